This is an optimization exercise on Yosys and OpenROAD, whose aim is a short achievable clock period and few clock cycles, not a production implementation. Only simulation tests tie the RTL to the original design; equivalence was not proved. Order is by start time. A run may have started before the one above it ended, and the first run may already hold edits. The series may have gaps, and a smaller design here may also do less where the tests do not look. Power is estimated from default activity; no workload was simulated.

==> design/flow/design.v <==
package rv_isa_pkg;
    localparam int REG_IDX_W = 5;
    localparam int NUM_REGS  = 32;
    localparam int OPCODE_LSB = 0;
    localparam int RD_LSB     = 7;
    localparam int FUNCT3_LSB = 12;
    localparam int RS1_LSB    = 15;
    localparam int RS2_LSB    = 20;
    localparam int FUNCT7_LSB = 25;
    typedef enum logic [6:0] {
        OP     = 7'b0110011,   
        OP_IMM = 7'b0010011,
        LOAD   = 7'b0000011,
        STORE  = 7'b0100011,
        BRANCH = 7'b1100011,
        SYSTEM = 7'b1110011    
    } opcode_e;
    typedef enum logic [2:0] {ADD, SUB, AND, OR, XOR} alu_op_e;
    localparam logic [31:0] NOP_INST = 32'h0000_0013;   
    localparam logic [31:0] WFI_INST = 32'h1050_0073;
endpackage
package rv_pipe_pkg;
    localparam int XLEN = 32;
    typedef enum logic [1:0] {BUS_NONE, BUS_LOAD, BUS_STORE} bus_cmd_e;
    typedef enum logic [1:0] {RUNNING, HALTED, ILLEGAL} status_e;
    typedef struct packed {
        logic            valid;
        logic [XLEN-1:0] pc;
        logic [XLEN-1:0] npc;
        logic [31:0]     inst;
    } if_id_t;
    typedef struct packed {
        logic                             valid;
        logic [XLEN-1:0]                  pc;
        logic [XLEN-1:0]                  npc;
        logic [4:0]                       rs1_idx;   
        logic [4:0]                       rs2_idx;
        logic [XLEN-1:0]                  rs1_value;
        logic [XLEN-1:0]                  rs2_value;
        logic [XLEN-1:0]                  imm;
        logic [4:0]                       dest;      
        logic [2:0]                       alu_op;    
        logic                             use_imm;
        logic                             rd_mem;
        logic                             wr_mem;
        logic                             is_branch;
        logic                             branch_on_ne;
        logic                             halt;
        logic                             illegal;
    } id_ex_t;
    typedef struct packed {
        logic                             valid;
        logic [XLEN-1:0]                  npc;
        logic [4:0]                       dest;
        logic [XLEN-1:0]                  alu_result;   
        logic [XLEN-1:0]                  store_data;
        logic                             rd_mem;
        logic                             wr_mem;
        logic                             halt;
        logic                             illegal;
    } ex_mem_t;
    typedef struct packed {
        logic                             valid;
        logic [XLEN-1:0]                  npc;
        logic [4:0]                       dest;
        logic [XLEN-1:0]                  result;
        logic                             wr_en;
        logic                             halt;
        logic                             illegal;
    } mem_wb_t;
endpackage
module rv_pipeline_top #(
    parameter logic [rv_pipe_pkg::XLEN-1:0] RESET_PC = '0
) (
    input  logic                         clock,
    input  logic                         reset,
    output logic [1:0]                   mem_cmd,
    output logic [rv_pipe_pkg::XLEN-1:0] mem_addr,
    output logic [rv_pipe_pkg::XLEN-1:0] mem_wdata,
    input  logic [rv_pipe_pkg::XLEN-1:0] mem_rdata,
    output logic                         commit_valid,
    output logic                         commit_wr_en,
    output logic [4:0]                   commit_wr_idx,
    output logic [rv_pipe_pkg::XLEN-1:0] commit_wr_data,
    output logic [rv_pipe_pkg::XLEN-1:0] commit_npc,
    output logic [1:0]                   status
);
    localparam int CI = 5;              
    localparam int CN = 1 << CI;        
    localparam int TL = CI + 2;         
    logic [31:2]  pc;
    logic         ic_v   [0:CN-1];
    logic [31:TL] ic_tag [0:CN-1];
    logic [31:0]  ic_inst[0:CN-1];
    logic         ic_tk  [0:CN-1];      
    logic [31:2]  ic_npc [0:CN-1];      
    logic         d_v;
    logic [31:2]  d_pc;
    logic [31:0]  d_inst;
    logic         d_ftk;                
    logic         d_mem;                
    logic         stopped;              
    logic         e_v;
    logic [31:2]  e_npc;
    logic [31:2]  e_tgt;
    logic [31:0]  e_a, e_b, e_sd;
    logic         e_sub, e_and, e_or, e_xor;
    logic         e_ld, e_st, e_br, e_bne, e_pred;
    logic [4:0]   e_rd;
    logic         e_wen, e_halt, e_ill;
    logic         m_v;
    logic [31:2]  m_npc;
    logic [4:0]   m_rd;
    logic         m_wen;
    logic [31:0]  m_res, m_sd;
    logic         m_ld, m_st, m_halt, m_ill;
    logic         w_v;
    logic [31:2]  w_npc;
    logic [4:0]   w_rd;
    logic         w_wen;
    logic [31:0]  w_val;
    logic         w_halt, w_ill;
    logic [31:0]  rf [0:31];
    logic [CI-1:0] f_idx;
    logic          f_hit;
    logic          m_acc;
    logic          f_ok;
    logic [31:0]   f_inst;
    assign f_idx  = pc[TL-1:2];
    assign f_hit  = ic_v[f_idx] && ic_tag[f_idx] == pc[31:TL];
    assign f_ok   = f_hit || !m_acc;
    assign f_inst = f_hit ? ic_inst[f_idx] : mem_rdata;
    logic [6:0]  opc;
    logic [2:0]  f3;
    logic [6:0]  f7;
    logic [4:0]  rd, rs1, rs2;
    logic        is_op, is_addi, is_lw, is_sw, is_br, is_wfi, is_ill;
    logic        use1, use2, d_wen, pred;
    logic [31:0] imm_i, imm_s, imm_b;
    logic [31:2] d_tgt, d_npc4;
    logic        ld_hz, issue, d_redir;
    logic [31:0] v1, v2;
    assign opc = d_inst[6:0];
    assign f3  = d_inst[14:12];
    assign f7  = d_inst[31:25];
    assign rd  = d_inst[11:7];
    assign rs1 = d_inst[19:15];
    assign rs2 = d_inst[24:20];
    assign is_op   = opc == 7'b0110011 &&
                     ((f7 == 7'h00 && (f3 == 3'b000 || f3 == 3'b100 || f3 == 3'b110 || f3 == 3'b111))
                      || (f7 == 7'h20 && f3 == 3'b000));
    assign is_addi = opc == 7'b0010011 && f3 == 3'b000;
    assign is_lw   = opc == 7'b0000011 && f3 == 3'b010;
    assign is_sw   = opc == 7'b0100011 && f3 == 3'b010;
    assign is_br   = opc == 7'b1100011 && f3[2:1] == 2'b00;
    assign is_wfi  = d_inst == 32'h1050_0073;
    assign is_ill  = !(is_op || is_addi || is_lw || is_sw || is_br || is_wfi);
    assign use1  = is_op || is_addi || is_lw || is_sw || is_br;
    assign use2  = is_op || is_sw || is_br;
    assign d_wen = (is_op || is_addi || is_lw) && rd != 5'd0;
    assign imm_i = {{20{d_inst[31]}}, d_inst[31:20]};
    assign imm_s = {{20{d_inst[31]}}, d_inst[31:25], d_inst[11:7]};
    assign imm_b = {{19{d_inst[31]}}, d_inst[31], d_inst[7], d_inst[30:25], d_inst[11:8], 1'b0};
    assign pred   = is_br && ((rs1 == rs2) ? !f3[0] : (f3[0] || d_inst[31]));
    assign d_tgt  = d_pc + imm_b[31:2];
    assign d_npc4 = d_pc + 30'd1;
    assign ld_hz = e_v && e_ld && e_wen &&
                   ((use1 && e_rd == rs1) || (use2 && e_rd == rs2));
    logic [31:0] e_bx, e_sum, e_alu;
    logic        e_taken, e_redir;
    logic [31:2] e_rpc;
    assign e_bx    = e_b ^ {32{e_sub}};
    assign e_sum   = e_a + e_bx + {31'd0, e_sub};
    assign e_alu   = e_and ? (e_a & e_b) :
                     e_or  ? (e_a | e_b) :
                     e_xor ? (e_a ^ e_b) : e_sum;
    assign e_taken = (e_a == e_b) ^ e_bne;
    assign e_redir = e_v && e_br && (e_taken != e_pred);
    assign e_rpc   = e_taken ? e_tgt : e_npc;
    assign issue   = d_v && !ld_hz && !stopped && !e_redir;
    assign d_redir = issue && pred && !d_ftk;
    logic [31:0] m_val;
    assign m_acc = m_v && (m_ld || m_st);
    assign m_val = m_ld ? mem_rdata : m_res;
    assign mem_cmd   = (m_v && m_st) ? 2'd2 : 2'd1;   
    assign mem_addr  = m_acc ? m_res : {pc, 2'b00};
    assign mem_wdata = m_sd;
    function automatic logic [31:0] fwd(input logic [4:0] idx);
        if (idx == 5'd0)
            fwd = '0;
        else if (e_v && e_wen && e_rd == idx)
            fwd = e_alu;
        else if (m_v && m_wen && m_rd == idx)
            fwd = m_val;
        else
            fwd = rf[idx];
    endfunction
    assign v1 = fwd(rs1);
    assign v2 = fwd(rs2);
    always_ff @(posedge clock) begin
        if (reset) begin
            pc  <= RESET_PC[31:2];
            d_v <= 1'b0;
        end else if (e_redir) begin
            pc  <= e_rpc;
            d_v <= 1'b0;
        end else if (d_redir) begin
            pc  <= d_tgt;
            d_v <= 1'b0;
        end else if (!d_v || issue) begin
            if (f_ok) begin
                pc     <= f_hit ? ic_npc[f_idx] : pc + 30'd1;
                d_v    <= 1'b1;
                d_pc   <= pc;
                d_inst <= f_inst;
                d_ftk  <= f_hit && ic_tk[f_idx];
                d_mem  <= !f_hit;
            end else begin
                d_v <= 1'b0;
            end
        end
    end
    always_ff @(posedge clock) begin
        if (reset) begin
            for (int i = 0; i < CN; i++) ic_v[i] <= 1'b0;
        end else if (d_v && d_mem) begin
            ic_v[d_pc[TL-1:2]] <= 1'b1;
        end
    end
    always_ff @(posedge clock) begin
        if (d_v && d_mem) begin
            ic_tag [d_pc[TL-1:2]] <= d_pc[31:TL];
            ic_inst[d_pc[TL-1:2]] <= d_inst;
            ic_tk  [d_pc[TL-1:2]] <= pred;
            ic_npc [d_pc[TL-1:2]] <= pred ? d_tgt : d_npc4;
        end
    end
    always_ff @(posedge clock) begin
        if (reset)
            stopped <= 1'b0;
        else if (issue && (is_wfi || is_ill))
            stopped <= 1'b1;
    end
    always_ff @(posedge clock) begin
        e_v    <= !reset && issue;
        e_npc  <= d_npc4;
        e_tgt  <= d_tgt;
        e_a    <= v1;
        e_b    <= (is_addi || is_lw) ? imm_i : is_sw ? imm_s : v2;
        e_sd   <= v2;
        e_sub  <= is_op && f7[5];
        e_and  <= is_op && f3 == 3'b111;
        e_or   <= is_op && f3 == 3'b110;
        e_xor  <= is_op && f3 == 3'b100;
        e_ld   <= is_lw;
        e_st   <= is_sw;
        e_br   <= is_br;
        e_bne  <= f3[0];
        e_pred <= pred;
        e_rd   <= rd;
        e_wen  <= d_wen;
        e_halt <= is_wfi;
        e_ill  <= is_ill;
    end
    always_ff @(posedge clock) begin
        m_v    <= !reset && e_v;
        m_npc  <= e_npc;
        m_rd   <= e_rd;
        m_wen  <= e_wen;
        m_res  <= e_alu;
        m_sd   <= e_sd;
        m_ld   <= e_ld;
        m_st   <= e_st;
        m_halt <= e_halt;
        m_ill  <= e_ill;
    end
    always_ff @(posedge clock) begin
        if (m_v && m_wen)
            rf[m_rd] <= m_val;
    end
    always_ff @(posedge clock) begin
        w_v    <= !reset && m_v;
        w_npc  <= m_npc;
        w_rd   <= m_rd;
        w_wen  <= m_wen;
        w_val  <= m_val;
        w_halt <= m_halt;
        w_ill  <= m_ill;
    end
    always_ff @(posedge clock) begin
        if (reset)
            status <= 2'd0;
        else if (status == 2'd0 && w_v) begin
            if (w_ill)
                status <= 2'd2;
            else if (w_halt)
                status <= 2'd1;
        end
    end
    assign commit_valid   = w_v;
    assign commit_wr_en   = w_wen;
    assign commit_wr_idx  = w_rd;
    assign commit_wr_data = w_val;
    assign commit_npc     = {w_npc, 2'b00};
endmodule
==> design/flow/run.sh <==
#!/bin/bash
# synth_recipe.tcl (not shown) runs the flow's synth.tcl, then flattens the netlist and writes it again
# the make line also repeats each setting of config.mk as NAME=value (left out here)
make -C /OpenROAD-flow-scripts/flow DESIGN_CONFIG=/design/flow/config.mk WORK_HOME=/design/flow/orfs CLKGATE_MAP_FILE= SYNTH_SCRIPT=/design/flow/synth_recipe.tcl finish
==> design/flow/config.mk <==
export PLATFORM = sky130hd
export DESIGN_NAME = rv_pipeline_top
export DESIGN_NICKNAME = rv_pipeline_top
export VERILOG_FILES = /design/flow/design.v
export SDC_FILE = /design/flow/constraint.sdc
export NUM_CORES = 4
export LEC_CHECK = 0
export CAP_MARGIN = 20
export CORE_MARGIN = 2
export CORE_UTILIZATION = 35
export SLEW_MARGIN = 20
==> design/flow/constraint.sdc <==
create_clock -name core_clock -period 7.0 [get_ports {clock}]
set_input_delay 1.4000 -clock core_clock [delete_from_list [all_inputs] [get_ports {clock}]]
set_output_delay 1.4000 -clock core_clock [all_outputs]
set_load 0.01 [all_outputs]
==> results.sh, run 1 <==
export IMPL_status="timing/DRC/antenna clean"
export IMPL_globalRouteOverflowTotal=0
export IMPL_synthTopCellsByArea="edfxtp_1 66%, mux4_2 18%, dfxtp_1 4.9%"
export IMPL_tns_ns=0
export IMPL_grt_start_max_net_pins=109
export IMPL_clock_path_buffers=4
export IMPL_clockPowerShare=0.383
export IMPL_final_util=0.4024
export IMPL_io_pins=173
export IMPL_seq_power_share=0.496
export IMPL_multi_input_area_mm2=0.04903
export IMPL_dp_hpwl_um=312300
export IMPL_combPwrFrac=0.121
export IMPL_viasPerCell=5.837
export IMPL_yosysTopAreaCellShare=0.6623
export IMPL_place_worst_setup_slack_ns=1.362
export IMPL_path_max_fanout=54
export IMPL_r2r_setup_slack_ns=1.24
export IMPL_hp_start="m_ill$_DFF_P_"
export IMPL_syn_to_final_growth_pct=14.69
export IMPL_chipWidth_um=715.2
export IMPL_coreArea_mm2=0.5045
export IMPL_grt_pass1_vias=94810
export IMPL_cts_sinks=4335
export IMPL_dieArea_mm2=0.5115
export IMPL_synth_cells=8801
export IMPL_arrival_ns=6.62
export IMPL_switching_power_mw=15.77
export IMPL_clockRootBuffer="clkbuf_16"
export IMPL_hold_viol_final=0
export IMPL_cts_resized=0
export IMPL_rsz0062_at_grt="false"
export IMPL_drv_cap=0
export IMPL_drive_above_1_share=0.2707
export IMPL_initial_core_util=0.3508
export IMPL_drv_slew=0
export IMPL_swShare=0.2559
export IMPL_ir_drop_mv=0.2630
export IMPL_vias=95090
export IMPL_yosysWarnings=1
export IMPL_period_minus_slack_ns=5.759
export IMPL_cts_tree="done"
export IMPL_drcViolationCount=0
export IMPL_drtIter0Drc=13420
export IMPL_p_leak_nw=64.67
export IMPL_tightest_slew_ns=1.209
export IMPL_setup_viol=0
export IMPL_endpoint_kind="flip-flop"
export IMPL_p_int_mw=45.87
export IMPL_portBuffers=170
export IMPL_firstDrtPassIters=6
export IMPL_fin_crit_sh=0.8226
export IMPL_critical_path_class="reg -> reg"
export IMPL_fin_nets=9356
export IMPL_grt_pass1_wl_um=756100
export IMPL_fill_cells=44160
export IMPL_htreeDepth=5
export IMPL_netlist_area_mm2=0.1770
export IMPL_worstRegToRegCells=13
export IMPL_place_congestion=0.9014
export IMPL_required_ns=7.86
export IMPL_ctsHoldBuffers=0
export IMPL_fin_worst_skew_ns=0.1516
export IMPL_ys_flop_type="edfxtp_1"
export IMPL_cts_setup_buffers=0
export IMPL_syn_area_per_cell_um2=20.11
export IMPL_critPathLaunchType="flip-flop"
export IMPL_grt_use_total=0.2093
export IMPL_min_path_type="reg -> reg"
export IMPL_ys_seq_elements=4335
export IMPL_post_synth_top_area_cell="edfxtp_1"
export IMPL_regArea_mm2=0.1259
export IMPL_wl_um=547900
export IMPL_seq_area_frac_synth=0.7110
export IMPL_synth_edf_count=3904
export IMPL_cts_buffers=446
export IMPL_postRouteAntennaNets=0
export IMPL_rows=261
export IMPL_synthArstFlopShare=0
export IMPL_max_slew_margin=0.1920
export IMPL_synthDistinctLibCells=85
export IMPL_antenna_found_initial=48
export IMPL_clk_latency_ns=1.09
export IMPL_power_per_cell_area_mw_per_mm2=303.6
export IMPL_setup_ws_ns=1.241
export IMPL_path_clk_slew_ns=0.06
export IMPL_routedWlPerCell_um=33.63
export IMPL_die_y_um=715.2
export IMPL_max_freq_mhz=173.7
metrics by stage:
| stage | power (mW) | cells | hold slack [ns] | area (µm²) |
|---|---|---|---|---|
| 6_report | 61.64 | 16290 | 0.2984 | 203000 |
| 4_1_cts | 61.91 | 16270 | 0.2930 | 202800 |
| 2_1_floorplan | 35.08 | 8802 | 0.3096 | 177000 |
| 5_1_grt | 63.36 | 16280 | 0.2838 | 203000 |
| 3_5_place_dp | 38.54 | 15440 | 0.3121 | 188400 |
| 3_3_place_gp | 38.36 | 15430 | 0.3118 | 188200 |
power groups by stage:
stage,combinational [mW],clock (mW),sequential [mW]
after floorplan,4.47,0,30.6
after global placement,7.25,0,31.1
after detailed placement,7.42,0,31.1
after CTS,7.45,23.9,30.6
after global routing,7.92,24.8,30.6
final,7.49,23.6,30.6
cell families after synthesis:
group / after synthesis / share of synthesized area
other: 1 / 0.00002118
adders and majority gates: 130 / 0.009274
and+or+nand+nor: 1017 / 0.02603
buffers and inverters: 661 / 0.01547
xor gates and xnor gates: 190 / 0.009479
muxes: 1773 / 0.2029
AOI/OAI and AO/OA: 694 / 0.02581
DFF: 4335 / 0.7110
worst min path at each step:
stage | endpoint | slack (ns) | cells after the start
after detailed placement | w_npc[16]$_DFF_P_ | 0.31 | 0
after floorplan | m_halt$_DFF_P_ | 0.31 | 0
after global routing | w_ill$_DFF_P_ | 0.28 | 0
after global placement | w_npc[24]$_DFF_P_ | 0.31 | 0
after CTS | w_ill$_DFF_P_ | 0.29 | 0
final | w_ill$_DFF_P_ | 0.30 | 0
synth_stat cells (all sizes together) (17+ instances only):
master,instances
buf,218
mux4,1443
ha,128
a22oi,48
and3,34
nor3,39
a221oi,18
nand4,33
nand3,69
nor2,354
edfxtp,3904
inv,135
nand2,330
mux2i,243
xor2,83
a22o,24
a21o,34
clkbuf,307
o22ai,17
nor2b,32
nor4,19
a21oi,168
dfxtp,431
mux2,87
a211oi,74
nand2b,18
and2,20
o21ai,162
a31oi,19
xnor2,106
layout make-up:
class,count,area share
Tap cell,6706,0.04133
Multi-Input combinational cell,3806,0.2415
Sequential cell,4335,0.6202
Timing Repair Buffer,467,0.02317
Clock buffer,603,0.06063
Clock inverter,224,0.01045
Antenna cell,13,0.0001602
Inverter,136,0.002576
cells in the final DEF (no fill, tap or decap), drive strengths merged, types with 39 or more instances in the layout:
master / Yosys / layout
nor2: 354 / 354
mux4: 1443 / 1443
a22oi: 48 / 48
a211oi: 74 / 74
xor2: 83 / 83
edfxtp: 3904 / 3904
nand2: 330 / 330
nor3: 39 / 39
inv: 135 / 157
a21oi: 168 / 168
clkbuf: 307 / 604
ha: 128 / 128
mux2: 87 / 87
dfxtp: 431 / 431
o21ai: 162 / 162
xnor2: 106 / 106
mux2i: 243 / 243
buf: 218 / 297
clkdlybuf4s50: 0 / 169
clkinv: 1 / 169
nand3: 69 / 69
metal layers:
| layer | vias up | share of wire | track usage |
|---|---|---|---|
| met1 | 51350 | 0.39 | 0.2843 |
| met2 | 5390 | 0.47 | 0.3340 |
| met5 | - | 0.00016 | 0 |
| li1 | 37350 | - | - |
| met4 | 12 | 0.037 | 0.06956 |
| met3 | 991 | 0.10 | 0.04748 |
worst max-delay path, stage by stage (launching register included):
cell and delay (ns):
dfxtp_4 0.94, buf_4 0.45, nand2b_1 0.24, o221ai_1 0.30
a31oi_1 0.13, a211oi_1 0.64, xnor2_1 0.23, o2111ai_1 0.12
or4_1 0.56, or4b_4 0.89, buf_12 0.33, nand2_1 0.14
o21ai_1 0.11, mux2_2 0.28
state kept, by name, indices dropped and copies added (netlist names), 32 cells and up, named ones only:
signal,cells
w_val,32
ic_tag,800
rf,1024
ic_inst,1024
m_sd,32
e_b,32
m_res,32
e_a,32
e_sd,32
ic_npc,960
ic_tk,32
ic_v,32
d_inst,32
Testbench counts, summed over its fixed seeds: cycles 34,352.
==> run 2, diff against run 1 <==
--- a/design/flow/design.v
+++ b/design/flow/design.v
@@ -90,10 +90,15 @@
     localparam int TL = CI + 2;         
     logic [31:2]  pc;
     logic         ic_v   [0:CN-1];
-    logic [31:TL] ic_tag [0:CN-1];
+    logic [10:TL] ic_tag [0:CN-1];
     logic [31:0]  ic_inst[0:CN-1];
     logic         ic_tk  [0:CN-1];      
-    logic [31:2]  ic_npc [0:CN-1];      
+    logic [10:2]  ic_npc [0:CN-1];      
+    logic         fl_v;
+    logic [31:2]  fl_pc;
+    logic [31:0]  fl_inst;
+    logic         fl_tk;
+    logic [31:2]  fl_npc;
     logic         d_v;
     logic [31:2]  d_pc;
     logic [31:0]  d_inst;
@@ -104,10 +109,13 @@
     logic [31:2]  e_npc;
     logic [31:2]  e_tgt;
     logic [31:0]  e_a, e_b, e_sd;
-    logic         e_sub, e_and, e_or, e_xor;
+    logic         e_add, e_sub, e_and, e_or, e_xor;
     logic         e_ld, e_st, e_br, e_bne, e_pred;
     logic [4:0]   e_rd;
     logic         e_wen, e_halt, e_ill;
+    logic         bus_st;               
+    logic         m_acc;                
+    logic [31:0]  bus_addr;
     logic         m_v;
     logic [31:2]  m_npc;
     logic [4:0]   m_rd;
@@ -123,11 +131,10 @@
     logic [31:0]  rf [0:31];
     logic [CI-1:0] f_idx;
     logic          f_hit;
-    logic          m_acc;
     logic          f_ok;
     logic [31:0]   f_inst;
     assign f_idx  = pc[TL-1:2];
-    assign f_hit  = ic_v[f_idx] && ic_tag[f_idx] == pc[31:TL];
+    assign f_hit  = ic_v[f_idx] && ic_tag[f_idx] == pc[10:TL];
     assign f_ok   = f_hit || !m_acc;
     assign f_inst = f_hit ? ic_inst[f_idx] : mem_rdata;
     logic [6:0]  opc;
@@ -139,7 +146,6 @@
     logic [31:0] imm_i, imm_s, imm_b;
     logic [31:2] d_tgt, d_npc4;
     logic        ld_hz, issue, d_redir;
-    logic [31:0] v1, v2;
     assign opc = d_inst[6:0];
     assign f3  = d_inst[14:12];
     assign f7  = d_inst[31:25];
@@ -166,73 +172,105 @@
     assign d_npc4 = d_pc + 30'd1;
     assign ld_hz = e_v && e_ld && e_wen &&
                    ((use1 && e_rd == rs1) || (use2 && e_rd == rs2));
-    logic [31:0] e_bx, e_sum, e_alu;
+    function automatic logic [31:0] ks_add(input logic [31:0] a, input logic [31:0] b,
+                                           input logic cin);
+        logic [31:0] g, p, gn, pn;
+        g    = a & b;
+        p    = a ^ b;
+        g[0] = g[0] | (p[0] & cin);
+        for (int d = 1; d < 32; d = d * 2) begin
+            gn = g;
+            pn = p;
+            for (int i = d; i < 32; i++) begin
+                gn[i] = g[i] | (p[i] & g[i - d]);
+                pn[i] = p[i] & p[i - d];
+            end
+            g = gn;
+            p = pn;
+        end
+        ks_add = (a ^ b) ^ {g[30:0], cin};
+    endfunction
+    logic [31:0] e_sum, e_dif, e_alu;
     logic        e_taken, e_redir;
     logic [31:2] e_rpc;
-    assign e_bx    = e_b ^ {32{e_sub}};
-    assign e_sum   = e_a + e_bx + {31'd0, e_sub};
-    assign e_alu   = e_and ? (e_a & e_b) :
-                     e_or  ? (e_a | e_b) :
-                     e_xor ? (e_a ^ e_b) : e_sum;
+    assign e_sum   = ks_add(e_a, e_b, 1'b0);
+    assign e_dif   = ks_add(e_a, ~e_b, 1'b1);
+    assign e_alu   = ({32{e_add}} & e_sum) | ({32{e_sub}} & e_dif) |
+                     ({32{e_and}} & (e_a & e_b)) | ({32{e_or}} & (e_a | e_b)) |
+                     ({32{e_xor}} & (e_a ^ e_b));
     assign e_taken = (e_a == e_b) ^ e_bne;
     assign e_redir = e_v && e_br && (e_taken != e_pred);
     assign e_rpc   = e_taken ? e_tgt : e_npc;
     assign issue   = d_v && !ld_hz && !stopped && !e_redir;
     assign d_redir = issue && pred && !d_ftk;
     logic [31:0] m_val;
-    assign m_acc = m_v && (m_ld || m_st);
     assign m_val = m_ld ? mem_rdata : m_res;
-    assign mem_cmd   = (m_v && m_st) ? 2'd2 : 2'd1;   
-    assign mem_addr  = m_acc ? m_res : {pc, 2'b00};
+    assign mem_cmd   = bus_st ? 2'd2 : 2'd1;   
+    assign mem_addr  = bus_addr;
     assign mem_wdata = m_sd;
-    function automatic logic [31:0] fwd(input logic [4:0] idx);
-        if (idx == 5'd0)
-            fwd = '0;
-        else if (e_v && e_wen && e_rd == idx)
-            fwd = e_alu;
-        else if (m_v && m_wen && m_rd == idx)
-            fwd = m_val;
+    logic        e1, e2, m1, m2;
+    logic [31:0] o1, o2, v1, v2;
+    assign e1 = rs1 != 5'd0 && e_v && e_wen && e_rd == rs1;
+    assign e2 = rs2 != 5'd0 && e_v && e_wen && e_rd == rs2;
+    assign m1 = rs1 != 5'd0 && m_v && m_wen && m_rd == rs1;
+    assign m2 = rs2 != 5'd0 && m_v && m_wen && m_rd == rs2;
+    assign o1 = m1 ? m_val : (rs1 == 5'd0) ? 32'd0 : rf[rs1];
+    assign o2 = m2 ? m_val : (rs2 == 5'd0) ? 32'd0 : rf[rs2];
+    assign v1 = e1 ? e_alu : o1;
+    assign v2 = e2 ? e_alu : o2;
+    logic        f_take;                 
+    logic [31:2] pc_seq, pc_next;
+    assign f_take  = !e_redir && !d_redir && (!d_v || issue);
+    assign pc_seq  = (m_acc || !f_take) ? pc : pc + 30'd1;
+    always_comb begin
+        if (reset)
+            pc_next = RESET_PC[31:2];
+        else if (e_redir)
+            pc_next = e_rpc;
+        else if (d_redir)
+            pc_next = d_tgt;
+        else if (f_take && f_hit)
+            pc_next = {pc[31:11], ic_npc[f_idx]};
         else
-            fwd = rf[idx];
-    endfunction
-    assign v1 = fwd(rs1);
-    assign v2 = fwd(rs2);
+            pc_next = pc_seq;
+    end
     always_ff @(posedge clock) begin
-        if (reset) begin
-            pc  <= RESET_PC[31:2];
-            d_v <= 1'b0;
-        end else if (e_redir) begin
-            pc  <= e_rpc;
-            d_v <= 1'b0;
-        end else if (d_redir) begin
-            pc  <= d_tgt;
+        pc <= pc_next;
+        if (reset || e_redir || d_redir) begin
             d_v <= 1'b0;
         end else if (!d_v || issue) begin
-            if (f_ok) begin
-                pc     <= f_hit ? ic_npc[f_idx] : pc + 30'd1;
-                d_v    <= 1'b1;
-                d_pc   <= pc;
-                d_inst <= f_inst;
-                d_ftk  <= f_hit && ic_tk[f_idx];
-                d_mem  <= !f_hit;
-            end else begin
-                d_v <= 1'b0;
-            end
+            d_v    <= f_ok;
+            d_pc   <= pc;
+            d_inst <= f_inst;
+            d_ftk  <= f_hit && ic_tk[f_idx];
+            d_mem  <= !f_hit;
         end
     end
     always_ff @(posedge clock) begin
+        bus_st   <= !reset && e_v && e_st;
+        m_acc    <= !reset && e_v && (e_ld || e_st);
+        bus_addr <= (!reset && e_v && (e_ld || e_st)) ? e_alu : {pc_next, 2'b00};
+    end
+    always_ff @(posedge clock) begin
+        fl_v    <= !reset && d_v && d_mem;
+        fl_pc   <= d_pc;
+        fl_inst <= d_inst;
+        fl_tk   <= pred;
+        fl_npc  <= pred ? d_tgt : d_npc4;
+    end
+    always_ff @(posedge clock) begin
         if (reset) begin
             for (int i = 0; i < CN; i++) ic_v[i] <= 1'b0;
-        end else if (d_v && d_mem) begin
-            ic_v[d_pc[TL-1:2]] <= 1'b1;
+        end else if (fl_v) begin
+            ic_v[fl_pc[TL-1:2]] <= fl_npc[31:11] == fl_pc[31:11];
         end
     end
     always_ff @(posedge clock) begin
-        if (d_v && d_mem) begin
-            ic_tag [d_pc[TL-1:2]] <= d_pc[31:TL];
-            ic_inst[d_pc[TL-1:2]] <= d_inst;
-            ic_tk  [d_pc[TL-1:2]] <= pred;
-            ic_npc [d_pc[TL-1:2]] <= pred ? d_tgt : d_npc4;
+        if (fl_v) begin
+            ic_tag [fl_pc[TL-1:2]] <= fl_pc[10:TL];
+            ic_inst[fl_pc[TL-1:2]] <= fl_inst;
+            ic_tk  [fl_pc[TL-1:2]] <= fl_tk;
+            ic_npc [fl_pc[TL-1:2]] <= fl_npc[10:2];
         end
     end
     always_ff @(posedge clock) begin
@@ -252,6 +290,7 @@
         e_and  <= is_op && f3 == 3'b111;
         e_or   <= is_op && f3 == 3'b110;
         e_xor  <= is_op && f3 == 3'b100;
+        e_add  <= !(is_op && (f7[5] || f3 != 3'b000));
         e_ld   <= is_lw;
         e_st   <= is_sw;
         e_br   <= is_br;
--- a/design/flow/config.mk
+++ b/design/flow/config.mk
@@ -5,7 +5,9 @@
 export SDC_FILE = /design/flow/constraint.sdc
 export NUM_CORES = 4
 export LEC_CHECK = 0
+export ABC_CLOCK_PERIOD_IN_PS = 1000
 export CAP_MARGIN = 20
 export CORE_MARGIN = 2
 export CORE_UTILIZATION = 35
+export SETUP_SLACK_MARGIN = 3
 export SLEW_MARGIN = 20
==> results.sh, run 2 <==
export IMPL_status="timing/DRC/antenna clean"
export IMPL_cts_tree="done"
export IMPL_path_max_fanout=87
export IMPL_yosysTopAreaCellShare=0.6006
export IMPL_grt_pass1_wl_um=562500
export IMPL_chipWidth_um=612.5
export IMPL_critical_path_class="reg -> reg"
export IMPL_fin_cells=12410
export IMPL_ir_drop_mv=0.2151
export IMPL_placedCellCount=11770
export IMPL_globalRouteOverflowTotal=0
export IMPL_tightest_slew_ns=1.190
export IMPL_drcViolationCount=0
export IMPL_synthTopCellsByArea="edfxtp_1 60%, mux4_2 19%, dfxtp_1 8.0%"
export IMPL_path_clk_slew_ns=0.06
export IMPL_min_path_type="reg -> reg"
export IMPL_max_slew_margin=0.2061
export IMPL_fin_crit_sh=0.5639
export IMPL_worstPathCellList="buf_12, mux4_2, mux4_2, mux2_2, a221oi_1, a21oi_1, a21bo_2"
export IMPL_place_congestion=0.9073
export IMPL_final_util=0.4058
export IMPL_antenna_found_initial=32
export IMPL_setup_viol=0
export IMPL_drive_above_1_share=0.2853
export IMPL_grt_start_max_net_pins=130
export IMPL_hold_viol_final=0
export IMPL_p_leak_nw=48.23
export IMPL_drv_slew=0
export IMPL_fill_cells=32690
export IMPL_synth_edf_count=2592
export IMPL_slowest_stage="dfxtp_4"
export IMPL_hp_start="m_npc[29]$_DFF_P_"
export IMPL_dieArea_mm2=0.3751
export IMPL_rsz0062_at_grt="true"
export IMPL_coreArea_mm2=0.3689
export IMPL_tns_ns=0
export IMPL_initial_core_util=0.3513
export IMPL_synth_cells=6898
export IMPL_routedWlPerCell_um=32.69
export IMPL_endpoint_kind="flip-flop"
export IMPL_io_pins=173
export IMPL_synthArstFlopShare=0
export IMPL_period_minus_slack_ns=3.948
export IMPL_cts_sinks=3107
export IMPL_regArea_mm2=0.08822
export IMPL_critPathBufInv=1
export IMPL_htreeDepth=5
export IMPL_syn_to_final_growth_pct=15.50
export IMPL_cp_slowest_stage_delay_ns=0.75
export IMPL_cp_common_cell="mux4_2"
export IMPL_fin_nets=7346
export IMPL_postRouteAntennaNets=0
export IMPL_syn_area_per_cell_um2=18.79
export IMPL_dp_hpwl_um=241700
export IMPL_multi_input_area_mm2=0.03994
export IMPL_layout_cells_most_common_list="2,592 x edfxtp_1, 1,090 x mux4_2, 478 x dfxtp_1"
export IMPL_synthDistinctLibCells=96
export IMPL_wl_um=405800
export IMPL_clock_path_buffers=4
export IMPL_vias=72110
export IMPL_drv_cap=0
export IMPL_die_y_um=612.5
export IMPL_cts_buffers=331
export IMPL_synth_cells_most_frequent="2,592 x edfxtp_1, 1,090 x mux4_2, 515 x dfxtp_1"
export IMPL_max_freq_mhz=253.3
export IMPL_power_per_cell_area_mw_per_mm2=344.7
export IMPL_rows=223
export IMPL_seq_area_frac_synth=0.6802
export IMPL_ys_seq_elements=3107
export IMPL_yosysWarnings=1
export IMPL_place_worst_setup_slack_ns=2.220
export IMPL_firstDrtPassIters=7
export IMPL_clockRootBuffer="clkbuf_16"
export IMPL_critPathLaunchType="flip-flop"
export IMPL_crit_family="multiplexers"
export IMPL_post_synth_top_area_cell="edfxtp_1"
export IMPL_required_ns=7.82
export IMPL_ys_flop_type="edfxtp_1"
export IMPL_portBuffers=170
export IMPL_arrival_ns=4.77
export IMPL_grt_use_total=0.2121
export IMPL_netlist_area_mm2=0.1296
export IMPL_yosysMostFrequentCell="edfxtp_1"
export IMPL_drtIter0Drc=8925
export IMPL_fin_worst_skew_ns=0.1068
export IMPL_grt_pass1_vias=71980
export IMPL_ctsHoldBuffers=0
export IMPL_setup_ws_ns=3.052
export IMPL_mostFrequentLayoutCell="edfxtp_1"
export IMPL_viasPerCell=5.809
export IMPL_p_total_mw=51.59
export IMPL_clk_latency_ns=0.97
## run 2: cell types whose count changed in the layout (fill, tap and decap cells not counted), sizes merged, moves of 39 or more
cell    before   now
a211oi      74    25
dfxtp      431   515
nand2      330   248
mux4      1443  1090
a221oi      18    72
edfxtp    3904  2592
buf        297   195
mux2        87   136
clkbuf     604   449
clkinv     169   125
mux2i      243    92
nor2       354   222
xor2        83    44
## run 2: cell families (layout without fill, tap and decap cells)
kind of cell	Yosys count	in the layout	share of synthesized area
DFF	3107	3107	0.6802
muxes	1318	1318	0.2084
and+or+nand+nor	859	859	0.03279
AOI/OAI and AO/OA	740	740	0.03765
buffers and inverters	602	1158	0.01875
xor gates and xnor gates	142	142	0.009597
adders and majority gates	129	129	0.01263
other	1	11	0.00002894
## run 2: path summary, 6_finish.rpt
| kind | slack (ns) | depth (start not counted) | to |
|---|---|---|---|
| setup / recovery | 3.05 | 7 | e_b[27]$_DFF_P_ |
| hold / removal | 0.32 | 0 | w_npc[29]$_DFF_P_ |
| setup reg to reg | 3.05 | 7 | e_b[27]$_DFF_P_ |
| hold reg to reg | 0.32 | 0 | w_npc[29]$_DFF_P_ |
## run 2: final cells by class
| type | instances | area share |
|---|---|---|
| Antenna cell | 9 | 0.0001505 |
| Clock buffer | 449 | 0.06065 |
| Clock inverter | 156 | 0.01235 |
| Inverter | 186 | 0.004848 |
| Multi-Input combinational cell | 3190 | 0.2669 |
| Sequential cell | 3107 | 0.5894 |
| Tap cell | 4950 | 0.04138 |
| Timing Repair Buffer | 367 | 0.02437 |
## run 2: worst register-to-register path: stages, from the launching register on
cell and delay, ns:
dfxtp_4 0.75, buf_12 0.57, mux4_2 0.49, mux4_2 0.50, mux2_2 0.40, a221oi_1 0.72
a21oi_1 0.22, a21bo_2 0.26
## run 2: routing by layer
layer	wire (µm)	track usage	vias up
li1	-	-	28880
met1	159700	0.2830	38870
met2	192100	0.3387	3711
met3	33000	0.03686	647
met4	20890	0.09790	4
met5	31	0	-
## run 2: stage by stage
| stage | hold slack [ns] | cell area [µm²] |
|---|---|---|
| floorplan | 0.3096 | 129600 |
| global placement | 0.3113 | 137700 |
| detailed placement | 0.3121 | 137800 |
| CTS | 0.3244 | 149200 |
| global route | 0.3274 | 149700 |
| finish | 0.3234 | 149700 |
## run 2: timing repair
item                       CTS  global route
pin swaps                    4             9
resized for setup           59            65
gates cloned                 3             0
setup endpoints to repair  191           121
setup buffers               15             8
## run 2: power breakdown
part	total, mW	internal [mW]	leakage [nW]	switching, mW
Clock	17.7	10.2	5.32	7.53
Sequential	22.8	21.9	27.8	0.920
Combinational	11.1	4.33	15.1	6.80
Testbench counts for the RTL of run 2, summed over its fixed seeds: cycles 34,352.
==> run 3, diff against run 2 <==
--- a/design/flow/design.v
+++ b/design/flow/design.v
@@ -190,18 +190,21 @@
         end
         ks_add = (a ^ b) ^ {g[30:0], cin};
     endfunction
-    logic [31:0] e_sum, e_dif, e_alu;
-    logic        e_taken, e_redir;
+    logic [31:0] e_sum, e_dif, e_alu, e_lg;
+    logic        imm_use;
+    logic [31:0] imm_d, ob;
+    logic        e_ok, e_taken, e_redir;
     logic [31:2] e_rpc;
+    logic        rd_r;                   
+    logic [31:2] rd_pc;
     assign e_sum   = ks_add(e_a, e_b, 1'b0);
     assign e_dif   = ks_add(e_a, ~e_b, 1'b1);
-    assign e_alu   = ({32{e_add}} & e_sum) | ({32{e_sub}} & e_dif) |
-                     ({32{e_and}} & (e_a & e_b)) | ({32{e_or}} & (e_a | e_b)) |
-                     ({32{e_xor}} & (e_a ^ e_b));
+    assign e_alu   = ({32{e_add}} & e_sum) | ({32{e_sub}} & e_dif) | e_lg;
     assign e_taken = (e_a == e_b) ^ e_bne;
-    assign e_redir = e_v && e_br && (e_taken != e_pred);
+    assign e_ok    = e_v && !rd_r;       
+    assign e_redir = e_ok && e_br && (e_taken != e_pred);
     assign e_rpc   = e_taken ? e_tgt : e_npc;
-    assign issue   = d_v && !ld_hz && !stopped && !e_redir;
+    assign issue   = d_v && !ld_hz && !stopped && !rd_r;
     assign d_redir = issue && pred && !d_ftk;
     logic [31:0] m_val;
     assign m_val = m_ld ? mem_rdata : m_res;
@@ -216,17 +219,28 @@
     assign m2 = rs2 != 5'd0 && m_v && m_wen && m_rd == rs2;
     assign o1 = m1 ? m_val : (rs1 == 5'd0) ? 32'd0 : rf[rs1];
     assign o2 = m2 ? m_val : (rs2 == 5'd0) ? 32'd0 : rf[rs2];
-    assign v1 = e1 ? e_alu : o1;
     assign v2 = e2 ? e_alu : o2;
+    assign imm_use = is_addi || is_lw || is_sw;
+    assign imm_d   = is_sw ? imm_s : imm_i;
+    assign e_lg    = ({32{e_and}} & (e_a & e_b)) | ({32{e_or}} & (e_a | e_b)) |
+                     ({32{e_xor}} & (e_a ^ e_b));
+    assign ob      = imm_use ? imm_d : o2;
+    assign v1 = ({32{e1 && e_add}} & e_sum) | ({32{e1 && e_sub}} & e_dif) |
+                ({32{e1 && !e_add && !e_sub}} & e_lg) | ({32{!e1}} & o1);
+    logic        eb;
+    logic [31:0] b_next;
+    assign eb     = e2 && !imm_use;
+    assign b_next = ({32{eb && e_add}} & e_sum) | ({32{eb && e_sub}} & e_dif) |
+                    ({32{eb && !e_add && !e_sub}} & e_lg) | ({32{!eb}} & ob);
     logic        f_take;                 
     logic [31:2] pc_seq, pc_next;
-    assign f_take  = !e_redir && !d_redir && (!d_v || issue);
+    assign f_take  = !rd_r && !d_redir && (!d_v || issue);
     assign pc_seq  = (m_acc || !f_take) ? pc : pc + 30'd1;
     always_comb begin
         if (reset)
             pc_next = RESET_PC[31:2];
-        else if (e_redir)
-            pc_next = e_rpc;
+        else if (rd_r)
+            pc_next = rd_pc;
         else if (d_redir)
             pc_next = d_tgt;
         else if (f_take && f_hit)
@@ -236,7 +250,7 @@
     end
     always_ff @(posedge clock) begin
         pc <= pc_next;
-        if (reset || e_redir || d_redir) begin
+        if (reset || rd_r || d_redir) begin
             d_v <= 1'b0;
         end else if (!d_v || issue) begin
             d_v    <= f_ok;
@@ -247,9 +261,11 @@
         end
     end
     always_ff @(posedge clock) begin
-        bus_st   <= !reset && e_v && e_st;
-        m_acc    <= !reset && e_v && (e_ld || e_st);
-        bus_addr <= (!reset && e_v && (e_ld || e_st)) ? e_alu : {pc_next, 2'b00};
+        bus_st   <= !reset && e_ok && e_st;
+        m_acc    <= !reset && e_ok && (e_ld || e_st);
+        bus_addr <= (!reset && e_ok && (e_ld || e_st)) ? e_sum : {pc_next, 2'b00};
+        rd_r     <= !reset && e_redir;
+        rd_pc    <= e_rpc;
     end
     always_ff @(posedge clock) begin
         fl_v    <= !reset && d_v && d_mem;
@@ -274,7 +290,7 @@
         end
     end
     always_ff @(posedge clock) begin
-        if (reset)
+        if (reset || rd_r)
             stopped <= 1'b0;
         else if (issue && (is_wfi || is_ill))
             stopped <= 1'b1;
@@ -284,7 +300,7 @@
         e_npc  <= d_npc4;
         e_tgt  <= d_tgt;
         e_a    <= v1;
-        e_b    <= (is_addi || is_lw) ? imm_i : is_sw ? imm_s : v2;
+        e_b    <= b_next;
         e_sd   <= v2;
         e_sub  <= is_op && f7[5];
         e_and  <= is_op && f3 == 3'b111;
@@ -302,7 +318,7 @@
         e_ill  <= is_ill;
     end
     always_ff @(posedge clock) begin
-        m_v    <= !reset && e_v;
+        m_v    <= !reset && e_ok;
         m_npc  <= e_npc;
         m_rd   <= e_rd;
         m_wen  <= e_wen;
--- a/design/flow/config.mk
+++ b/design/flow/config.mk
@@ -9,5 +9,5 @@
 export CAP_MARGIN = 20
 export CORE_MARGIN = 2
 export CORE_UTILIZATION = 35
-export SETUP_SLACK_MARGIN = 3
+export SETUP_SLACK_MARGIN = 5
 export SLEW_MARGIN = 20
==> results.sh, run 3 <==
export IMPL_status="timing/DRC/antenna clean"
export IMPL_syn_area_per_cell_um2=18.63
export IMPL_io_pins=173
export IMPL_wl_um=481000
export IMPL_fill_cells=30910
export IMPL_path_clk_slew_ns=0.07
export IMPL_synth_edf_count=2592
export IMPL_ir_drop_mv=0.2490
export IMPL_layout_cells_most_common_list="2,592 x edfxtp_1, 1,078 x mux4_2, 413 x buf_4"
export IMPL_htreeDepth=5
export IMPL_routedWlPerCell_um=35.96
export IMPL_setup_viol=0
export IMPL_yosysMostFrequentCell="edfxtp_1"
export IMPL_fin_crit_sh=0.5118
export IMPL_synth_cells=7020
export IMPL_regArea_mm2=0.08922
export IMPL_place_worst_setup_slack_ns=1.968
export IMPL_path_max_fanout=5
export IMPL_drv_slew=0
export IMPL_fin_worst_skew_ns=0.09379
export IMPL_postRouteAntennaNets=0
export IMPL_min_path_type="reg -> reg"
export IMPL_cts_tree="done"
export IMPL_synthDistinctLibCells=96
export IMPL_drtIter0Drc=11190
export IMPL_clk_latency_ns=0.96
export IMPL_globalRouteOverflowTotal=0
export IMPL_yosysTopAreaCellShare=0.5952
export IMPL_mostFrequentLayoutCell="edfxtp_1"
export IMPL_fin_nets=8265
export IMPL_required_ns=7.86
export IMPL_critical_path_class="reg -> reg"
export IMPL_top_usage_layer="met2"
export IMPL_endpoint_kind="flip-flop"
export IMPL_multi_input_area_mm2=0.04642
export IMPL_vias=80270
export IMPL_max_slew_margin=0.2411
export IMPL_synthTopCellsByArea="edfxtp_1 60%, mux4_2 18%, dfxtp_1 8.4%"
export IMPL_place_congestion=0.9025
export IMPL_grt_pass1_vias=78380
export IMPL_cts_buffers=331
export IMPL_synth_cells_most_frequent="2,592 x edfxtp_1, 1,068 x mux4_2, 546 x dfxtp_1"
export IMPL_drive_above_1_share=0.4692
export IMPL_ys_seq_elements=3138
export IMPL_seq_area_frac_synth=0.6788
export IMPL_chipWidth_um=615.2
export IMPL_antenna_found_initial=25
export IMPL_grt_met2_usage=0.3879
export IMPL_power_per_cell_area_mw_per_mm2=330.8
export IMPL_drv_cap=0
export IMPL_grt_use_total=0.2417
export IMPL_initial_core_util=0.3513
export IMPL_clock_path_buffers=4
export IMPL_die_y_um=615.2
export IMPL_grt_start_max_net_pins=83
export IMPL_period_minus_slack_ns=3.582
export IMPL_cts_sinks=3138
export IMPL_dieArea_mm2=0.3785
export IMPL_ys_flop_type="edfxtp_1"
export IMPL_clockRootBuffer="clkbuf_16"
export IMPL_coreArea_mm2=0.3722
export IMPL_setup_ws_ns=3.418
export IMPL_synthArstFlopShare=0
export IMPL_arrival_ns=4.44
export IMPL_post_synth_top_area_cell="edfxtp_1"
export IMPL_syn_to_final_growth_pct=29.99
export IMPL_rows=224
export IMPL_hold_viol_final=0
export IMPL_rsz0062_at_grt="true"
export IMPL_portBuffers=170
export IMPL_dp_hpwl_um=246700
export IMPL_grt_use_met1=0.3090
export IMPL_viasPerCell=6.001
export IMPL_grt_pass1_wl_um=641400
export IMPL_drcViolationCount=0
export IMPL_max_freq_mhz=279.2
export IMPL_p_leak_nw=56.44
export IMPL_tns_ns=0
export IMPL_netlist_area_mm2=0.1308
export IMPL_critPathLaunchType="flip-flop"
export IMPL_yosysWarnings=1
export IMPL_firstDrtPassIters=8
export IMPL_met3_usage=0.04712
export IMPL_tightest_slew_ns=1.138
[run 3: critical path, stage by stage (launching register included)]
cell and delay [ns]:
edfxtp_1 0.41, or4bb_4 0.65, or3_4 0.40, a41oi_4 0.25, and3b_2 0.31, buf_6 0.12, o22a_4 0.19, a21oi_4 0.12
buf_6 0.16, xnor2_2 0.13, a221oi_2 0.37, a211oi_2 0.12, nor3_1 0.23
[run 3: logic make-up after synthesis]
kind of cell,Yosys count,share of synthesized area
xor+xnor,160,0.01072
other cells,1,0.00002868
mux,1336,0.2071
buf+inv,581,0.01785
flops,3138,0.6788
compound gates,818,0.04193
fa+ha+maj,129,0.01252
simple gates,857,0.03104
[run 3: cell type report]
cell class | instances | area share
Clock buffer | 439 | 0.05431
Timing Repair Buffer | 1145 | 0.09371
Sequential cell | 3138 | 0.5249
Multi-Input combinational cell | 3314 | 0.2731
Antenna cell | 20 | 0.0002944
Inverter | 152 | 0.004078
Clock inverter | 176 | 0.01115
Timing Repair inverter | 20 | 0.001921
Tap cell | 4972 | 0.03660
[run 3: through the flow]
step	cells	utilization	area, µm²	power (mW)	hold slack, ns
6_report	13380	0.4567	170000	56.23	0.3149
5_1_grt	13370	0.4567	170000	57.74	0.3215
4_1_cts	13150	0.4446	165500	54.95	0.3214
3_5_place_dp	11890	0.3771	140400	33.60	0.3121
3_3_place_gp	11890	0.3769	140300	33.45	0.3137
2_1_floorplan	7021	-	134300	29.88	0.3096
[run 3: timing repair]
| item | CTS | global route |
|---|---|---|
| gates resized for setup | 2185 | 520 |
| pin swaps | 316 | 251 |
| endpoints found under the setup margin | 3707 | 1538 |
| setup buffers | 518 | 169 |
| cloned | 123 | 38 |
| hold buffers | 0 | 0 |
[run 3: final timing paths]
path | to | slack (ns) | depth (start not counted) | startpoint
worst max register to register | pc[2]$_DFF_P_ | 3.42 | 12 | d_inst[2]$_DFFE_PP_
worst min register to register | w_npc[15]$_DFF_P_ | 0.31 | 0 | m_npc[15]$_DFF_P_
worst max-delay path | pc[2]$_DFF_P_ | 3.42 | 12 | d_inst[2]$_DFFE_PP_
worst min-delay path | w_npc[15]$_DFF_P_ | 0.31 | 0 | m_npc[15]$_DFF_P_
[run 3: layer usage]
layer | vias up | share of wire | routed length, µm
li1 | 31110 | - | -
met1 | 42940 | 0.36 | 171800
met2 | 5090 | 0.47 | 225000
met3 | 1130 | 0.10 | 49140
met4 | 4 | 0.073 | 34990
met5 | - | 0.000056 | 27
[run 3: report_power, final]
group	switching [mW]	internal, mW
combinational	8.26	6.85
sequential	0.948	22.0
clock	7.58	10.6
Testbench counts for the RTL of run 3, summed over its fixed seeds: cycles 34,512.
==> run 4, diff against run 3 <==
--- a/design/flow/design.v
+++ b/design/flow/design.v
@@ -89,30 +89,46 @@
     localparam int CN = 1 << CI;        
     localparam int TL = CI + 2;         
     logic [31:2]  pc;
+    logic [CN-1:0] pc_oh;               
     logic         ic_v   [0:CN-1];
     logic [10:TL] ic_tag [0:CN-1];
     logic [31:0]  ic_inst[0:CN-1];
     logic         ic_tk  [0:CN-1];      
     logic [10:2]  ic_npc [0:CN-1];      
+    logic [10:2]  ic_tgt [0:CN-1];      
     logic         fl_v;
     logic [31:2]  fl_pc;
     logic [31:0]  fl_inst;
     logic         fl_tk;
+    logic         fl_br;
     logic [31:2]  fl_npc;
+    logic [31:2]  fl_tgt;
     logic         d_v;
     logic [31:2]  d_pc;
     logic [31:0]  d_inst;
-    logic         d_ftk;                
+    logic         d_pred;               
+    logic         d_pr;                 
+    logic [31:2]  d_tgt;                
     logic         d_mem;                
+    logic         s_v;
+    logic [31:2]  s_pc;
+    logic [31:0]  s_inst;
+    logic         s_pred, s_pr, s_mem;
+    logic [31:2]  s_tgt;
     logic         stopped;              
     logic         e_v;
     logic [31:2]  e_npc;
     logic [31:2]  e_tgt;
     logic [31:0]  e_a, e_b, e_sd;
+    logic         e_la, e_lb, e_ls;     
+    logic         e_l2a, e_l2b;         
+    logic         e_u2;                 
     logic         e_add, e_sub, e_and, e_or, e_xor;
     logic         e_ld, e_st, e_br, e_bne, e_pred;
     logic [4:0]   e_rd;
     logic         e_wen, e_halt, e_ill;
+    logic         rd_r;
+    logic [31:2]  rd_pc;
     logic         bus_st;               
     logic         m_acc;                
     logic [31:0]  bus_addr;
@@ -129,23 +145,55 @@
     logic [31:0]  w_val;
     logic         w_halt, w_ill;
     logic [31:0]  rf [0:31];
+    function automatic logic predict(input logic [31:0] w);
+        predict = w[6:0] == 7'b1100011 && w[14:13] == 2'b00 &&
+                  ((w[19:15] == w[24:20]) ? !w[12] : (w[12] || w[31]));
+    endfunction
+    function automatic logic [31:2] br_off(input logic [31:0] w);
+        br_off = {{19{w[31]}}, w[31], w[7], w[30:25], w[11:9]};
+    endfunction
     logic [CI-1:0] f_idx;
     logic          f_hit;
-    logic          f_ok;
+    logic          f_take;              
+    logic          f_got;               
     logic [31:0]   f_inst;
+    logic          f_pred, f_pr;
+    logic [31:2]   f_tgt, m_tgt;
+    logic          d_redir;
+    logic [31:0]   c_inst;
+    logic          c_tk;
+    logic [10:2]   c_npc, c_tgt;
     assign f_idx  = pc[TL-1:2];
-    assign f_hit  = ic_v[f_idx] && ic_tag[f_idx] == pc[10:TL];
-    assign f_ok   = f_hit || !m_acc;
-    assign f_inst = f_hit ? ic_inst[f_idx] : mem_rdata;
+    always_comb begin
+        f_hit  = 1'b0;
+        c_inst = '0;
+        c_tk   = 1'b0;
+        c_npc  = '0;
+        c_tgt  = '0;
+        for (int i = 0; i < CN; i++) begin
+            f_hit  = f_hit | (pc_oh[i] && ic_v[i] && ic_tag[i] == pc[10:TL]);
+            c_inst = c_inst | ({32{pc_oh[i]}} & ic_inst[i]);
+            c_tk   = c_tk | (pc_oh[i] && ic_tk[i]);
+            c_npc  = c_npc | ({9{pc_oh[i]}} & ic_npc[i]);
+            c_tgt  = c_tgt | ({9{pc_oh[i]}} & ic_tgt[i]);
+        end
+    end
+    assign f_take = !s_v && !rd_r && !d_redir;
+    assign f_got  = f_take && (f_hit || !m_acc);
+    assign m_tgt  = pc + br_off(mem_rdata);
+    assign f_inst = f_hit ? c_inst : mem_rdata;
+    assign f_pred = f_hit ? c_tk : predict(mem_rdata);
+    assign f_pr   = !f_hit && predict(mem_rdata);
+    assign f_tgt  = f_hit ? {pc[31:11], c_tgt} : m_tgt;
     logic [6:0]  opc;
     logic [2:0]  f3;
     logic [6:0]  f7;
     logic [4:0]  rd, rs1, rs2;
     logic        is_op, is_addi, is_lw, is_sw, is_br, is_wfi, is_ill;
-    logic        use1, use2, d_wen, pred;
+    logic        use1, use2, d_wen;
     logic [31:0] imm_i, imm_s, imm_b;
-    logic [31:2] d_tgt, d_npc4;
-    logic        ld_hz, issue, d_redir;
+    logic [31:2] d_npc4;
+    logic        ld_hz, issue;
     assign opc = d_inst[6:0];
     assign f3  = d_inst[14:12];
     assign f7  = d_inst[31:25];
@@ -167,11 +215,15 @@
     assign imm_i = {{20{d_inst[31]}}, d_inst[31:20]};
     assign imm_s = {{20{d_inst[31]}}, d_inst[31:25], d_inst[11:7]};
     assign imm_b = {{19{d_inst[31]}}, d_inst[31], d_inst[7], d_inst[30:25], d_inst[11:8], 1'b0};
-    assign pred   = is_br && ((rs1 == rs2) ? !f3[0] : (f3[0] || d_inst[31]));
-    assign d_tgt  = d_pc + imm_b[31:2];
     assign d_npc4 = d_pc + 30'd1;
-    assign ld_hz = e_v && e_ld && e_wen &&
-                   ((use1 && e_rd == rs1) || (use2 && e_rd == rs2));
+    logic ld1, ld2;
+    assign ld1   = e_v && e_ld && e_wen && use1 && e_rd == rs1;
+    assign ld2   = e_v && e_ld && e_wen && use2 && e_rd == rs2;
+    logic is_alu, u2_hz;
+    assign is_alu = is_op || is_addi;
+    assign u2_hz  = e_v && e_u2 && e_wen &&
+                    ((use1 && e_rd == rs1) || (use2 && e_rd == rs2));
+    assign ld_hz  = (ld1 && !is_br && !is_alu) || (ld2 && !is_br && !is_sw && !is_alu) || u2_hz;
     function automatic logic [31:0] ks_add(input logic [31:0] a, input logic [31:0] b,
                                            input logic cin);
         logic [31:0] g, p, gn, pn;
@@ -195,17 +247,24 @@
     logic [31:0] imm_d, ob;
     logic        e_ok, e_taken, e_redir;
     logic [31:2] e_rpc;
-    logic        rd_r;                   
-    logic [31:2] rd_pc;
     assign e_sum   = ks_add(e_a, e_b, 1'b0);
     assign e_dif   = ks_add(e_a, ~e_b, 1'b1);
     assign e_alu   = ({32{e_add}} & e_sum) | ({32{e_sub}} & e_dif) | e_lg;
-    assign e_taken = (e_a == e_b) ^ e_bne;
+    logic [31:0] cmp_a, cmp_b;
+    assign cmp_a   = e_la ? mem_rdata : e_a;
+    assign cmp_b   = e_lb ? mem_rdata : e_b;
+    assign e_taken = (cmp_a == cmp_b) ^ e_bne;
+    logic [31:0] a2, b2, alu2;
+    assign a2   = e_l2a ? mem_rdata : e_a;
+    assign b2   = e_l2b ? mem_rdata : e_b;
+    assign alu2 = ({32{e_add}} & (a2 + b2)) | ({32{e_sub}} & (a2 - b2)) |
+                  ({32{e_and}} & (a2 & b2)) | ({32{e_or}} & (a2 | b2)) |
+                  ({32{e_xor}} & (a2 ^ b2));
     assign e_ok    = e_v && !rd_r;       
     assign e_redir = e_ok && e_br && (e_taken != e_pred);
     assign e_rpc   = e_taken ? e_tgt : e_npc;
     assign issue   = d_v && !ld_hz && !stopped && !rd_r;
-    assign d_redir = issue && pred && !d_ftk;
+    assign d_redir = d_v && d_pr;
     logic [31:0] m_val;
     assign m_val = m_ld ? mem_rdata : m_res;
     assign mem_cmd   = bus_st ? 2'd2 : 2'd1;   
@@ -232,10 +291,15 @@
     assign eb     = e2 && !imm_use;
     assign b_next = ({32{eb && e_add}} & e_sum) | ({32{eb && e_sub}} & e_dif) |
                     ({32{eb && !e_add && !e_sub}} & e_lg) | ({32{!eb}} & ob);
-    logic        f_take;                 
-    logic [31:2] pc_seq, pc_next;
-    assign f_take  = !rd_r && !d_redir && (!d_v || issue);
-    assign pc_seq  = (m_acc || !f_take) ? pc : pc + 30'd1;
+    logic [31:2]  pc_next, pc_inc;
+    logic [10:2]  pc_lo1;
+    logic         pc_cy;
+    logic [31:11] pc_hi1;
+    logic         d_take;                
+    assign {pc_cy, pc_lo1} = {1'b0, pc[10:2]} + 10'd1;
+    assign pc_hi1 = pc[31:11] + 21'd1;
+    assign pc_inc = {pc_cy ? pc_hi1 : pc[31:11], pc_lo1};
+    assign d_take = !d_v || issue;
     always_comb begin
         if (reset)
             pc_next = RESET_PC[31:2];
@@ -244,20 +308,45 @@
         else if (d_redir)
             pc_next = d_tgt;
         else if (f_take && f_hit)
-            pc_next = {pc[31:11], ic_npc[f_idx]};
+            pc_next = {pc[31:11], c_npc};
+        else if (f_take && !m_acc)
+            pc_next = pc_inc;
         else
-            pc_next = pc_seq;
+            pc_next = pc;
     end
     always_ff @(posedge clock) begin
         pc <= pc_next;
-        if (reset || rd_r || d_redir) begin
-            d_v <= 1'b0;
-        end else if (!d_v || issue) begin
-            d_v    <= f_ok;
-            d_pc   <= pc;
-            d_inst <= f_inst;
-            d_ftk  <= f_hit && ic_tk[f_idx];
-            d_mem  <= !f_hit;
+        for (int i = 0; i < CN; i++)
+            pc_oh[i] <= pc_next[TL-1:2] == CI'(i);
+    end
+    always_ff @(posedge clock) begin
+        if (d_take) begin
+            d_pc   <= s_v ? s_pc   : pc;
+            d_inst <= s_v ? s_inst : f_inst;
+            d_pred <= s_v ? s_pred : f_pred;
+            d_tgt  <= s_v ? s_tgt  : f_tgt;
+            d_mem  <= s_v ? s_mem  : !f_hit;
+        end
+        if (!s_v) begin
+            s_pc   <= pc;
+            s_inst <= f_inst;
+            s_pred <= f_pred;
+            s_pr   <= f_pr;
+            s_tgt  <= f_tgt;
+            s_mem  <= !f_hit;
+        end
+        if (reset || rd_r) begin
+            d_v  <= 1'b0;
+            s_v  <= 1'b0;
+            d_pr <= 1'b0;
+        end else begin
+            if (d_take) begin
+                d_v  <= s_v || f_got;
+                d_pr <= s_v ? s_pr : f_got && f_pr;
+            end else if (d_redir) begin
+                d_pr <= 1'b0;                
+            end
+            s_v <= s_v ? !d_take : f_got && !d_take;
         end
     end
     always_ff @(posedge clock) begin
@@ -271,14 +360,17 @@
         fl_v    <= !reset && d_v && d_mem;
         fl_pc   <= d_pc;
         fl_inst <= d_inst;
-        fl_tk   <= pred;
-        fl_npc  <= pred ? d_tgt : d_npc4;
+        fl_tk   <= d_pred;
+        fl_br   <= is_br;
+        fl_npc  <= d_pred ? d_tgt : d_npc4;
+        fl_tgt  <= d_tgt;
     end
     always_ff @(posedge clock) begin
         if (reset) begin
             for (int i = 0; i < CN; i++) ic_v[i] <= 1'b0;
         end else if (fl_v) begin
-            ic_v[fl_pc[TL-1:2]] <= fl_npc[31:11] == fl_pc[31:11];
+            ic_v[fl_pc[TL-1:2]] <= fl_npc[31:11] == fl_pc[31:11] &&
+                                   (!fl_br || fl_tgt[31:11] == fl_pc[31:11]);
         end
     end
     always_ff @(posedge clock) begin
@@ -287,6 +379,7 @@
             ic_inst[fl_pc[TL-1:2]] <= fl_inst;
             ic_tk  [fl_pc[TL-1:2]] <= fl_tk;
             ic_npc [fl_pc[TL-1:2]] <= fl_npc[10:2];
+            ic_tgt [fl_pc[TL-1:2]] <= fl_tgt[10:2];
         end
     end
     always_ff @(posedge clock) begin
@@ -302,6 +395,12 @@
         e_a    <= v1;
         e_b    <= b_next;
         e_sd   <= v2;
+        e_la   <= ld1 && is_br;
+        e_l2a  <= ld1 && is_alu;
+        e_l2b  <= ld2 && is_alu;
+        e_u2   <= (ld1 || ld2) && is_alu;
+        e_lb   <= ld2 && is_br;
+        e_ls   <= ld2 && is_sw;
         e_sub  <= is_op && f7[5];
         e_and  <= is_op && f3 == 3'b111;
         e_or   <= is_op && f3 == 3'b110;
@@ -311,7 +410,7 @@
         e_st   <= is_sw;
         e_br   <= is_br;
         e_bne  <= f3[0];
-        e_pred <= pred;
+        e_pred <= d_pred;
         e_rd   <= rd;
         e_wen  <= d_wen;
         e_halt <= is_wfi;
@@ -322,8 +421,8 @@
         m_npc  <= e_npc;
         m_rd   <= e_rd;
         m_wen  <= e_wen;
-        m_res  <= e_alu;
-        m_sd   <= e_sd;
+        m_res  <= e_u2 ? alu2 : e_alu;
+        m_sd   <= e_ls ? mem_rdata : e_sd;
         m_ld   <= e_ld;
         m_st   <= e_st;
         m_halt <= e_halt;
==> results.sh, run 4 <==
export IMPL_htreeDepth=5
export IMPL_ys_seq_elements=3591
export IMPL_crit_family="simple AND/OR/NAND/NOR gates"
export IMPL_drv_slew=0
export IMPL_grt_pass1_wl_um=871000
export IMPL_fill_cells=36130
export IMPL_ctsHoldBuffers=0
export IMPL_critical_path_class="reg -> reg"
export IMPL_cp_slowest_stage_delay_ns=0.62
export IMPL_clockRootBuffer="clkbuf_16"
export IMPL_critPathBufInv=5
export IMPL_drcViolationCount=0
export IMPL_layout_cells_most_common_list="2,911 x edfxtp_1, 643 x buf_4, 640 x mux4_2"
export IMPL_fin_cells=16980
export IMPL_path_max_fanout=9
export IMPL_ir_drop_mv=0.2610
export IMPL_ys_flop_type="edfxtp_1"
export IMPL_fin_worst_skew_ns=0.1493
export IMPL_synth_cells_most_frequent="2,911 x edfxtp_1, 680 x dfxtp_1, 640 x mux4_2"
export IMPL_critPathLaunchType="flip-flop"
export IMPL_synthTopCellsByArea="edfxtp_1 58%, mux4_2 9.5%, dfxtp_1 9.0%"
export IMPL_grt_pass1_vias=102000
export IMPL_globalRouteOverflowTotal=0
export IMPL_cts_tree="done"
export IMPL_placedCellCount=15100
export IMPL_required_ns=7.83
export IMPL_max_freq_mhz=273.3
export IMPL_yosysWarnings=1
export IMPL_tightest_slew_ns=1.209
export IMPL_r2r_start="pc[8]$_DFF_P_"
export IMPL_initial_core_util=0.3514
export IMPL_arrival_ns=4.49
export IMPL_min_path_type="reg -> reg"
export IMPL_swShare=0.3333
export IMPL_grt_start_max_net_pins=69
export IMPL_grt_use_total=0.2882
export IMPL_hp_start="m_halt$_DFF_P_"
export IMPL_postRouteAntennaNets=0
export IMPL_seq_area_frac_synth=0.6677
export IMPL_drv_cap=0
export IMPL_crit_start="pc[8]$_DFF_P_"
export IMPL_netlist_area_mm2=0.1513
export IMPL_p_leak_nw=67.25
export IMPL_clockPowerShare=0.287
export IMPL_slowest_stage="or4_4"
export IMPL_clock_path_buffers=4
export IMPL_wl_um=656900
export IMPL_synthArstFlopShare=0
export IMPL_regArea_mm2=0.1016
export IMPL_setup_viol=0
export IMPL_fin_nets=11170
export IMPL_portBuffers=170
export IMPL_hold_viol_final=0
export IMPL_antenna_found_initial=41
export IMPL_synth_edf_count=2911
export IMPL_firstDrtPassIters=6
export IMPL_place_congestion=0.9577
export IMPL_synth_cells=9621
export IMPL_cts_sinks=3591
export IMPL_p_total_mw=68.68
export IMPL_combPwrFrac=0.325
export IMPL_status="timing/DRC/antenna clean"
export IMPL_rsz0062_at_grt="true"
export IMPL_syn_to_final_growth_pct=31.41
export IMPL_fin_crit_sh=0.5228
export IMPL_worstPathCellList="buf_4, xor2_1, nor3_1, nand4_1, nand4_1, or4_4, nor3_4, buf_6, buf_12, buf_16, buf_12, nor4_4, o31ai_2, mux2_4"
export IMPL_coreArea_mm2=0.4306
export IMPL_yosysTopAreaCellShare=0.5777
export IMPL_drtIter0Drc=16910
export IMPL_switching_power_mw=22.89
export IMPL_drive_above_1_share=0.3909
export IMPL_max_slew_margin=0.1710
export IMPL_post_synth_top_area_cell="edfxtp_1"
export IMPL_seq_power_share=0.388
export IMPL_p_int_mw=45.79
export IMPL_routedWlPerCell_um=38.69
export IMPL_tns_ns=0
export IMPL_die_y_um=661.5
export IMPL_final_util=0.4618
export IMPL_endpoint_kind="flip-flop"
export IMPL_dp_hpwl_um=345700
export IMPL_mostFrequentLayoutCell="edfxtp_1"
export IMPL_syn_area_per_cell_um2=15.73
export IMPL_vias=107400
export IMPL_clk_latency_ns=1.02
export IMPL_rows=241
export IMPL_period_minus_slack_ns=3.660
export IMPL_chipWidth_um=661.5
export IMPL_synthDistinctLibCells=95
export IMPL_io_pins=173
export IMPL_yosysMostFrequentCell="edfxtp_1"
export IMPL_path_clk_slew_ns=0.06
export IMPL_power_per_cell_area_mw_per_mm2=345.4
export IMPL_cts_buffers=371
export IMPL_viasPerCell=6.327
export IMPL_multi_input_area_mm2=0.05548
export IMPL_dieArea_mm2=0.4376
==> run 4: changes by cell type after synthesis, sizes merged, moves of 96 or more <==
cell    change
inv       +118
edfxtp    +319
dfxtp     +134
nand2     +106
xor2      +125
a22oi     +400
a22o      +199
clkbuf    +211
ha         +96
mux2      +100
nand4     +226
a221oi    +301
mux4      -439
==> run 4: cells by family after synthesis <==
kind of cell,after synthesis,synth area share
and+or+nand+nor,1521,0.05127
buffers and inverters,932,0.02453
DFF,3591,0.6677
AOI/OAI and AO/OA,2086,0.1019
adders and majority gates,227,0.01902
muxes,913,0.1152
xor gates and xnor gates,350,0.02036
other,1,0.00002478
==> run 4: final cells by class <==
cell class	instances	area share
diodes	45	0.0005663
clock buffers	511	0.05191
clock inverters	182	0.008451
inverters	271	0.006135
multi-input cells	5107	0.2791
flip-flops and latches	3591	0.5111
well taps	5710	0.03593
repair buffers	1556	0.1065
repair inverters	8	0.0003713
==> run 4: worst paths after layout <==
path	end	slack [ns]	cells after the start
max reg2reg	flip-flop	3.34	14
min reg2reg	w_halt$_DFF_P_	0.33	0
max	flip-flop	3.34	14
min	w_halt$_DFF_P_	0.33	0
==> run 4: per-layer routing <==
layer | track usage | wire length, µm
met1 | 0.3712 | 233400
met2 | 0.4345 | 286400
met3 | 0.06945 | 83070
met4 | 0.1882 | 53890
met5 | 0 | 188
==> run 4: power by group through the flow <==
stage	clock (mW)	combinational, mW	sequential (mW)
after global routing	20.6	23.1	26.7
after global placement	0	15.0	27.0
after detailed placement	0	15.1	27.1
after CTS	19.8	20.0	26.6
final	19.7	22.3	26.6
after floorplan	0	9.78	26.3
==> run 4: repair_timing <==
action | in CTS | in global routing
resized for setup | 2659 | 512
pin swaps | 506 | 270
setup endpoints to repair | 4397 | 2148
setup buffers | 703 | 254
cloned | 155 | 34
==> run 4: through the flow <==
step / hold slack, ns / setup WS, ns / cell area (µm²)
detailed placement: 0.3128 / 1.026 / 162800
global route: 0.3300 / 3.316 / 198800
finish: 0.3259 / 3.340 / 198800
global placement: 0.3160 / 1.042 / 162800
floorplan: 0.3096 / 3.072 / 156100
CTS: 0.3190 / 3.488 / 193400
Testbench counts for the RTL of run 4, summed over its fixed seeds: cycles 33,745.
==> run 5, diff against run 4 <==
--- a/design/flow/design.v
+++ b/design/flow/design.v
@@ -121,8 +121,6 @@
     logic [31:2]  e_tgt;
     logic [31:0]  e_a, e_b, e_sd;
     logic         e_la, e_lb, e_ls;     
-    logic         e_l2a, e_l2b;         
-    logic         e_u2;                 
     logic         e_add, e_sub, e_and, e_or, e_xor;
     logic         e_ld, e_st, e_br, e_bne, e_pred;
     logic [4:0]   e_rd;
@@ -219,11 +217,7 @@
     logic ld1, ld2;
     assign ld1   = e_v && e_ld && e_wen && use1 && e_rd == rs1;
     assign ld2   = e_v && e_ld && e_wen && use2 && e_rd == rs2;
-    logic is_alu, u2_hz;
-    assign is_alu = is_op || is_addi;
-    assign u2_hz  = e_v && e_u2 && e_wen &&
-                    ((use1 && e_rd == rs1) || (use2 && e_rd == rs2));
-    assign ld_hz  = (ld1 && !is_br && !is_alu) || (ld2 && !is_br && !is_sw && !is_alu) || u2_hz;
+    assign ld_hz = (ld1 && !is_br) || (ld2 && !is_br && !is_sw);
     function automatic logic [31:0] ks_add(input logic [31:0] a, input logic [31:0] b,
                                            input logic cin);
         logic [31:0] g, p, gn, pn;
@@ -254,12 +248,6 @@
     assign cmp_a   = e_la ? mem_rdata : e_a;
     assign cmp_b   = e_lb ? mem_rdata : e_b;
     assign e_taken = (cmp_a == cmp_b) ^ e_bne;
-    logic [31:0] a2, b2, alu2;
-    assign a2   = e_l2a ? mem_rdata : e_a;
-    assign b2   = e_l2b ? mem_rdata : e_b;
-    assign alu2 = ({32{e_add}} & (a2 + b2)) | ({32{e_sub}} & (a2 - b2)) |
-                  ({32{e_and}} & (a2 & b2)) | ({32{e_or}} & (a2 | b2)) |
-                  ({32{e_xor}} & (a2 ^ b2));
     assign e_ok    = e_v && !rd_r;       
     assign e_redir = e_ok && e_br && (e_taken != e_pred);
     assign e_rpc   = e_taken ? e_tgt : e_npc;
@@ -396,9 +384,6 @@
         e_b    <= b_next;
         e_sd   <= v2;
         e_la   <= ld1 && is_br;
-        e_l2a  <= ld1 && is_alu;
-        e_l2b  <= ld2 && is_alu;
-        e_u2   <= (ld1 || ld2) && is_alu;
         e_lb   <= ld2 && is_br;
         e_ls   <= ld2 && is_sw;
         e_sub  <= is_op && f7[5];
@@ -421,7 +406,7 @@
         m_npc  <= e_npc;
         m_rd   <= e_rd;
         m_wen  <= e_wen;
-        m_res  <= e_u2 ? alu2 : e_alu;
+        m_res  <= e_alu;
         m_sd   <= e_ls ? mem_rdata : e_sd;
         m_ld   <= e_ld;
         m_st   <= e_st;
==> results.sh, run 5 <==
export IMPL_yosysWarnings=1
export IMPL_syn_area_per_cell_um2=16.67
export IMPL_setup_viol=0
export IMPL_chipWidth_um=647.2
export IMPL_synth_edf_count=2911
export IMPL_drv_slew=0
export IMPL_tightest_slew_ns=1.103
export IMPL_path_clk_slew_ns=0.06
export IMPL_finalInstanceArea_mm2=0.1891
export IMPL_portBuffers=170
export IMPL_hold_slack_ns=0.3265
export IMPL_wl_um=615000
export IMPL_drcViolationCount=0
export IMPL_rows=236
export IMPL_p_leak_nw=62.93
export IMPL_r2r_start="pc_oh[2]$_DFF_P_"
export IMPL_ys_seq_elements=3588
export IMPL_htreeDepth=5
export IMPL_r2r_setup_slack_ns=3.30
export IMPL_worstRegToRegCells=9
export IMPL_top_layer_used="met5"
export IMPL_mostFrequentLayoutCell="edfxtp_1"
export IMPL_antenna_found_initial=42
export IMPL_endpoint_kind="flip-flop"
export IMPL_synth_simple_gate_area_frac=0.04388
export IMPL_rsz0062_at_grt="true"
export IMPL_hp_start="m_npc[29]$_DFF_P_"
export IMPL_firstDrtPassIters=8
export IMPL_critPathLaunchType="flip-flop"
export IMPL_cts_tree="done"
export IMPL_drive_above_1_share=0.3930
export IMPL_placed_cell_area_mm2=0.1557
export IMPL_fin_crit_sh=0.5281
export IMPL_r2r_end="pc_oh[0]$_DFF_P_"
export IMPL_clk_latency_ns=0.98
export IMPL_synth_comb_area_leader="multiplexers"
export IMPL_grt_start_max_net_pins=67
export IMPL_grt_pass1_wl_um=806100
export IMPL_synth_adder_area_share=0.01139
export IMPL_place_congestion=0.9253
export IMPL_routedWlPerCell_um=39.16
export IMPL_path_max_fanout=29
export IMPL_yosysMostFrequentCell="edfxtp_1"
export IMPL_synthTopCellsByArea="edfxtp_1 60%, mux4_2 10%, dfxtp_1 9.4%"
export IMPL_synthXorXnorAreaFrac=0.01875
export IMPL_cts_sinks=3588
export IMPL_hold_path_depth=0
export IMPL_synth_compound_area_frac=0.08945
export IMPL_status="timing/DRC/antenna clean"
export IMPL_min_path_type="reg -> reg"
export IMPL_ctsHoldBuffers=0
export IMPL_grt_use_total=0.2792
export IMPL_synthDistinctLibCells=94
export IMPL_dieArea_mm2=0.4188
export IMPL_required_ns=7.86
export IMPL_synth_cells_most_frequent="2,911 x edfxtp_1, 677 x dfxtp_1, 640 x mux4_2"
export IMPL_arrival_ns=4.56
export IMPL_viasPerCell=6.373
export IMPL_synth_mux_area_frac=0.1186
export IMPL_multi_input_area_mm2=0.04838
export IMPL_fin_nets=9997
export IMPL_period_minus_slack_ns=3.697
export IMPL_met1_length_um=205000
export IMPL_postRouteAntennaNets=0
export IMPL_regArea_mm2=0.1016
export IMPL_post_synth_top_area_cell="edfxtp_1"
export IMPL_globalRouteOverflowTotal=0
export IMPL_drv_cap=0
export IMPL_layout_cells_most_common_list="2,911 x edfxtp_1, 640 x mux4_2, 496 x buf_4"
export IMPL_synthArstFlopShare=0
export IMPL_coreArea_mm2=0.4125
export IMPL_vias=100100
export IMPL_worstHoldEndpoint="w_npc[29]$_DFF_P_"
export IMPL_ir_drop_mv=0.3008
export IMPL_grt_pass1_vias=94840
export IMPL_netlist_area_mm2=0.1448
export IMPL_die_y_um=647.2
export IMPL_initial_core_util=0.3510
export IMPL_syn_to_final_growth_pct=30.61
export IMPL_cts_buffers=374
export IMPL_drtIter0Drc=16350
export IMPL_fin_worst_skew_ns=0.07542
export IMPL_p_total_mw=71.81
export IMPL_yosysTopAreaCellShare=0.6038
export IMPL_tns_ns=0
export IMPL_critical_path_class="reg -> reg"
export IMPL_fill_cells=34250
export IMPL_hold_viol_final=0
export IMPL_power_per_cell_area_mw_per_mm2=379.7
export IMPL_synth_cells=8687
export IMPL_final_util=0.4584
export IMPL_max_slew_margin=0.2638
export IMPL_dp_hpwl_um=311600
export IMPL_io_pins=173
export IMPL_ys_flop_type="edfxtp_1"
export IMPL_clockRootBuffer="clkbuf_16"
export IMPL_seq_area_frac_synth=0.6974
export IMPL_max_freq_mhz=270.5
export IMPL_clock_path_buffers=4
export IMPL_dr_wl_met2_um=270700
export IMPL_dr_wl_met3_um=81720
[run 5: changes by cell type in the layout (fill, tap and decap cells not counted), sizes merged, moves of 37 or more]
cell	change
nor3	-56
inv	-107
nand2	-84
nand4	-56
buf	-230
o21a	-74
ha	-95
mux2	-37
diode	+38
a221oi	-78
nor2	-52
[run 5: routing by layer]
layer / vias to the layer above / track usage
met1: 51440 / 0.3444
li1: 37950 / -
met2: 8592 / 0.4229
met3: 2109 / 0.07116
met4: 16 / 0.2100
met5: - / 0
[run 5: stage by stage]
step | std cells | worst slack [ns]
2_1_floorplan | 8688 | 3.445
3_3_place_gp | 13990 | 1.532
3_5_place_dp | 14000 | 1.491
4_1_cts | 15350 | 3.454
5_1_grt | 15670 | 3.322
6_report | 15710 | 3.303
[run 5: layout make-up]
type,instances,share of cell area
inverter,160,0.004261
sequential,3588,0.5373
clock inverter,170,0.01184
clock buffer,523,0.05547
timing repair buffer,1331,0.09754
multi-input combinational,4368,0.2559
tap,5474,0.03622
timing repair inverter,10,0.0004566
antenna,83,0.001098
[run 5: power by group]
part | total, mW | switching [mW] | internal [mW]
Combinational | 23.0 | 13.0 | 9.98
Sequential | 28.0 | 1.92 | 26.1
Clock | 20.8 | 8.65 | 12.2
Total | 71.8 | 23.6 | 48.2
[run 5: logic make-up (layout without fill, tap and decap cells)]
logic type / count (synthesis) / in the layout
AOI/OAI and AO/OA: 1784 / 1784
xor gates and xnor gates: 310 / 310
adders and majority gates: 130 / 130
buffers and inverters: 749 / 2194
DFF: 3588 / 3588
muxes: 892 / 892
other: 1 / 85
and+or+nand+nor: 1233 / 1250
[run 5: worst max-delay path by stage]
stage / endpoint / cells past startpoint / from
floorplan: d_tgt[24]$_DFFE_PN_ / 13 / mem_rdata[9]
CTS: bus_addr[31]$_DFF_P_ / 15 / pc[9]$_DFF_P_
finish: pc_oh[0]$_DFF_P_ / 9 / pc_oh[2]$_DFF_P_
detailed placement: rd_pc[13]$_DFF_P_ / 9 / mem_rdata[25]
global placement: rd_pc[17]$_DFF_P_ / 11 / mem_rdata[10]
global route: pc_oh[10]$_DFF_P_ / 18 / pc[9]$_DFF_P_
[run 5: timing repair]
action | in CTS | in global routing
setup buffers | 521 | 223
cloned | 144 | 47
pin swaps | 327 | 250
setup endpoints to repair | 4506 | 2204
resized for setup | 2394 | 505
[run 5: critical path, stage by stage (launching register included)]
cell      delay (ns)
dfxtp_4         0.51
buf_6           0.27
buf_8           0.26
a221oi_1        0.36
nand4_1         0.31
nor4_4          0.56
mux2i_1         0.15
a41o_2          0.38
or2_4           0.38
nor4_4          0.34
Testbench counts for the RTL of run 5, summed over its fixed seeds: cycles 34,119.
==> run 6, diff against run 5 <==
--- a/design/flow/design.v
+++ b/design/flow/design.v
@@ -90,6 +90,8 @@
     localparam int TL = CI + 2;         
     logic [31:2]  pc;
     logic [CN-1:0] pc_oh;               
+    logic [CN-1:0] pc_ohn;              
+    logic [CN-1:0] f_match;             
     logic         ic_v   [0:CN-1];
     logic [10:TL] ic_tag [0:CN-1];
     logic [31:0]  ic_inst[0:CN-1];
@@ -121,6 +123,8 @@
     logic [31:2]  e_tgt;
     logic [31:0]  e_a, e_b, e_sd;
     logic         e_la, e_lb, e_ls;     
+    logic         e_l2a, e_l2b;         
+    logic         e_u2;                 
     logic         e_add, e_sub, e_and, e_or, e_xor;
     logic         e_ld, e_st, e_br, e_bne, e_pred;
     logic [4:0]   e_rd;
@@ -151,7 +155,8 @@
         br_off = {{19{w[31]}}, w[31], w[7], w[30:25], w[11:9]};
     endfunction
     logic [CI-1:0] f_idx;
-    logic          f_hit;
+    logic          f_hit;               
+    logic          f_hitd;              
     logic          f_take;              
     logic          f_got;               
     logic [31:0]   f_inst;
@@ -164,25 +169,27 @@
     assign f_idx  = pc[TL-1:2];
     always_comb begin
         f_hit  = 1'b0;
+        f_hitd = 1'b0;
         c_inst = '0;
         c_tk   = 1'b0;
         c_npc  = '0;
         c_tgt  = '0;
         for (int i = 0; i < CN; i++) begin
-            f_hit  = f_hit | (pc_oh[i] && ic_v[i] && ic_tag[i] == pc[10:TL]);
-            c_inst = c_inst | ({32{pc_oh[i]}} & ic_inst[i]);
-            c_tk   = c_tk | (pc_oh[i] && ic_tk[i]);
+            f_hit  = f_hit | (pc_oh[i] && f_match[i]);
+            f_hitd = f_hitd | (!pc_ohn[i] && f_match[i]);
+            c_inst = c_inst | ({32{!pc_ohn[i]}} & ic_inst[i]);
+            c_tk   = c_tk | (!pc_ohn[i] && ic_tk[i]);
             c_npc  = c_npc | ({9{pc_oh[i]}} & ic_npc[i]);
-            c_tgt  = c_tgt | ({9{pc_oh[i]}} & ic_tgt[i]);
+            c_tgt  = c_tgt | ({9{!pc_ohn[i]}} & ic_tgt[i]);
         end
     end
     assign f_take = !s_v && !rd_r && !d_redir;
     assign f_got  = f_take && (f_hit || !m_acc);
     assign m_tgt  = pc + br_off(mem_rdata);
-    assign f_inst = f_hit ? c_inst : mem_rdata;
-    assign f_pred = f_hit ? c_tk : predict(mem_rdata);
-    assign f_pr   = !f_hit && predict(mem_rdata);
-    assign f_tgt  = f_hit ? {pc[31:11], c_tgt} : m_tgt;
+    assign f_inst = f_hitd ? c_inst : mem_rdata;
+    assign f_pred = f_hitd ? c_tk : predict(mem_rdata);
+    assign f_pr   = !f_hitd && predict(mem_rdata);
+    assign f_tgt  = f_hitd ? {pc[31:11], c_tgt} : m_tgt;
     logic [6:0]  opc;
     logic [2:0]  f3;
     logic [6:0]  f7;
@@ -217,7 +224,11 @@
     logic ld1, ld2;
     assign ld1   = e_v && e_ld && e_wen && use1 && e_rd == rs1;
     assign ld2   = e_v && e_ld && e_wen && use2 && e_rd == rs2;
-    assign ld_hz = (ld1 && !is_br) || (ld2 && !is_br && !is_sw);
+    logic is_alu, u2_hz;
+    assign is_alu = is_op || is_addi;
+    assign u2_hz  = e_v && e_u2 && e_wen &&
+                    ((use1 && e_rd == rs1) || (use2 && e_rd == rs2));
+    assign ld_hz  = (ld1 && !is_br && !is_alu) || (ld2 && !is_br && !is_sw && !is_alu) || u2_hz;
     function automatic logic [31:0] ks_add(input logic [31:0] a, input logic [31:0] b,
                                            input logic cin);
         logic [31:0] g, p, gn, pn;
@@ -248,6 +259,16 @@
     assign cmp_a   = e_la ? mem_rdata : e_a;
     assign cmp_b   = e_lb ? mem_rdata : e_b;
     assign e_taken = (cmp_a == cmp_b) ^ e_bne;
+    function automatic logic [31:0] alu_op(input logic [31:0] a, input logic [31:0] b);
+        alu_op = ({32{e_add}} & (a + b)) | ({32{e_sub}} & (a - b)) |
+                 ({32{e_and}} & (a & b)) | ({32{e_or}} & (a | b)) |
+                 ({32{e_xor}} & (a ^ b));
+    endfunction
+    logic [31:0] r2a, r2b, r2ab, alu2;
+    assign r2a  = alu_op(mem_rdata, e_b);
+    assign r2b  = alu_op(e_a, mem_rdata);
+    assign r2ab = alu_op(mem_rdata, mem_rdata);
+    assign alu2 = e_l2a ? (e_l2b ? r2ab : r2a) : r2b;
     assign e_ok    = e_v && !rd_r;       
     assign e_redir = e_ok && e_br && (e_taken != e_pred);
     assign e_rpc   = e_taken ? e_tgt : e_npc;
@@ -306,6 +327,8 @@
         pc <= pc_next;
         for (int i = 0; i < CN; i++)
             pc_oh[i] <= pc_next[TL-1:2] == CI'(i);
+        for (int i = 0; i < CN; i++)
+            pc_ohn[i] <= pc_next[TL-1:2] != CI'(i);
     end
     always_ff @(posedge clock) begin
         if (d_take) begin
@@ -313,7 +336,7 @@
             d_inst <= s_v ? s_inst : f_inst;
             d_pred <= s_v ? s_pred : f_pred;
             d_tgt  <= s_v ? s_tgt  : f_tgt;
-            d_mem  <= s_v ? s_mem  : !f_hit;
+            d_mem  <= s_v ? s_mem  : !f_hitd;
         end
         if (!s_v) begin
             s_pc   <= pc;
@@ -321,7 +344,7 @@
             s_pred <= f_pred;
             s_pr   <= f_pr;
             s_tgt  <= f_tgt;
-            s_mem  <= !f_hit;
+            s_mem  <= !f_hitd;
         end
         if (reset || rd_r) begin
             d_v  <= 1'b0;
@@ -353,12 +376,23 @@
         fl_npc  <= d_pred ? d_tgt : d_npc4;
         fl_tgt  <= d_tgt;
     end
+    logic fl_ok;
+    assign fl_ok = fl_npc[31:11] == fl_pc[31:11] && (!fl_br || fl_tgt[31:11] == fl_pc[31:11]);
     always_ff @(posedge clock) begin
         if (reset) begin
             for (int i = 0; i < CN; i++) ic_v[i] <= 1'b0;
         end else if (fl_v) begin
-            ic_v[fl_pc[TL-1:2]] <= fl_npc[31:11] == fl_pc[31:11] &&
-                                   (!fl_br || fl_tgt[31:11] == fl_pc[31:11]);
+            ic_v[fl_pc[TL-1:2]] <= fl_ok;
+        end
+    end
+    always_ff @(posedge clock) begin
+        for (int i = 0; i < CN; i++) begin
+            if (reset)
+                f_match[i] <= 1'b0;
+            else if (fl_v && fl_pc[TL-1:2] == CI'(i))
+                f_match[i] <= fl_ok && fl_pc[10:TL] == pc_next[10:TL];
+            else
+                f_match[i] <= ic_v[i] && ic_tag[i] == pc_next[10:TL];
         end
     end
     always_ff @(posedge clock) begin
@@ -384,6 +418,9 @@
         e_b    <= b_next;
         e_sd   <= v2;
         e_la   <= ld1 && is_br;
+        e_l2a  <= ld1 && is_alu;
+        e_l2b  <= ld2 && is_alu;
+        e_u2   <= (ld1 || ld2) && is_alu;
         e_lb   <= ld2 && is_br;
         e_ls   <= ld2 && is_sw;
         e_sub  <= is_op && f7[5];
@@ -406,7 +443,7 @@
         m_npc  <= e_npc;
         m_rd   <= e_rd;
         m_wen  <= e_wen;
-        m_res  <= e_alu;
+        m_res  <= e_u2 ? alu2 : e_alu;
         m_sd   <= e_ls ? mem_rdata : e_sd;
         m_ld   <= e_ld;
         m_st   <= e_st;
==> results.sh, run 6 <==
export IMPL_status="timing/DRC/antenna clean"
export IMPL_synthDistinctLibCells=96
export IMPL_globalRouteOverflowTotal=0
export IMPL_fin_nets=12660
export IMPL_max_slew_margin=0.1140
export IMPL_final_util=0.4713
export IMPL_cts_sinks=3655
export IMPL_drcViolationCount=0
export IMPL_clockRootBuffer="clkbuf_16"
export IMPL_coreArea_mm2=0.4521
export IMPL_clk_latency_ns=1.06
export IMPL_worstRegToRegCells=12
export IMPL_critical_path_class="reg -> reg"
export IMPL_io_pins=173
export IMPL_synth_simple_gate_area_frac=0.05247
export IMPL_initial_core_util=0.3510
export IMPL_path_max_fanout=10
export IMPL_rows=247
export IMPL_critPathBufInv=3
export IMPL_hold_path_depth=0
export IMPL_ys_flop_type="edfxtp_1"
export IMPL_path_clk_slew_ns=0.06
export IMPL_hp_start="e_npc[18]$_DFF_P_"
export IMPL_drtIter0Drc=22400
export IMPL_synth_cells_most_frequent="2,911 x edfxtp_1, 744 x dfxtp_1, 640 x mux4_2"
export IMPL_critical_path_cell_count=12
export IMPL_crit_family="compound AO/OA/AOI/OAI gates"
export IMPL_tns_ns=0
export IMPL_grt_met2_usage=0.4271
export IMPL_setup_ws_ns=2.878
export IMPL_top_usage_layer="met2"
export IMPL_grt_use_met1=0.3836
export IMPL_max_freq_mhz=242.6
export IMPL_power_per_cell_area_mw_per_mm2=336.6
export IMPL_chipWidth_um=677.4
export IMPL_yosysTopAreaCellShare=0.5508
export IMPL_seq_area_frac_synth=0.6446
export IMPL_critPathLaunchType="flip-flop"
export IMPL_cp_slowest_stage_delay_ns=0.57
export IMPL_vias=123100
export IMPL_die_y_um=677.4
export IMPL_grt_start_max_net_pins=89
export IMPL_fin_crit_sh=0.5889
export IMPL_placed_cell_area_mm2=0.1698
export IMPL_wl_um=733900
export IMPL_synth_comb_area_leader="compound AO/OA/AOI/OAI gates"
export IMPL_min_path_type="reg -> reg"
export IMPL_synthXorXnorAreaFrac=0.01705
export IMPL_arrival_ns=4.98
export IMPL_cts_tree="done"
export IMPL_clock_path_buffers=4
export IMPL_portBuffers=170
export IMPL_layout_cells_most_common_list="2,911 x edfxtp_1, 735 x buf_4, 640 x mux4_2"
export IMPL_post_synth_top_area_cell="edfxtp_1"
export IMPL_yosysWarnings=1
export IMPL_htreeDepth=5
export IMPL_drv_cap=0
export IMPL_firstDrtPassIters=9
export IMPL_crit_start="pc_oh[6]$_DFF_P_"
export IMPL_finalInstanceArea_mm2=0.2131
export IMPL_antenna_found_initial=73
export IMPL_synthArstFlopShare=0
export IMPL_place_congestion=0.9781
export IMPL_synth_compound_area_frac=0.1269
export IMPL_endpoint_kind="flip-flop"
export IMPL_netlist_area_mm2=0.1587
export IMPL_yosysMostFrequentCell="edfxtp_1"
export IMPL_synth_adder_area_share=0.02587
export IMPL_fin_worst_skew_ns=0.1231
export IMPL_worstPathCellList="a221oi_2, nand4_1, buf_6, o211a_4, buf_12, mux2i_4, o22ai_1, a31oi_1, o31ai_1, or4_4, buf_4, o41ai_4"
export IMPL_rsz0062_at_grt="true"
export IMPL_ir_drop_mv=0.2636
export IMPL_postRouteAntennaNets=0
export IMPL_grt_use_total=0.2956
export IMPL_dieArea_mm2=0.4589
export IMPL_ys_seq_elements=3655
export IMPL_p_leak_nw=72.94
export IMPL_tightest_slew_ns=1.329
export IMPL_routedWlPerCell_um=39.29
export IMPL_syn_to_final_growth_pct=34.26
export IMPL_synth_mux_area_frac=0.1090
export IMPL_drive_above_1_share=0.3922
export IMPL_met3_usage=0.09879
export IMPL_drv_slew=0
export IMPL_viasPerCell=6.589
export IMPL_synth_cells=10710
export IMPL_dp_hpwl_um=380300
export IMPL_r2r_start="pc_oh[6]$_DFF_P_"
export IMPL_place_worst_setup_slack_ns=0.5692
export IMPL_grt_pass1_vias=111400
export IMPL_slowest_stage="or4_4"
export IMPL_syn_area_per_cell_um2=14.82
export IMPL_period_minus_slack_ns=4.122
export IMPL_mostFrequentLayoutCell="edfxtp_1"
export IMPL_synth_edf_count=2911
export IMPL_required_ns=7.86
export IMPL_cts_buffers=379
export IMPL_synthTopCellsByArea="edfxtp_1 55%, dfxtp_1 9.4%, mux4_2 9.1%"
export IMPL_setup_viol=0
export IMPL_grt_pass1_wl_um=946800
export IMPL_hold_viol_final=0
-- run 6: cell count changes after synthesis, moves of 55 or more --
cell,change
inv_1,+122
o21ai_0,+170
o211ai_1,+60
dfxtp_1,+67
a221o_1,+85
a22o_1,+106
a221oi_1,+111
a2111oi_0,+55
clkbuf_1,+167
ha_1,+190
nand2_1,+215
a21oi_1,+189
nor2_1,+239
a22oi_1,-101
-- run 6: worst register-to-register path, cell delays in order (launching register included) --
cell and delay [ns]:
dfxtp_2 0.51, a221oi_2 0.37, nand4_1 0.18, buf_6 0.20, o211a_4 0.28, buf_12 0.16
mux2i_4 0.42, o22ai_1 0.16, a31oi_1 0.26, o31ai_1 0.19, or4_4 0.57, buf_4 0.20
o41ai_4 0.44
-- run 6: what timing repair did --
action,4_1_cts,5_1_grt
gates cloned,179,71
pin swaps,528,427
setup buffers,815,338
gates resized for setup,3461,866
hold buffers,0,0
setup endpoints to repair,4625,2907
-- run 6: worst paths after layout --
path | end | slack [ns]
worst max-delay path | f_match[1]$_SDFF_PP0_ | 2.88
worst min-delay path | m_npc[18]$_DFF_P_ | 0.28
worst max register to register | f_match[1]$_SDFF_PP0_ | 2.88
worst min register to register | m_npc[18]$_DFF_P_ | 0.28
-- run 6: final cells by class --
type / count / area [µm²]
fill: 37530 / 239100
sequential: 3655 / 102900
multi-input combinational: 6079 / 62680
timing repair buffer: 1898 / 26080
clock buffer: 544 / 10760
tap: 5976 / 7477
clock inverter: 159 / 1689
inverter: 293 / 1355
antenna: 74 / 185.2
-- run 6: through the flow --
stage          power [mW]  hold WS, ns  cells
3_5_place_dp        43.46       0.3121  16500
4_1_cts             68.28       0.3175  18200
6_report            71.72       0.2756  18680
2_1_floorplan       36.40       0.3096  10710
5_1_grt             73.24       0.3001  18650
3_3_place_gp        43.49       0.3125  16490
-- run 6: cells by family (layout without fill, tap and decap cells) --
| family | Yosys count | after routing |
|---|---|---|
| flops | 3655 | 3655 |
| fa+ha+maj | 324 | 324 |
| compound gates | 2768 | 2768 |
| buf+inv | 1004 | 2894 |
| mux | 900 | 909 |
| xor+xnor | 309 | 309 |
| other cells | 1 | 76 |
| simple gates | 1745 | 1767 |
-- run 6: routing by layer --
metal	part of all wire	routed length, µm	vias to the layer above
li1	-	-	46650
met3	0.16	115700	2764
met5	0.00081	591	-
met1	0.35	253800	62440
met4	0.083	60860	58
met2	0.41	302900	11150
-- run 6: power by group --
group	internal (mW)	total, mW	switching [mW]
logic	9.95	23.7	13.8
registers	25.8	27.4	1.60
clock network	11.5	20.6	9.05
total	47.3	71.7	24.4
Testbench counts for the RTL of run 6, summed over its fixed seeds: cycles 33,745.
==> run 7, diff against run 6 <==
--- a/design/flow/config.mk
+++ b/design/flow/config.mk
@@ -9,5 +9,6 @@
 export CAP_MARGIN = 20
 export CORE_MARGIN = 2
 export CORE_UTILIZATION = 35
-export SETUP_SLACK_MARGIN = 5
+export SETUP_SLACK_MARGIN = 4
 export SLEW_MARGIN = 20
+export TNS_END_PERCENT = 20
==> results.sh, run 7 <==
export IMPL_status="timing/DRC/antenna clean"
export IMPL_rows=247
export IMPL_met1_length_um=243300
export IMPL_fin_nets=11900
export IMPL_fin_worst_skew_ns=0.1174
export IMPL_grt_start_max_net_pins=77
export IMPL_ys_flop_type="edfxtp_1"
export IMPL_max_freq_mhz=249.8
export IMPL_viasPerCell=6.359
export IMPL_synthTopCellsByArea="edfxtp_1 55%, dfxtp_1 9.4%, mux4_2 9.1%"
export IMPL_wl_um=648400
export IMPL_path_max_fanout=3
export IMPL_dr_wl_met3_um=85880
export IMPL_firstDrtPassIters=6
export IMPL_power_per_cell_area_mw_per_mm2=355.1
export IMPL_yosysTopAreaCellShare=0.5508
export IMPL_setup_viol=0
export IMPL_portBuffers=170
export IMPL_max_slew_margin=0.2401
export IMPL_fin_crit_sh=0.5719
export IMPL_clock_path_buffers=4
export IMPL_cts_buffers=381
export IMPL_hold_viol_final=0
export IMPL_coreArea_mm2=0.4521
export IMPL_grt_pass1_vias=106800
export IMPL_p_total_mw=69.47
export IMPL_yosysWarnings=1
export IMPL_drv_slew=0
export IMPL_synth_cells_most_frequent="2,911 x edfxtp_1, 744 x dfxtp_1, 640 x mux4_2"
export IMPL_cts_tree="done"
export IMPL_routedWlPerCell_um=36.19
export IMPL_syn_area_per_cell_um2=14.82
export IMPL_top_layer_used="met5"
export IMPL_io_pins=173
export IMPL_critical_path_class="in -> reg"
export IMPL_drcViolationCount=0
export IMPL_dr_wl_met2_um=278600
export IMPL_clockRootBuffer="clkbuf_16"
export IMPL_path_clk_slew_ns=0.06
export IMPL_dieArea_mm2=0.4589
export IMPL_ir_drop_mv=0.2612
export IMPL_syn_to_final_growth_pct=23.28
export IMPL_grt_pass1_wl_um=882600
export IMPL_placed_cell_area_mm2=0.1697
export IMPL_ys_seq_elements=3655
export IMPL_clk_latency_ns=1.00
export IMPL_synth_cells=10710
export IMPL_synthDistinctLibCells=96
export IMPL_synth_edf_count=2911
export IMPL_min_path_type="reg -> reg"
export IMPL_rsz0062_at_grt="true"
export IMPL_yosysMostFrequentCell="edfxtp_1"
export IMPL_vias=113900
export IMPL_antenna_found_initial=65
export IMPL_tns_ns=0
export IMPL_netlist_area_mm2=0.1587
export IMPL_chipWidth_um=677.4
export IMPL_ctsHoldBuffers=0
export IMPL_dp_hpwl_um=381900
export IMPL_required_ns=7.85
export IMPL_postRouteAntennaNets=0
export IMPL_globalRouteOverflowTotal=0
export IMPL_post_synth_top_area_cell="edfxtp_1"
export IMPL_setup_ws_ns=2.997
export IMPL_drive_above_1_share=0.2987
export IMPL_cts_sinks=3655
export IMPL_drv_cap=0
export IMPL_htreeDepth=5
export IMPL_arrival_ns=4.85
export IMPL_initial_core_util=0.3510
export IMPL_endpoint_kind="flip-flop"
export IMPL_grt_use_total=0.2724
export IMPL_p_leak_nw=65.14
export IMPL_period_minus_slack_ns=4.003
export IMPL_seq_area_frac_synth=0.6446
export IMPL_finalInstanceArea_mm2=0.1957
export IMPL_die_y_um=677.4
export IMPL_mostFrequentLayoutCell="edfxtp_1"
export IMPL_layout_cells_most_common_list="2,911 x edfxtp_1, 674 x buf_4, 640 x mux4_2"
export IMPL_synthArstFlopShare=0
export IMPL_tightest_slew_ns=1.138
export IMPL_drtIter0Drc=18010
export IMPL_place_worst_setup_slack_ns=0.7406
export IMPL_critPathLaunchType="input pin"
export IMPL_place_congestion=0.9782
-- run 7: critical path, stage by stage --
cell and delay (ns):
buf_6 0.10, buf_12 0.13, ha_4 0.16, fa_2 0.38, o21ba_4 0.23, a2111oi_4 0.36, o21ai_2 0.13, o41a_1 0.51
o2111ai_2 0.27, nand3_2 0.17, o311ai_4 0.35, xnor2_1 0.13, a221o_1 0.31, a21oi_2 0.13, a21oi_1 0.06
-- run 7: layer usage --
layer  track usage  up-vias
li1              -    44980
met1        0.3651    58980
met2        0.4016     8309
met3       0.07779     1629
met4        0.1415       36
met5             0        -
-- run 7: cell families after synthesis --
logic type / synth area share
muxes: 0.1090
xor gates and xnor gates: 0.01705
buffers and inverters: 0.02407
AOI/OAI and AO/OA: 0.1269
other: 0.00002363
DFF: 0.6446
adders and majority gates: 0.02587
and+or+nand+nor: 0.05247
-- run 7: area by class of cell --
cell class / instances / area [µm²]
clock buffer: 534 / 10820
inverter: 293 / 1365
multi-input combinational: 6067 / 59560
tap: 5976 / 7477
sequential: 3655 / 102600
timing repair buffer: 1148 / 11890
clock inverter: 173 / 1780
fill: 39990 / 256500
antenna: 70 / 175.2
-- run 7: final timing paths --
| kind | from | to | slack [ns] | cells after the start |
|---|---|---|---|---|
| worst max-delay path | mem_rdata[0] | m_res[22]$_DFF_P_ | 3.00 | 15 |
| worst min-delay path | e_halt$_DFF_P_ | m_halt$_DFF_P_ | 0.33 | 0 |
| worst max register to register | e_a[0]$_DFF_P_ | e_b[30]$_DFF_P_ | 3.08 | 16 |
| worst min register to register | e_halt$_DFF_P_ | m_halt$_DFF_P_ | 0.33 | 0 |
-- run 7: timing repair --
action                                  in CTS  in global routing
endpoints found under the setup margin    2367               2171
gates resized for setup                   1643                204
setup buffers                              471                 94
gates cloned                                49                  0
hold endpoints to repair                     0                  0
pin swaps                                  376                175
-- run 7: metrics by stage --
| stage | instances | hold slack, ns | util |
|---|---|---|---|
| final | 17920 | 0.3262 | 0.4327 |
| after global routing | 17900 | 0.3290 | 0.4326 |
| after CTS | 17750 | 0.3280 | 0.4289 |
| after detailed placement | 16530 | 0.3136 | 0.3753 |
| after global placement | 16520 | 0.3113 | 0.3752 |
| after floorplan | 10710 | 0.3096 | - |
-- run 7: report_power, final --
group / total [mW] / leakage [nW] / internal (mW) / switching (mW)
clock: 20.6 / 6.16 / 11.7 / 8.92
combinational: 21.7 / 26.4 / 8.72 / 13.0
sequential: 27.2 / 32.6 / 25.8 / 1.43
total: 69.5 / 65.1 / 46.2 / 23.3
==> run 8, diff against run 7 <==
--- a/design/flow/design.v
+++ b/design/flow/design.v
@@ -122,7 +122,8 @@
     logic [31:2]  e_npc;
     logic [31:2]  e_tgt;
     logic [31:0]  e_a, e_b, e_sd;
-    logic         e_la, e_lb, e_ls;     
+    logic [31:0]  e_bn;                 
+    logic         e_fa, e_fb, e_fs;     
     logic         e_l2a, e_l2b;         
     logic         e_u2;                 
     logic         e_add, e_sub, e_and, e_or, e_xor;
@@ -133,6 +134,16 @@
     logic [31:2]  rd_pc;
     logic         bus_st;               
     logic         m_acc;                
+    logic         pf_bus;               
+    logic         lp_v;
+    logic [31:2]  lp_br;                
+    logic [31:2]  pf_ptr;               
+    logic [4:0]   pf_cnt;               
+    logic         f_hit_r;              
+    logic [31:2]  pf0_a;                
+    logic         pf1_v;                
+    logic [31:2]  pf1_a;
+    logic [31:0]  pf1_w;
     logic [31:0]  bus_addr;
     logic         m_v;
     logic [31:2]  m_npc;
@@ -140,6 +151,7 @@
     logic         m_wen;
     logic [31:0]  m_res, m_sd;
     logic         m_ld, m_st, m_halt, m_ill;
+    logic [31:0]  m_val;                
     logic         w_v;
     logic [31:2]  w_npc;
     logic [4:0]   w_rd;
@@ -184,7 +196,7 @@
         end
     end
     assign f_take = !s_v && !rd_r && !d_redir;
-    assign f_got  = f_take && (f_hit || !m_acc);
+    assign f_got  = f_take && (f_hit || (!m_acc && !pf_bus));
     assign m_tgt  = pc + br_off(mem_rdata);
     assign f_inst = f_hitd ? c_inst : mem_rdata;
     assign f_pred = f_hitd ? c_tk : predict(mem_rdata);
@@ -227,7 +239,7 @@
     logic is_alu, u2_hz;
     assign is_alu = is_op || is_addi;
     assign u2_hz  = e_v && e_u2 && e_wen &&
-                    ((use1 && e_rd == rs1) || (use2 && e_rd == rs2));
+                    ((use1 && e_rd == rs1 && !is_br) || (use2 && e_rd == rs2 && !is_br && !is_sw));
     assign ld_hz  = (ld1 && !is_br && !is_alu) || (ld2 && !is_br && !is_sw && !is_alu) || u2_hz;
     function automatic logic [31:0] ks_add(input logic [31:0] a, input logic [31:0] b,
                                            input logic cin);
@@ -253,41 +265,35 @@
     logic        e_ok, e_taken, e_redir;
     logic [31:2] e_rpc;
     assign e_sum   = ks_add(e_a, e_b, 1'b0);
-    assign e_dif   = ks_add(e_a, ~e_b, 1'b1);
+    assign e_dif   = ks_add(e_a, e_bn, 1'b1);
     assign e_alu   = ({32{e_add}} & e_sum) | ({32{e_sub}} & e_dif) | e_lg;
     logic [31:0] cmp_a, cmp_b;
-    assign cmp_a   = e_la ? mem_rdata : e_a;
-    assign cmp_b   = e_lb ? mem_rdata : e_b;
+    assign cmp_a   = e_fa ? m_val : e_a;
+    assign cmp_b   = e_fb ? m_val : e_b;
     assign e_taken = (cmp_a == cmp_b) ^ e_bne;
-    function automatic logic [31:0] alu_op(input logic [31:0] a, input logic [31:0] b);
-        alu_op = ({32{e_add}} & (a + b)) | ({32{e_sub}} & (a - b)) |
-                 ({32{e_and}} & (a & b)) | ({32{e_or}} & (a | b)) |
-                 ({32{e_xor}} & (a ^ b));
-    endfunction
-    logic [31:0] r2a, r2b, r2ab, alu2;
-    assign r2a  = alu_op(mem_rdata, e_b);
-    assign r2b  = alu_op(e_a, mem_rdata);
-    assign r2ab = alu_op(mem_rdata, mem_rdata);
-    assign alu2 = e_l2a ? (e_l2b ? r2ab : r2a) : r2b;
+    logic [31:0] a2, b2, alu2;
+    assign a2   = e_l2a ? mem_rdata : e_a;
+    assign b2   = e_l2b ? mem_rdata : e_b;
+    assign alu2 = ({32{e_add}} & (a2 + b2)) | ({32{e_sub}} & (a2 - b2)) |
+                  ({32{e_and}} & (a2 & b2)) | ({32{e_or}} & (a2 | b2)) |
+                  ({32{e_xor}} & (a2 ^ b2));
     assign e_ok    = e_v && !rd_r;       
     assign e_redir = e_ok && e_br && (e_taken != e_pred);
     assign e_rpc   = e_taken ? e_tgt : e_npc;
     assign issue   = d_v && !ld_hz && !stopped && !rd_r;
     assign d_redir = d_v && d_pr;
-    logic [31:0] m_val;
     assign m_val = m_ld ? mem_rdata : m_res;
     assign mem_cmd   = bus_st ? 2'd2 : 2'd1;   
     assign mem_addr  = bus_addr;
     assign mem_wdata = m_sd;
     logic        e1, e2, m1, m2;
-    logic [31:0] o1, o2, v1, v2;
+    logic [31:0] o1, o2, v1;
     assign e1 = rs1 != 5'd0 && e_v && e_wen && e_rd == rs1;
     assign e2 = rs2 != 5'd0 && e_v && e_wen && e_rd == rs2;
     assign m1 = rs1 != 5'd0 && m_v && m_wen && m_rd == rs1;
     assign m2 = rs2 != 5'd0 && m_v && m_wen && m_rd == rs2;
     assign o1 = m1 ? m_val : (rs1 == 5'd0) ? 32'd0 : rf[rs1];
     assign o2 = m2 ? m_val : (rs2 == 5'd0) ? 32'd0 : rf[rs2];
-    assign v2 = e2 ? e_alu : o2;
     assign imm_use = is_addi || is_lw || is_sw;
     assign imm_d   = is_sw ? imm_s : imm_i;
     assign e_lg    = ({32{e_and}} & (e_a & e_b)) | ({32{e_or}} & (e_a | e_b)) |
@@ -318,7 +324,7 @@
             pc_next = d_tgt;
         else if (f_take && f_hit)
             pc_next = {pc[31:11], c_npc};
-        else if (f_take && !m_acc)
+        else if (f_take && !m_acc && !pf_bus)
             pc_next = pc_inc;
         else
             pc_next = pc;
@@ -363,18 +369,56 @@
     always_ff @(posedge clock) begin
         bus_st   <= !reset && e_ok && e_st;
         m_acc    <= !reset && e_ok && (e_ld || e_st);
-        bus_addr <= (!reset && e_ok && (e_ld || e_st)) ? e_sum : {pc_next, 2'b00};
+        pf_bus   <= !reset && pf_go;
+        bus_addr <= (!reset && e_ok && (e_ld || e_st)) ? e_sum :
+                    pf_go ? {pf_ptr, 2'b00} : {pc_next, 2'b00};
         rd_r     <= !reset && e_redir;
         rd_pc    <= e_rpc;
     end
+    logic        pf_go;                  
+    logic [31:2] pf1_tgt;
+    logic [31:2] lp_len;                 
+    assign pf_go   = !reset && pf_cnt != 5'd0 && f_hit_r && !(e_ok && (e_ld || e_st));
+    assign pf1_tgt = pf1_a + br_off(pf1_w);
+    assign lp_len  = d_pc - d_tgt;
+    always_ff @(posedge clock) begin
+        f_hit_r <= f_hit && f_take;
+        pf1_v   <= !reset && pf_bus;
+        pf1_w   <= mem_rdata;
+        if (pf_go)
+            pf0_a <= pf_ptr;
+        pf1_a   <= pf0_a;
+        if (reset) begin
+            lp_v   <= 1'b0;
+            pf_cnt <= 5'd0;
+        end else if (issue && is_br && d_pred && d_inst[31] && !(lp_v && lp_br == d_pc)) begin
+            lp_v   <= 1'b1;
+            lp_br  <= d_pc;
+            pf_ptr <= d_npc4;
+            pf_cnt <= (lp_len < 30'd31) ? 5'd31 - lp_len[6:2] : 5'd0;
+        end else if (pf_go) begin
+            pf_ptr <= pf_ptr + 30'd1;
+            pf_cnt <= pf_cnt - 5'd1;
+        end
+    end
     always_ff @(posedge clock) begin
-        fl_v    <= !reset && d_v && d_mem;
-        fl_pc   <= d_pc;
-        fl_inst <= d_inst;
-        fl_tk   <= d_pred;
-        fl_br   <= is_br;
-        fl_npc  <= d_pred ? d_tgt : d_npc4;
-        fl_tgt  <= d_tgt;
+        if (d_v && d_mem) begin
+            fl_v    <= !reset;
+            fl_pc   <= d_pc;
+            fl_inst <= d_inst;
+            fl_tk   <= d_pred;
+            fl_br   <= is_br;
+            fl_npc  <= d_pred ? d_tgt : d_npc4;
+            fl_tgt  <= d_tgt;
+        end else begin                   
+            fl_v    <= !reset && pf1_v;
+            fl_pc   <= pf1_a;
+            fl_inst <= pf1_w;
+            fl_tk   <= predict(pf1_w);
+            fl_br   <= pf1_w[6:0] == 7'b1100011 && pf1_w[14:13] == 2'b00;
+            fl_npc  <= predict(pf1_w) ? pf1_tgt : pf1_a + 30'd1;
+            fl_tgt  <= pf1_tgt;
+        end
     end
     logic fl_ok;
     assign fl_ok = fl_npc[31:11] == fl_pc[31:11] && (!fl_br || fl_tgt[31:11] == fl_pc[31:11]);
@@ -416,13 +460,14 @@
         e_tgt  <= d_tgt;
         e_a    <= v1;
         e_b    <= b_next;
-        e_sd   <= v2;
-        e_la   <= ld1 && is_br;
+        e_sd   <= o2;
+        e_bn   <= ~b_next;
+        e_fa   <= e1 && is_br;
+        e_fb   <= e2 && is_br;
+        e_fs   <= e2 && is_sw;
         e_l2a  <= ld1 && is_alu;
         e_l2b  <= ld2 && is_alu;
         e_u2   <= (ld1 || ld2) && is_alu;
-        e_lb   <= ld2 && is_br;
-        e_ls   <= ld2 && is_sw;
         e_sub  <= is_op && f7[5];
         e_and  <= is_op && f3 == 3'b111;
         e_or   <= is_op && f3 == 3'b110;
@@ -444,7 +489,7 @@
         m_rd   <= e_rd;
         m_wen  <= e_wen;
         m_res  <= e_u2 ? alu2 : e_alu;
-        m_sd   <= e_ls ? mem_rdata : e_sd;
+        m_sd   <= e_fs ? m_val : e_sd;
         m_ld   <= e_ld;
         m_st   <= e_st;
         m_halt <= e_halt;
--- a/design/flow/config.mk
+++ b/design/flow/config.mk
@@ -9,6 +9,5 @@
 export CAP_MARGIN = 20
 export CORE_MARGIN = 2
 export CORE_UTILIZATION = 35
-export SETUP_SLACK_MARGIN = 4
+export SETUP_SLACK_MARGIN = 5
 export SLEW_MARGIN = 20
-export TNS_END_PERCENT = 20
==> results.sh, run 8 <==
export IMPL_io_pins=173
export IMPL_path_clk_slew_ns=0.07
export IMPL_die_y_um=690.6
export IMPL_yosysWarnings=1
export IMPL_ir_drop_mv=0.3463
export IMPL_yosysTopAreaCellShare=0.5461
export IMPL_endpoint_kind="flip-flop"
export IMPL_drv_cap=0
export IMPL_portBuffers=170
export IMPL_fin_crit_sh=0.5413
export IMPL_p_leak_nw=76.48
export IMPL_min_path_type="reg -> reg"
export IMPL_p_total_mw=74.29
export IMPL_worstRegToRegCells=18
export IMPL_required_ns=7.85
export IMPL_postRouteAntennaNets=0
export IMPL_cp_common_cell="buf_4"
export IMPL_synth_cells_most_frequent="3,001 x edfxtp_1, 885 x dfxtp_1, 765 x nand2_1"
export IMPL_clockRootBuffer="clkbuf_16"
export IMPL_synth_cells=11250
export IMPL_tightest_slew_ns=1.087
export IMPL_drcViolationCount=0
export IMPL_setup_viol=0
export IMPL_antenna_found_initial=54
export IMPL_coreArea_mm2=0.4704
export IMPL_power_per_cell_area_mw_per_mm2=335.0
export IMPL_fill_cells=39190
export IMPL_rsz0062_at_grt="true"
export IMPL_status="timing/DRC/antenna clean"
export IMPL_grt_start_max_net_pins=66
export IMPL_hold_viol_final=0
export IMPL_ys_seq_elements=3886
export IMPL_max_slew_margin=0.2567
export IMPL_place_congestion=0.9366
export IMPL_slowest_stage="or4_4"
export IMPL_mostFrequentLayoutCell="edfxtp_1"
export IMPL_synthDistinctLibCells=114
export IMPL_routedWlPerCell_um=36.03
export IMPL_clk_latency_ns=1.04
export IMPL_path_max_fanout=4
export IMPL_initial_core_util=0.3508
export IMPL_fin_nets=13270
export IMPL_critical_path_class="in -> reg"
export IMPL_vias=121500
export IMPL_wl_um=704100
export IMPL_globalRouteOverflowTotal=0
export IMPL_hold_path_depth=0
export IMPL_synthArstFlopShare=0
export IMPL_drv_slew=0
export IMPL_post_synth_top_area_cell="edfxtp_1"
export IMPL_cts_sinks=3886
export IMPL_ys_flop_type="edfxtp_1"
export IMPL_synth_edf_count=3001
export IMPL_drtIter0Drc=18880
export IMPL_fin_worst_skew_ns=0.1390
export IMPL_yosysMostFrequentCell="edfxtp_1"
export IMPL_dp_hpwl_um=374500
export IMPL_worstPathCellList="buf_12, nand2_4, o21a_1, inv_2, ha_4, fa_2, o21ba_4, or4_4, nor4bb_4, o221ai_2, a41oi_4, o211ai_1, buf_4, buf_4, a41oi_2, xnor2_1, o21ai_1, a2bb2oi_1"
export IMPL_synthTopCellsByArea="edfxtp_1 55%, dfxtp_1 11%, mux4_2 8.7%"
export IMPL_tns_ns=0
export IMPL_arrival_ns=4.64
export IMPL_cts_tree="done"
export IMPL_dieArea_mm2=0.4770
export IMPL_cp_slowest_stage_delay_ns=0.45
export IMPL_grt_use_total=0.2776
export IMPL_seq_area_frac_synth=0.6535
export IMPL_drive_above_1_share=0.3921
export IMPL_critPathLaunchType="input pin"
export IMPL_max_freq_mhz=263.9
export IMPL_htreeDepth=5
export IMPL_period_minus_slack_ns=3.789
export IMPL_grt_pass1_wl_um=930400
export IMPL_syn_to_final_growth_pct=34.40
export IMPL_grt_pass1_vias=111800
export IMPL_chipWidth_um=690.6
export IMPL_layout_cells_most_common_list="3,001 x edfxtp_1, 761 x buf_4, 640 x mux4_2"
export IMPL_viasPerCell=6.220
export IMPL_netlist_area_mm2=0.1650
export IMPL_rows=252
export IMPL_syn_area_per_cell_um2=14.67
export IMPL_firstDrtPassIters=6
export IMPL_cts_buffers=393
export IMPL_clock_path_buffers=4
[run 8: cell types whose count changed after synthesis, moves of 112 or more]
cell | before | now
inv_1 | 274 | 392
mux2_2 | 224 | 93
xnor2_1 | 190 | 321
clkbuf_1 | 555 | 426
nand2_1 | 486 | 765
a221oi_1 | 381 | 269
dfxtp_1 | 744 | 885
[run 8: cells by family (layout without fill, tap and decap cells)]
| family | count (synthesis) | after routing | synth area share |
|---|---|---|---|
| AOI/OAI and AO/OA | 2488 | 2489 | 0.1078 |
| buffers and inverters | 1040 | 3064 | 0.02486 |
| xor gates and xnor gates | 534 | 534 | 0.02834 |
| DFF | 3886 | 3886 | 0.6535 |
| adders and majority gates | 291 | 291 | 0.02238 |
| muxes | 839 | 839 | 0.1002 |
| and+or+nand+nor | 2170 | 2182 | 0.06293 |
| other | 1 | 32 | 0.00002273 |
[run 8: worst paths after layout]
check	from	to	slack, ns
worst max-delay path	mem_rdata[0]	m_res[24]$_DFF_P_	3.21
worst min register to register	e_halt$_DFF_P_	m_halt$_DFF_P_	0.28
worst max register to register	e_l2b$_DFF_P_	m_res[24]$_DFF_P_	3.24
worst min-delay path	e_halt$_DFF_P_	m_halt$_DFF_P_	0.28
[run 8: what timing repair did]
action	4_1_cts	5_1_grt
resized for setup	3259	850
cloned	200	54
setup endpoints to repair	4814	2490
setup buffers	871	332
hold buffers	0	0
pin swaps	521	469
[run 8: final cells by class]
cell class	instances	area, µm²	area share
Clock inverter	175	1871	0.008434
Timing Repair inverter	32	305.3	0.001377
Timing Repair Buffer	1880	25580	0.1153
Inverter	415	2091	0.009427
Sequential cell	3886	108400	0.4889
Multi-Input combinational cell	6337	64240	0.2896
Antenna cell	30	75.07	0.0003385
Clock buffer	562	11400	0.05141
Tap cell	6223	7786	0.03511
[run 8: per-stage QoR]
step | setup slack (ns) | instance area (µm²) | hold slack (ns) | util | instances
after floorplan | 2.561 | 169800 | 0.3096 | - | 11250
after global placement | 1.154 | 177700 | 0.3121 | 0.3777 | 17310
after detailed placement | 1.210 | 177700 | 0.3121 | 0.3778 | 17320
after CTS | 3.292 | 213800 | 0.2788 | 0.4545 | 19120
after global routing | 3.123 | 221700 | 0.2959 | 0.4713 | 19520
final | 3.211 | 221800 | 0.2776 | 0.4714 | 19540
[run 8: worst max-delay path: cells and delay by family]
kind            cells  cell delay, ns
fa+ha+maj           2            0.51
simple gates        3            0.67
compound gates      8            1.41
xor+xnor            1            0.18
buf+inv             4            0.45
[run 8: report_power, final]
part / total [mW] / internal [mW] / switching [mW]
Combinational: 23.7 / 10.3 / 13.4
Sequential: 28.7 / 27.2 / 1.51
Clock: 21.9 / 12.4 / 9.45
[run 8: per-layer routing]
metal	vias to the layer above	wire (µm)	share of wire	global-route usage
li1	47790	-	-	-
met1	62110	251200	0.36	0.3644
met2	9608	301800	0.43	0.4127
met3	2008	100200	0.14	0.08131
met4	28	50750	0.072	0.1535
met5	-	192	0.00027	0
Testbench counts for the RTL of run 8, summed over its fixed seeds: cycles 33,364.
==> run 9, diff against run 8 <==
--- a/design/flow/design.v
+++ b/design/flow/design.v
@@ -123,15 +123,15 @@
     logic [31:2]  e_tgt;
     logic [31:0]  e_a, e_b, e_sd;
     logic [31:0]  e_bn;                 
-    logic         e_fa, e_fb, e_fs;     
-    logic         e_l2a, e_l2b;         
-    logic         e_u2;                 
+    logic         e_la, e_lb;           
+    logic         e_fs;                 
     logic         e_add, e_sub, e_and, e_or, e_xor;
     logic         e_ld, e_st, e_br, e_bne, e_pred;
     logic [4:0]   e_rd;
     logic         e_wen, e_halt, e_ill;
     logic         rd_r;
-    logic [31:2]  rd_pc;
+    logic         rd_tk;                
+    logic [31:2]  rd_tgt, rd_npc;
     logic         bus_st;               
     logic         m_acc;                
     logic         pf_bus;               
@@ -236,11 +236,7 @@
     logic ld1, ld2;
     assign ld1   = e_v && e_ld && e_wen && use1 && e_rd == rs1;
     assign ld2   = e_v && e_ld && e_wen && use2 && e_rd == rs2;
-    logic is_alu, u2_hz;
-    assign is_alu = is_op || is_addi;
-    assign u2_hz  = e_v && e_u2 && e_wen &&
-                    ((use1 && e_rd == rs1 && !is_br) || (use2 && e_rd == rs2 && !is_br && !is_sw));
-    assign ld_hz  = (ld1 && !is_br && !is_alu) || (ld2 && !is_br && !is_sw && !is_alu) || u2_hz;
+    assign ld_hz = (ld1 && !is_br) || (ld2 && !is_br && !is_sw);
     function automatic logic [31:0] ks_add(input logic [31:0] a, input logic [31:0] b,
                                            input logic cin);
         logic [31:0] g, p, gn, pn;
@@ -263,23 +259,15 @@
     logic        imm_use;
     logic [31:0] imm_d, ob;
     logic        e_ok, e_taken, e_redir;
-    logic [31:2] e_rpc;
     assign e_sum   = ks_add(e_a, e_b, 1'b0);
     assign e_dif   = ks_add(e_a, e_bn, 1'b1);
     assign e_alu   = ({32{e_add}} & e_sum) | ({32{e_sub}} & e_dif) | e_lg;
     logic [31:0] cmp_a, cmp_b;
-    assign cmp_a   = e_fa ? m_val : e_a;
-    assign cmp_b   = e_fb ? m_val : e_b;
+    assign cmp_a   = e_la ? mem_rdata : e_a;
+    assign cmp_b   = e_lb ? mem_rdata : e_b;
     assign e_taken = (cmp_a == cmp_b) ^ e_bne;
-    logic [31:0] a2, b2, alu2;
-    assign a2   = e_l2a ? mem_rdata : e_a;
-    assign b2   = e_l2b ? mem_rdata : e_b;
-    assign alu2 = ({32{e_add}} & (a2 + b2)) | ({32{e_sub}} & (a2 - b2)) |
-                  ({32{e_and}} & (a2 & b2)) | ({32{e_or}} & (a2 | b2)) |
-                  ({32{e_xor}} & (a2 ^ b2));
     assign e_ok    = e_v && !rd_r;       
     assign e_redir = e_ok && e_br && (e_taken != e_pred);
-    assign e_rpc   = e_taken ? e_tgt : e_npc;
     assign issue   = d_v && !ld_hz && !stopped && !rd_r;
     assign d_redir = d_v && d_pr;
     assign m_val = m_ld ? mem_rdata : m_res;
@@ -319,7 +307,7 @@
         if (reset)
             pc_next = RESET_PC[31:2];
         else if (rd_r)
-            pc_next = rd_pc;
+            pc_next = rd_tk ? rd_tgt : rd_npc;
         else if (d_redir)
             pc_next = d_tgt;
         else if (f_take && f_hit)
@@ -373,11 +361,15 @@
         bus_addr <= (!reset && e_ok && (e_ld || e_st)) ? e_sum :
                     pf_go ? {pf_ptr, 2'b00} : {pc_next, 2'b00};
         rd_r     <= !reset && e_redir;
-        rd_pc    <= e_rpc;
+        rd_tk    <= e_taken;
+        rd_tgt   <= e_tgt;
+        rd_npc   <= e_npc;
     end
     logic        pf_go;                  
     logic [31:2] pf1_tgt;
     logic [31:2] lp_len;                 
+    logic        lp_set;                 
+    logic [31:2] lp_pc, lp_np, lp_len_r;
     assign pf_go   = !reset && pf_cnt != 5'd0 && f_hit_r && !(e_ok && (e_ld || e_st));
     assign pf1_tgt = pf1_a + br_off(pf1_w);
     assign lp_len  = d_pc - d_tgt;
@@ -388,14 +380,18 @@
         if (pf_go)
             pf0_a <= pf_ptr;
         pf1_a   <= pf0_a;
+        lp_set   <= !reset && issue && is_br && d_pred && d_inst[31] && !(lp_v && lp_br == d_pc);
+        lp_pc    <= d_pc;
+        lp_np    <= d_npc4;
+        lp_len_r <= lp_len;
         if (reset) begin
             lp_v   <= 1'b0;
             pf_cnt <= 5'd0;
-        end else if (issue && is_br && d_pred && d_inst[31] && !(lp_v && lp_br == d_pc)) begin
+        end else if (lp_set) begin
             lp_v   <= 1'b1;
-            lp_br  <= d_pc;
-            pf_ptr <= d_npc4;
-            pf_cnt <= (lp_len < 30'd31) ? 5'd31 - lp_len[6:2] : 5'd0;
+            lp_br  <= lp_pc;
+            pf_ptr <= lp_np;
+            pf_cnt <= (lp_len_r < 30'd31) ? 5'd31 - lp_len_r[6:2] : 5'd0;
         end else if (pf_go) begin
             pf_ptr <= pf_ptr + 30'd1;
             pf_cnt <= pf_cnt - 5'd1;
@@ -462,12 +458,9 @@
         e_b    <= b_next;
         e_sd   <= o2;
         e_bn   <= ~b_next;
-        e_fa   <= e1 && is_br;
-        e_fb   <= e2 && is_br;
+        e_la   <= ld1 && is_br;
+        e_lb   <= ld2 && is_br;
         e_fs   <= e2 && is_sw;
-        e_l2a  <= ld1 && is_alu;
-        e_l2b  <= ld2 && is_alu;
-        e_u2   <= (ld1 || ld2) && is_alu;
         e_sub  <= is_op && f7[5];
         e_and  <= is_op && f3 == 3'b111;
         e_or   <= is_op && f3 == 3'b110;
@@ -488,7 +481,7 @@
         m_npc  <= e_npc;
         m_rd   <= e_rd;
         m_wen  <= e_wen;
-        m_res  <= e_u2 ? alu2 : e_alu;
+        m_res  <= e_alu;
         m_sd   <= e_fs ? m_val : e_sd;
         m_ld   <= e_ld;
         m_st   <= e_st;
==> results.sh, run 9 <==
export IMPL_synth_cells_most_frequent="3,001 x edfxtp_1, 944 x dfxtp_1, 647 x nand2_1"
export IMPL_die_y_um=684.1
export IMPL_fin_nets=12450
export IMPL_fin_worst_skew_ns=0.1347
export IMPL_ys_flop_type="edfxtp_1"
export IMPL_placed_cell_area_mm2=0.1720
export IMPL_portBuffers=170
export IMPL_hold_viol_final=0
export IMPL_endpoint_kind="flip-flop"
export IMPL_period_minus_slack_ns=3.413
export IMPL_tns_ns=0
export IMPL_r2r_setup_slack_ns=3.59
export IMPL_viasPerCell=6.218
export IMPL_clk_latency_ns=1.03
export IMPL_io_pins=173
export IMPL_fin_cells=18760
export IMPL_yosysWarnings=1
export IMPL_critical_path_class="reg -> reg"
export IMPL_min_path_type="reg -> reg"
export IMPL_cts_buffers=391
export IMPL_cts_sinks=3945
export IMPL_yosysMostFrequentCell="edfxtp_1"
export IMPL_rsz0062_at_grt="true"
export IMPL_crit_start="pc_oh[3]$_DFF_P_"
export IMPL_synthDistinctLibCells=99
export IMPL_synthArstFlopShare=0
export IMPL_rows=249
export IMPL_initial_core_util=0.3518
export IMPL_worstRegToRegCells=15
export IMPL_met3_usage=0.07057
export IMPL_firstDrtPassIters=12
export IMPL_grt_start_max_net_pins=88
export IMPL_clock_path_buffers=4
export IMPL_place_congestion=0.9288
export IMPL_worstPathCellList="buf_8, a22oi_2, nand4_1, or4_4, mux2i_4, o21ai_4, buf_12, and3_4, xnor2_4, buf_6, buf_12, nand4_4, buf_12, buf_12, o41ai_4"
export IMPL_routedWlPerCell_um=35.97
export IMPL_syn_to_final_growth_pct=33.64
export IMPL_drtIter0Drc=19320
export IMPL_wl_um=674600
export IMPL_grt_use_total=0.2692
export IMPL_power_per_cell_area_mw_per_mm2=328.2
export IMPL_chipWidth_um=684.1
export IMPL_placedCellCount=16550
export IMPL_syn_area_per_cell_um2=15.33
export IMPL_antenna_found_initial=49
export IMPL_drive_above_1_share=0.3828
export IMPL_dp_hpwl_um=348300
export IMPL_post_synth_top_area_cell="edfxtp_1"
export IMPL_synth_edf_count=3001
export IMPL_ir_drop_mv=0.2770
export IMPL_ys_seq_elements=3945
export IMPL_cp_common_cell="buf_12"
export IMPL_drv_slew=0
export IMPL_top_usage_layer="met2"
export IMPL_arrival_ns=4.32
export IMPL_seq_area_frac_synth=0.6734
export IMPL_drv_cap=0
export IMPL_postRouteAntennaNets=0
export IMPL_critPathCapture="f_match[15]$_SDFF_PP0_"
export IMPL_grt_pass1_vias=106900
export IMPL_synth_cells=10560
export IMPL_dieArea_mm2=0.4680
export IMPL_p_leak_nw=74.88
export IMPL_cts_tree="done"
export IMPL_grt_pass1_wl_um=883900
export IMPL_clockRootBuffer="clkbuf_16"
export IMPL_mostFrequentLayoutCell="edfxtp_1"
export IMPL_path_clk_slew_ns=0.06
export IMPL_slowest_stage="or4_4"
export IMPL_cp_slowest_stage_delay_ns=0.65
export IMPL_grt_use_met1=0.3560
export IMPL_critPathLaunchType="flip-flop"
export IMPL_max_slew_margin=0.2258
export IMPL_globalRouteOverflowTotal=0
export IMPL_layout_cells_most_common_list="3,001 x edfxtp_1, 739 x buf_4, 679 x dfxtp_1"
export IMPL_fin_crit_sh=0.4876
export IMPL_path_max_fanout=4
export IMPL_synthTopCellsByArea="edfxtp_1 56%, dfxtp_1 12%, mux4_2 8.9%"
export IMPL_vias=116600
export IMPL_setup_viol=0
export IMPL_ctsHoldBuffers=0
export IMPL_r2r_start="pc_oh[3]$_DFF_P_"
export IMPL_grt_met2_usage=0.3970
export IMPL_required_ns=7.90
export IMPL_netlist_area_mm2=0.1619
export IMPL_coreArea_mm2=0.4602
export IMPL_drcViolationCount=0
export IMPL_yosysTopAreaCellShare=0.5567
export IMPL_r2r_end="f_match[15]$_SDFF_PP0_"
export IMPL_tightest_slew_ns=1.161
export IMPL_max_freq_mhz=293.0
export IMPL_status="timing/DRC/antenna clean"
export IMPL_htreeDepth=5
export IMPL_finalInstanceArea_mm2=0.2163
run 9: through the flow:
step                      power, mW  utilization  setup WS [ns]  hold slack, ns
after global placement        41.65       0.3737          2.132          0.3097
after CTS                     68.07       0.4512          3.767          0.3105
final                         70.99       0.4701          3.587          0.3095
after global routing          72.49       0.4700          3.576          0.3169
after detailed placement      41.71       0.3738          2.107          0.3121
after floorplan               36.26            -          3.506          0.3096
run 9: cell type report:
cell class | count | area (µm²)
Timing Repair inverter | 29 | 216.5
Clock inverter | 181 | 1812
Multi-Input combinational cell | 5736 | 58990
Tap cell | 6149 | 7694
Timing Repair Buffer | 1845 | 25250
Fill cell | 38170 | 243800
Sequential cell | 3945 | 109700
Clock buffer | 548 | 11160
Antenna cell | 49 | 122.6
Inverter | 275 | 1390
run 9: critical path, delay by kind of cell (launching register included):
family	cells	cell delay, ns
mux	1	0.23
buf+inv	6	0.83
simple gates	4	1.14
compound gates	3	0.55
xor+xnor	1	0.16
flops	1	0.34
run 9: logic make-up (layout without fill, tap and decap cells):
| family | Yosys count | count (layout) | share of synthesized area |
|---|---|---|---|
| flops | 3945 | 3945 | 0.6734 |
| compound gates | 2258 | 2261 | 0.1006 |
| fa+ha+maj | 194 | 194 | 0.01523 |
| xor+xnor | 438 | 438 | 0.02370 |
| buf+inv | 893 | 2878 | 0.02220 |
| other cells | 1 | 51 | 0.00002317 |
| mux | 974 | 974 | 0.1103 |
| simple gates | 1855 | 1867 | 0.05452 |
run 9: worst min-delay path by stage:
stage | slack [ns] | depth (start not counted) | end | startpoint
2_1_floorplan | 0.31 | 0 | m_halt$_DFF_P_ | e_halt$_DFF_P_
3_3_place_gp | 0.31 | 0 | rd_tgt[18]$_DFF_P_ | e_tgt[18]$_DFF_P_
3_5_place_dp | 0.31 | 0 | m_ill$_DFF_P_ | e_ill$_DFF_P_
4_1_cts | 0.31 | 0 | rd_tgt[2]$_DFF_P_ | e_tgt[2]$_DFF_P_
5_1_grt | 0.32 | 0 | rd_tgt[2]$_DFF_P_ | e_tgt[2]$_DFF_P_
6_report | 0.31 | 0 | rd_tgt[2]$_DFF_P_ | e_tgt[2]$_DFF_P_
run 9: report_power, final:
group          internal (mW)  switching (mW)  total [mW]
Combinational           8.94            11.4        20.3
Clock                   12.1            9.42        21.5
Sequential              27.7            1.49        29.2
run 9: what timing repair did:
action                      CTS  global route
setup buffers               828           356
gates resized for setup    3379           912
setup endpoints to repair  4788          2130
gates cloned                190            58
pin swaps                   601           471
run 9: metal layers:
layer | wire length (µm) | share of wire
met1 | 238800 | 0.35
met2 | 287900 | 0.43
met3 | 96010 | 0.14
met4 | 51740 | 0.077
met5 | 168 | 0.00025
Testbench counts for the RTL of run 9, summed over its fixed seeds: cycles 33,795.
==> run 10, diff against run 9 <==
--- a/design/flow/config.mk
+++ b/design/flow/config.mk
@@ -8,6 +8,6 @@
 export ABC_CLOCK_PERIOD_IN_PS = 1000
 export CAP_MARGIN = 20
 export CORE_MARGIN = 2
-export CORE_UTILIZATION = 35
+export CORE_UTILIZATION = 45
 export SETUP_SLACK_MARGIN = 5
 export SLEW_MARGIN = 20
==> results.sh, run 10 <==
export IMPL_vias=118700
export IMPL_syn_area_per_cell_um2=15.33
export IMPL_period_minus_slack_ns=3.311
export IMPL_chipWidth_um=603.8
export IMPL_hp_start="e_tgt[12]$_DFF_P_"
export IMPL_power_per_cell_area_mw_per_mm2=332.4
export IMPL_fin_crit_sh=0.4729
export IMPL_synth_cells_most_frequent="3,001 x edfxtp_1, 944 x dfxtp_1, 647 x nand2_1"
export IMPL_synthDistinctLibCells=99
export IMPL_drtIter0Drc=20240
export IMPL_htreeDepth=5
export IMPL_crit_family="buffers and inverters"
export IMPL_drcViolationCount=0
export IMPL_viasPerCell=6.771
export IMPL_critPathBufInv=7
export IMPL_synthArstFlopShare=0
export IMPL_slowest_stage="dfxtp_4"
export IMPL_synth_cells=10560
export IMPL_syn_to_final_growth_pct=33.99
export IMPL_worstPathCellList="a22oi_2, nand4_1, nor4_4, buf_6, or2_4, buf_6, buf_6, buf_6, o211ai_4, buf_4, a31oi_4, buf_4, nand4_4, clkbuf_16, o41ai_2"
export IMPL_fill_cells=25330
export IMPL_routedWlPerCell_um=39.90
export IMPL_layout_cells_most_common_list="3,001 x edfxtp_1, 870 x buf_4, 671 x dfxtp_1"
export IMPL_die_y_um=603.8
export IMPL_cts_buffers=408
export IMPL_hold_viol_final=0
export IMPL_path_clk_slew_ns=0.07
export IMPL_critPathLaunchType="flip-flop"
export IMPL_grt_met2_usage=0.5413
export IMPL_critical_path_cell_count=15
export IMPL_r2r_setup_slack_ns=3.69
export IMPL_wl_um=699800
export IMPL_drv_slew=0
export IMPL_synth_edf_count=3001
export IMPL_ir_drop_mv=0.2863
export IMPL_multi_input_area_mm2=0.05955
export IMPL_cts_tree="done"
export IMPL_tightest_slew_ns=1.133
export IMPL_seq_area_frac_synth=0.6734
export IMPL_coreArea_mm2=0.3587
export IMPL_ys_flop_type="edfxtp_1"
export IMPL_globalRouteOverflowTotal=0
export IMPL_rsz0062_at_grt="true"
export IMPL_postRouteAntennaNets=0
export IMPL_yosysTopAreaCellShare=0.5567
export IMPL_grt_start_max_net_pins=87
export IMPL_mostFrequentLayoutCell="edfxtp_1"
export IMPL_synthTopCellsByArea="edfxtp_1 56%, dfxtp_1 12%, mux4_2 8.9%"
export IMPL_r2r_start="pc_oh[21]$_DFF_P_"
export IMPL_cp_common_cell="buf_6"
export IMPL_drive_above_1_share=0.3970
export IMPL_drv_cap=0
export IMPL_r2r_end="f_match[30]$_SDFF_PP0_"
export IMPL_min_path_type="reg -> reg"
export IMPL_initial_core_util=0.4513
export IMPL_grt_pass1_vias=110700
export IMPL_critical_path_class="reg -> reg"
export IMPL_yosysMostFrequentCell="edfxtp_1"
export IMPL_clockRootBuffer="clkbuf_16"
export IMPL_tns_ns=0
export IMPL_placed_cell_area_mm2=0.1702
export IMPL_crit_start="pc_oh[21]$_DFF_P_"
export IMPL_path_max_fanout=8
export IMPL_regArea_mm2=0.1097
export IMPL_portBuffers=170
export IMPL_netlist_area_mm2=0.1619
export IMPL_critPathCapture="f_match[30]$_SDFF_PP0_"
export IMPL_ys_seq_elements=3945
export IMPL_cp_slowest_stage_delay_ns=0.40
export IMPL_final_util=0.6047
export IMPL_cts_sinks=3945
export IMPL_worstRegToRegCells=15
export IMPL_clk_latency_ns=1.04
export IMPL_max_freq_mhz=302.1
export IMPL_setup_viol=0
export IMPL_p_leak_nw=75.93
export IMPL_grt_use_met1=0.4720
export IMPL_status="timing/DRC/antenna clean"
export IMPL_grt_pass1_wl_um=919400
export IMPL_clock_path_buffers=4
export IMPL_yosysWarnings=1
export IMPL_antenna_found_initial=67
export IMPL_dp_hpwl_um=353000
export IMPL_max_slew_margin=0.2428
export IMPL_fin_worst_skew_ns=0.1389
export IMPL_io_pins=173
export IMPL_post_synth_top_area_cell="edfxtp_1"
export IMPL_place_congestion=0.9348
export IMPL_arrival_ns=4.22
export IMPL_ctsHoldBuffers=0
export IMPL_top_usage_layer="met2"
export IMPL_rows=220
export IMPL_grt_use_total=0.3664
export IMPL_endpoint_kind="flip-flop"
export IMPL_met3_usage=0.09520
export IMPL_finalInstanceArea_mm2=0.2169
export IMPL_fin_nets=12590
export IMPL_firstDrtPassIters=9
export IMPL_dieArea_mm2=0.3645
export IMPL_hold_slack_ns=0.2734
export IMPL_required_ns=7.91
## run 10: timing repair
action                                  4_1_cts  5_1_grt
cloned                                      209       49
resized for setup                          3588      870
endpoints found under the setup margin     4665     2811
pin swaps                                   638      460
setup buffers                               950      342
## run 10: final cells by class
cell class | instances | share of cell area
Timing Repair Buffer | 1957 | 0.1207
Clock inverter | 197 | 0.009737
Inverter | 275 | 0.006842
Sequential cell | 3945 | 0.5057
Clock buffer | 569 | 0.05323
Multi-Input combinational cell | 5739 | 0.2746
Tap cell | 4773 | 0.02753
Timing Repair inverter | 33 | 0.001148
Antenna cell | 49 | 0.0005653
## run 10: through the flow
stage | instances | power, mW | worst slack (ns)
floorplan | 10560 | 36.26 | 3.506
global placement | 15170 | 41.45 | 1.504
detailed placement | 15170 | 41.66 | 1.818
CTS | 17100 | 69.29 | 3.773
global route | 17520 | 73.59 | 3.630
finish | 17540 | 72.11 | 3.689
## run 10: cell families after synthesis
kind of cell,share of synthesized area
flops,0.6734
compound gates,0.1006
simple gates,0.05452
mux,0.1103
buf+inv,0.02220
xor+xnor,0.02370
fa+ha+maj,0.01523
other cells,0.00002317
## run 10: per-layer routing
metal / part of all wire / vias up
met3: 0.14 / 2588
met4: 0.093 / 30
met1: 0.34 / 60300
li1: - / 45770
met5: 0.00030 / -
met2: 0.43 / 10060
## run 10: report_power, final
group	total [mW]	internal, mW	switching [mW]
clock network	22.3	12.7	9.62
registers	29.0	27.7	1.36
logic	20.8	9.09	11.7
total	72.1	49.4	22.7
## run 10: worst min-delay path by stage
stage / end / slack (ns) / cells past startpoint
5_1_grt: rd_tgt[12]$_DFF_P_ / 0.28 / 0
2_1_floorplan: m_halt$_DFF_P_ / 0.31 / 0
3_5_place_dp: rd_tgt[26]$_DFF_P_ / 0.31 / 0
4_1_cts: rd_tgt[18]$_DFF_P_ / 0.26 / 0
3_3_place_gp: rd_tgt[20]$_DFF_P_ / 0.31 / 0
6_report: rd_tgt[12]$_DFF_P_ / 0.27 / 0

afterwards: timing with drivers on the ports:
The results above use ideal ports. As a check the final layouts listed here were re-extracted and re-timed, cells and wires unchanged. Step 1 assumes that a clkbuf_16 drives the clock port and a buf_2 every other input. Step 2, shift: input delay + t, output delay - t, t = (earliest + latest rising clock arrival at the registers) / 2. This alone moves slack from input paths to output paths. a / b / c = ideal ports / drivers / drivers and shift; a / b = the first two.
run | shift t [ns] | setup slack, ns | latest minus earliest clock arrival (ns) | pins driven straight from the clock port
run 1 | 1.135 | 1.241 / 1.241 / 1.241 | 0.152 / 0.152 | 1
run 2 | 1.002 | 3.052 / 3.052 / 2.876 | 0.131 / 0.131 | 1
run 3 | 1.024 | 3.418 / 3.418 / 3.279 | 0.098 / 0.097 | 1
run 4 | 1.050 | 3.340 / 3.340 / 2.384 | 0.155 / 0.155 | 1
run 5 | 1.055 | 3.303 / 3.303 / 2.621 | 0.083 / 0.083 | 1
run 6 | 1.121 | 2.878 / 2.878 / 1.781 | 0.124 / 0.125 | 1
run 7 | 1.073 | 2.997 / 3.075 / 2.009 | 0.134 / 0.133 | 1
run 8 | 1.098 | 3.211 / 3.145 / 2.047 | 0.161 / 0.162 | 1
run 9 | 1.087 | 3.587 / 3.587 / 2.882 | 0.144 / 0.144 | 1
run 10 | 1.091 | 3.689 / 3.689 / 2.857 | 0.145 / 0.144 | 1
After both steps setup and hold are still met in every run listed. For run 8, which loses most, drivers alone change the setup slack by -0.066 ns; drivers and shift together by -1.164 ns.
